This design comes from an exercise in tuning for small area on the open sky130 flow, not from production work. Where RTL was checked, it was by simulation tests only, not by an equivalence proof against the original. Runs are listed by start time; runs that overlapped did not see each other's results, and the first one shown may already differ from the original design. Not every run is shown, and edits may drop behaviour that the tests do not exercise. No functional check of the RTL was part of run 3. Power figures rest on the tool's default switching activity, not on a simulated workload.

==> flow/design.v <==
package lre_pkg;
  localparam logic OP_BOX   = 1'b0;
  localparam logic OP_POINT = 1'b1;
  localparam logic [2:0] REG_FOCAL_X     = 3'd0;
  localparam logic [2:0] REG_FOCAL_Y     = 3'd1;
  localparam logic [2:0] REG_PRINCIPAL_X = 3'd2;
  localparam logic [2:0] REG_PRINCIPAL_Y = 3'd3;
  localparam logic [2:0] REG_OFF_RIGHT   = 3'd4;
  localparam logic [2:0] REG_OFF_DOWN    = 3'd5;
  localparam logic [2:0] REG_OFF_FWD     = 3'd6;
  localparam int NUM_W = 39;
  localparam int DEN_W = 25;
  localparam logic [16:0] MAX_POINTS = 17'd65536;
  typedef struct packed {
    logic               op;
    logic [11:0]        col;
    logic [11:0]        row;
    logic [11:0]        wid;
    logic [11:0]        hgt;
    logic signed [19:0] fwd;
    logic signed [19:0] lft;
    logic signed [19:0] up;
    logic               last;
  } lre_item_t;
  typedef struct packed {
    logic [15:0]        focal_x;
    logic [15:0]        focal_y;
    logic [15:0]        principal_x;
    logic [15:0]        principal_y;
    logic signed [15:0] off_right;
    logic signed [15:0] off_down;
    logic signed [15:0] off_fwd;
  } lre_cfg_t;
endpackage
import lre_pkg::*;
module lre_div (
  input  logic                       clk,
  input  logic                       rst_n,
  input  logic                       go,
  input  logic [lre_pkg::NUM_W-1:0]  num,
  input  logic [lre_pkg::DEN_W-1:0]  den,
  output logic                       done,
  output logic [lre_pkg::NUM_W-1:0]  quo
);
  logic [NUM_W-1:0] quo_r;
  logic [DEN_W-1:0] rem_r, den_r;
  logic [5:0]       cnt_r;
  logic             busy_r, done_r;
  logic [DEN_W:0]   trial, diff;
  logic             qbit;
  assign trial = {rem_r, quo_r[NUM_W-1]};
  assign diff  = trial - {1'b0, den_r};
  assign qbit  = (trial >= {1'b0, den_r});
  assign done  = done_r;
  assign quo   = quo_r;
  always_ff @(posedge clk) begin
    if (go) begin
      quo_r <= num;
      rem_r <= '0;
      den_r <= den;
    end else if (busy_r) begin
      quo_r <= {quo_r[NUM_W-2:0], qbit};
      rem_r <= qbit ? diff[DEN_W-1:0] : trial[DEN_W-1:0];
    end
    if (!rst_n) begin
      busy_r <= 1'b0;
      done_r <= 1'b0;
      cnt_r  <= '0;
    end else begin
      done_r <= 1'b0;
      if (go) begin
        busy_r <= 1'b1;
        cnt_r  <= 6'(NUM_W);
      end else if (busy_r) begin
        cnt_r <= cnt_r - 6'd1;
        if (cnt_r == 6'd1) begin
          busy_r <= 1'b0;
          done_r <= 1'b1;
        end
      end
    end
  end
endmodule
import lre_pkg::*;
module lre_front (
  input  logic              clk,
  input  logic              rst_n,
  input  logic              start,
  output logic              busy,
  input  lre_pkg::lre_item_t in_item,
  input  logic              pop,
  output logic              q_valid,
  output lre_pkg::lre_item_t q_item
);
  lre_pkg::lre_item_t   mem0_r, mem1_r;
  logic        wr_r, rd_r;
  logic [1:0]  cnt_r;
  logic        push;
  assign busy    = (cnt_r == 2'd2);
  assign push    = start && !busy;
  assign q_valid = (cnt_r != 2'd0);
  assign q_item  = rd_r ? mem1_r : mem0_r;
  always_ff @(posedge clk) begin
    if (push) begin
      if (wr_r) mem1_r <= in_item;
      else mem0_r <= in_item;
    end
    if (!rst_n) begin
      wr_r  <= 1'b0;
      rd_r  <= 1'b0;
      cnt_r <= 2'd0;
    end else begin
      if (push) begin
        wr_r <= ~wr_r;
      end
      if (pop) begin
        rd_r <= ~rd_r;
      end
      cnt_r <= cnt_r + {1'b0, push} - {1'b0, pop};
    end
  end
endmodule
import lre_pkg::*;
module lre_back (
  input  logic               clk,
  input  logic               rst_n,
  input  lre_pkg::lre_cfg_t  cfg,
  input  logic               q_valid,
  input  lre_pkg::lre_item_t q_item,
  output logic               pop,
  output logic               out_valid,
  output logic               out_measured,
  output logic signed [20:0] out_depth_mm,
  output logic [16:0]        out_inside_count
);
  typedef enum logic [3:0] {
    S_IDLE, S_DISP, S_ZCHK, S_MULX, S_ADDX, S_DIVX, S_WAITX,
    S_MULY, S_ADDY, S_DIVY, S_WAITY, S_TEST, S_FIN, S_DIVM, S_WAITM
  } state_t;
  state_t             state_r;
  lre_pkg::lre_item_t          ent_r;
  logic signed [20:0] cx_r, cy_r, cz_r;
  logic signed [37:0] prod_r;
  logic signed [38:0] num_r;
  logic signed [39:0] u_r, v_r;
  logic signed [13:0] left_r, right_r, top_r, bot_r;
  logic signed [35:0] sum_r;
  logic [16:0]        cnt_r;
  logic               out_valid_r, meas_r;
  logic signed [20:0] depth_r;
  logic [16:0]        ocnt_r;
  logic               div_go, div_done;
  logic [NUM_W-1:0]   div_num, div_quo;
  logic [DEN_W-1:0]   div_den;
  logic signed [39:0] qs;
  logic [9:0]         hw, hh;
  logic               in_roi;
  assign pop     = (state_r == S_IDLE) && q_valid;
  assign div_go  = (state_r == S_DIVX) || (state_r == S_DIVY) || (state_r == S_DIVM);
  assign div_num = num_r[38] ? NUM_W'(-num_r) : NUM_W'(num_r);
  assign div_den = (state_r == S_DIVM) ? {8'd0, cnt_r} : {1'b0, cz_r[19:0], 4'd0};
  assign qs      = num_r[38] ? -$signed({1'b0, div_quo}) : $signed({1'b0, div_quo});
  assign hw      = ent_r.wid[11:2];
  assign hh      = ent_r.hgt[11:2];
  assign in_roi  = (u_r > $signed({{26{left_r[13]}}, left_r}))
                && (u_r < $signed({{26{right_r[13]}}, right_r}))
                && (v_r > $signed({{26{top_r[13]}}, top_r}))
                && (v_r < $signed({{26{bot_r[13]}}, bot_r}));
  lre_div u_div (
    .clk  (clk),
    .rst_n(rst_n),
    .go   (div_go),
    .num  (div_num),
    .den  (div_den),
    .done (div_done),
    .quo  (div_quo)
  );
  assign out_valid        = out_valid_r;
  assign out_measured     = meas_r;
  assign out_depth_mm     = depth_r;
  assign out_inside_count = ocnt_r;
  always_ff @(posedge clk) begin
    if (!rst_n) begin
      state_r     <= S_IDLE;
      out_valid_r <= 1'b0;
      left_r      <= '0;
      right_r     <= '0;
      top_r       <= '0;
      bot_r       <= '0;
      sum_r       <= '0;
      cnt_r       <= '0;
    end else begin
      out_valid_r <= 1'b0;
      case (state_r)
        S_IDLE: begin
          if (q_valid) begin
            ent_r   <= q_item;
            state_r <= S_DISP;
          end
        end
        S_DISP: begin
          if (ent_r.op == OP_BOX) begin
            left_r  <= $signed({2'b0, ent_r.col}) - $signed({4'd0, hw});
            right_r <= $signed({2'b0, ent_r.col}) + $signed({4'd0, hw});
            top_r   <= $signed({2'b0, ent_r.row}) - $signed({4'd0, hh});
            bot_r   <= $signed({2'b0, ent_r.row}) + $signed({4'd0, hh});
            sum_r   <= '0;
            cnt_r   <= '0;
            state_r <= S_IDLE;
          end else begin
            cx_r    <= {{5{cfg.off_right[15]}}, cfg.off_right} - {ent_r.lft[19], ent_r.lft};
            cy_r    <= {{5{cfg.off_down[15]}}, cfg.off_down} - {ent_r.up[19], ent_r.up};
            cz_r    <= {{5{cfg.off_fwd[15]}}, cfg.off_fwd} + {ent_r.fwd[19], ent_r.fwd};
            state_r <= S_ZCHK;
          end
        end
        S_ZCHK: begin
          state_r <= (cz_r > 21'sd0) ? S_MULX : S_FIN;
        end
        S_MULX: begin
          prod_r  <= $signed({1'b0, cfg.focal_x}) * cx_r;
          state_r <= S_ADDX;
        end
        S_ADDX: begin
          num_r   <= {prod_r[37], prod_r} + $signed({1'b0, cfg.principal_x}) * cz_r;
          state_r <= S_DIVX;
        end
        S_DIVX: begin
          state_r <= S_WAITX;
        end
        S_WAITX: begin
          if (div_done) begin
            u_r     <= qs;
            state_r <= S_MULY;
          end
        end
        S_MULY: begin
          prod_r  <= $signed({1'b0, cfg.focal_y}) * cy_r;
          state_r <= S_ADDY;
        end
        S_ADDY: begin
          num_r   <= {prod_r[37], prod_r} + $signed({1'b0, cfg.principal_y}) * cz_r;
          state_r <= S_DIVY;
        end
        S_DIVY: begin
          state_r <= S_WAITY;
        end
        S_WAITY: begin
          if (div_done) begin
            v_r     <= qs;
            state_r <= S_TEST;
          end
        end
        S_TEST: begin
          if (in_roi && (cnt_r < MAX_POINTS)) begin
            sum_r <= sum_r + {{16{ent_r.fwd[19]}}, ent_r.fwd};
            cnt_r <= cnt_r + 17'd1;
          end
          state_r <= S_FIN;
        end
        S_FIN: begin
          if (!ent_r.last) begin
            state_r <= S_IDLE;
          end else if (cnt_r == 17'd0) begin
            meas_r      <= 1'b0;
            depth_r     <= '0;
            ocnt_r      <= '0;
            out_valid_r <= 1'b1;
            state_r     <= S_IDLE;
          end else begin
            num_r   <= {{3{sum_r[35]}}, sum_r};
            state_r <= S_DIVM;
          end
        end
        S_DIVM: begin
          state_r <= S_WAITM;
        end
        S_WAITM: begin
          if (div_done) begin
            meas_r      <= 1'b1;
            depth_r     <= qs[20:0] + {{5{cfg.off_fwd[15]}}, cfg.off_fwd};
            ocnt_r      <= cnt_r;
            out_valid_r <= 1'b1;
            sum_r       <= '0;
            cnt_r       <= '0;
            state_r     <= S_IDLE;
          end
        end
        default: state_r <= S_IDLE;
      endcase
    end
  end
endmodule
import lre_pkg::*;
module lidar_roi_depth_estimator (
  input  logic               clk,
  input  logic               rst_n,
  input  logic               start,
  output logic               busy,
  input  logic               in_op,
  input  logic [11:0]        in_box_center_col,
  input  logic [11:0]        in_box_center_row,
  input  logic [11:0]        in_box_width,
  input  logic [11:0]        in_box_height,
  input  logic signed [19:0] in_point_fwd,
  input  logic signed [19:0] in_point_left,
  input  logic signed [19:0] in_point_up,
  input  logic               in_last_point,
  output logic               out_valid,
  output logic               out_measured,
  output logic signed [20:0] out_depth_mm,
  output logic [16:0]        out_inside_count,
  input  logic               cfg_we,
  input  logic [2:0]         cfg_index,
  input  logic [15:0]        cfg_wdata
);
  lre_pkg::lre_cfg_t  cfg_r;
  lre_pkg::lre_item_t in_item, q_item;
  logic      q_valid, pop;
  assign in_item = {in_op, in_box_center_col, in_box_center_row, in_box_width,
                     in_box_height, in_point_fwd, in_point_left, in_point_up,
                     in_last_point};
  always_ff @(posedge clk) begin
    if (!rst_n) begin
      cfg_r.focal_x     <= 16'd9600;
      cfg_r.focal_y     <= 16'd9600;
      cfg_r.principal_x <= 16'd5120;
      cfg_r.principal_y <= 16'd3840;
      cfg_r.off_right   <= -16'sd37;
      cfg_r.off_down    <= 16'sd32;
      cfg_r.off_fwd     <= 16'sd48;
    end else if (cfg_we) begin
      case (cfg_index)
        REG_FOCAL_X:     cfg_r.focal_x     <= cfg_wdata;
        REG_FOCAL_Y:     cfg_r.focal_y     <= cfg_wdata;
        REG_PRINCIPAL_X: cfg_r.principal_x <= cfg_wdata;
        REG_PRINCIPAL_Y: cfg_r.principal_y <= cfg_wdata;
        REG_OFF_RIGHT:   cfg_r.off_right   <= cfg_wdata;
        REG_OFF_DOWN:    cfg_r.off_down    <= cfg_wdata;
        REG_OFF_FWD:     cfg_r.off_fwd     <= cfg_wdata;
        default: ;
      endcase
    end
  end
  lre_front u_front (
    .clk    (clk),
    .rst_n  (rst_n),
    .start  (start),
    .busy   (busy),
    .in_item(in_item),
    .pop    (pop),
    .q_valid(q_valid),
    .q_item (q_item)
  );
  lre_back u_back (
    .clk             (clk),
    .rst_n           (rst_n),
    .cfg             (cfg_r),
    .q_valid         (q_valid),
    .q_item          (q_item),
    .pop             (pop),
    .out_valid       (out_valid),
    .out_measured    (out_measured),
    .out_depth_mm    (out_depth_mm),
    .out_inside_count(out_inside_count)
  );
endmodule
==> flow/run.sh <==
#!/bin/bash
# synth_recipe.tcl (not shown) runs the flow's synth.tcl, then flattens the netlist and writes it again
# the make line also repeats each setting of config.mk as NAME=value (left out here)
make -C /OpenROAD-flow-scripts/flow DESIGN_CONFIG=/design/flow/config.mk WORK_HOME=/design/flow/orfs CLKGATE_MAP_FILE= SYNTH_SCRIPT=/design/flow/synth_recipe.tcl finish
==> flow/config.mk <==
export PLATFORM = sky130hd
export DESIGN_NAME = lidar_roi_depth_estimator
export DESIGN_NICKNAME = lidar_roi_depth_estimator
export VERILOG_FILES = /design/flow/design.v
export SDC_FILE = /design/flow/constraint.sdc
export NUM_CORES = 4
export LEC_CHECK = 0
export CAP_MARGIN = 20
export CORE_MARGIN = 2
export CORE_UTILIZATION = 40
export SLEW_MARGIN = 20
==> flow/constraint.sdc <==
create_clock -name core_clock -period 11.0 [get_ports {clk}]
set_input_delay 2.2000 -clock core_clock [delete_from_list [all_inputs] [get_ports {clk}]]
set_output_delay 2.2000 -clock core_clock [all_outputs]
set_load 0.01 [all_outputs]
==> results.cfg, run 1 <==
[logic_synthesis]
synth_ff_type = edfxtp_1
synth_edf_count = 640
syn_nets = 11639
syn_area_mm2 = 0.0921
postSynthCellCount = 9556
avgSynthCellArea_um2 = 9.64
synth_cell_types = 76
yosysSeqAreaShare_pct = 26.5
ys.warnings.count = 4
synth_async_sr_flop_share_pct = 0
ys_ff_latch = 897

[timing]
rsz0062_at_grt = false
setup_viol = 0
fin_skew_ps = 47.0
relSlewSlack_pct = 19.0
period_minus_slack_ps = 10240
holdWs_ps = 453
finalCritPeriodShare_pct = 93.1
slew_viol_final = 0
hold_viol_final = 0
clock.fmax_ghz = 0.0977
layout_setup_ws_ps = 763
worstMarginPinSlew_ps = 1220
finalSetupTns_ps = 0

[setup_path]
cp_max_fo = 18
startpoint_type = flip-flop
timing.critical_path.mode_cell = fa_1
rrSetupSlack_ps = 760
crit_type = flip-flop to flip-flop
reg2reg_depth = 30
crit_path_max_incr_delay_ps = 1060
critPathLaunch = u_back.cz_r[13]$_DFFE_PP_
critPathArrivalTime_ps = 10710
r2r_start = u_back.cz_r[13]$_DFFE_PP_
crit_required_ps = 11470
r2r_end = u_back.num_r[36]$_DFFE_PP_
crit_path_end_kind = flip-flop
critPathSlowestCell = edfxtp_1
crit_end = u_back.num_r[36]$_DFFE_PP_

[clock_network]
cts_buffer_depth = 3
cts.htree.levels = 3
cts_tree = built
cts-root-buf = clkbuf_16
worstSkewPairLatency_ps = 760
clk_pin_slew_worst_paths_ps = 60
hold_buffers = 0
cts.repair.resized = 0
postCtsSetupRepairBufs = 0
clock-sinks = 897
cts_made_buffers = 96

[cells_and_area]
fin_nets = 11626
syn_to_final_growth_pct = 9.16
utilization_pct = 43.8
layout-drive-gt1-share_pct = 4.71
instances_no_fill = 12666
stdcell_area_mm2 = 0.101

[routing]
drc = 0
via_count = 67079
vias_per_cell = 5.30
firstDrtPassIters = 6
dr_wl_met3_um = 16800
top_layer_used = met5
post_drt_wl_per_cell_um = 20.5
drtAntennaViolNets = 0
met1_length_um = 108000
dr.first_iter.drc_count = 4777
wl_met2_um = 125000
wl_um = 260000

[pwr]
vdd_drop_max_mv = 0.302
powerDensity_mw_per_mm2 = 225
p_leak_nw = 44.2
finalPower_mw = 22.6

[global_routing]
grt_pass1_wl_um = 406000
grtUsageTotal_pct = 22.3
overflow = 0
antenna_found_initial = 34
grt_pass1_vias = 70175
grt_start_max_net_pins = 92

[floorplanning]
fp.coreArea_mm2 = 0.229
die_h_um = 484
die_area_mm2 = 0.234
initial_core_util_pct = 40.1
die_w_um = 484
pin_count = 174
fp-row-count = 176

[placement]
place_congestion = 0.925
place.port_buffers = 169
hpwl_um = 200000
post-place-ws_ps = 1030
placed_cells = 12471
place_area_mm2 = 0.0970

[min_path]
hp-class = flip-flop to flip-flop
min_from = u_back.left_r[7]$_SDFFE_PN0P_

[run]
cap_viol_max_count = 0

[run_status]
status = finished clean
==> critical path, delay by kind of cell, from the launching register on <==
kind                       cells  cell delay [ps]
AOI/OAI and AO/OA              9             3150
xor gates and xnor gates       1              180
adders and majority gates      8             3930
buffers and inverters          4              220
DFF                            1             1060
and+or+nand+nor                8             1360
==> flip-flops by register name (all words and copies together), names as in the netlist, 13 cells and up <==
register            cells
u_back.u_div.den_r     24
u_back.depth_r         21
u_back.ocnt_r          17
u_back.u_r             40
u_back.cx_r            21
u_back.cnt_r           17
u_back.ent_r          106
u_back.u_div.quo_r     39
u_front.mem0_r        106
cfg_r                 112
u_back.num_r           39
u_back.v_r             40
u_front.mem1_r        106
u_back.right_r         13
u_back.sum_r           36
u_back.bot_r           13
u_back.prod_r          38
u_back.cy_r            21
u_back.cz_r            21
u_back.u_div.rem_r     25
==> synth_stat cells, types with 228 or more instances <==
cell type  count  area share, %
nor2_1       290            1.2
and2_1       611            4.2
inv_1       1617            6.6
nand2_1     1355            5.5
fa_1        1209             26
dfxtp_1      257            5.6
a21oi_1      439            2.4
o21ai_0      306            1.7
edfxtp_1     640             21
ha_1         741             10
xnor2_1      228            2.2
clkbuf_1     372            1.5
==> per-layer routing <==
metal / up-vias / track usage, %
li1: 30784 / -
met1: 33798 / 28.7
met2: 2021 / 37.5
met3: 474 / 3.69
met4: 2 / 8.74
met5: - / 0
==> area by class of cell <==
class,count,area (µm²)
antenna,14,35.0
clock buffer,111,2540
clock inverter,70,903
fill,21873,129000
inverter,1618,6080
multi-input combinational,6653,60300
sequential,897,24400
tap,3026,3790
timing repair buffer,277,2500
==> report_power, final <==
group | internal (mW) | total (mW) | switching [mW] | leakage [nW]
Combinational | 5.36 | 14.2 | 8.80 | 34.6
Sequential | 4.40 | 4.85 | 0.459 | 7.96
Clock | 2.04 | 3.56 | 1.52 | 1.66
==> cells by family (layout without fill, tap and decap cells) <==
group	Yosys count	in the layout	synth area share, %
multiplexers	136	136	1.63
XOR/XNOR	378	378	3.59
AO/OA/AOI/OAI	1330	1330	9.03
other	0	14	0
adder cells (fa/ha/maj)	1950	1950	36.3
AND/OR/NAND/NOR	2859	2859	14.8
buffers and inverters	2006	2076	8.18
flip-flops	897	897	26.5
==> cells in the final DEF (no fill, tap or decap), types with 150 or more instances in the layout <==
cell type	synthesis	layout
a21o_1	150	150
xor2_1	150	150
nor2_1	290	285
ha_1	741	741
edfxtp_1	640	640
nand2_1	1355	1354
xnor2_1	228	228
a21oi_1	439	438
fa_1	1209	1209
inv_1	1617	1616
and2_1	611	610
dfxtp_1	257	255
clkdlybuf4s50_1	0	166
o21ai_0	306	305
==> worst min-delay path by stage <==
stage,endpoint,depth (start not counted),slack (ps)
floorplan,u_back.left_r[2]$_SDFFE_PN0P_,2,430
global placement,cfg_r[16]$_SDFFE_PN0P_,2,440
detailed placement,u_back.left_r[7]$_SDFFE_PN0P_,2,450
CTS,u_back.left_r[7]$_SDFFE_PN0P_,2,460
global route,u_back.right_r[12]$_SDFFE_PN0P_,2,480
finish,u_back.left_r[7]$_SDFFE_PN0P_,2,450
==> run 2: changes to the inputs <==
==> flow/design.v (replaced) <==
module lidar_roi_depth_estimator (
  input  logic               clk,
  input  logic               rst_n,
  input  logic               start,
  output logic               busy,
  input  logic               in_op,
  input  logic [11:0]        in_box_center_col,
  input  logic [11:0]        in_box_center_row,
  input  logic [11:0]        in_box_width,
  input  logic [11:0]        in_box_height,
  input  logic signed [19:0] in_point_fwd,
  input  logic signed [19:0] in_point_left,
  input  logic signed [19:0] in_point_up,
  input  logic               in_last_point,
  output logic               out_valid,
  output logic               out_measured,
  output logic signed [20:0] out_depth_mm,
  output logic [16:0]        out_inside_count,
  input  logic               cfg_we,
  input  logic [2:0]         cfg_index,
  input  logic [15:0]        cfg_wdata
);
  localparam logic [15:0] D_FX = 16'd9600;
  localparam logic [15:0] D_FY = 16'd9600;
  localparam logic [15:0] D_PX = 16'd5120;
  localparam logic [15:0] D_PY = 16'd3840;
  localparam logic [15:0] D_OR = 16'hffdb;   
  localparam logic [15:0] D_OD = 16'd32;
  localparam logic [15:0] D_OF = 16'd48;
  logic [15:0] fx, fy, px, py, orr, od, of;
  logic [15:0] w0, w1;
  assign w0 = cfg_wdata & {16{rst_n}};
  assign w1 = cfg_wdata | {16{~rst_n}};
  function automatic logic [15:0] wdef(input logic [15:0] d);
    wdef = (d & w1) | (~d & w0);
  endfunction
  always_ff @(posedge clk) begin
    if (!rst_n || (cfg_we && cfg_index == 3'd0)) fx  <= wdef(D_FX);
    if (!rst_n || (cfg_we && cfg_index == 3'd1)) fy  <= wdef(D_FY);
    if (!rst_n || (cfg_we && cfg_index == 3'd2)) px  <= wdef(D_PX);
    if (!rst_n || (cfg_we && cfg_index == 3'd3)) py  <= wdef(D_PY);
    if (!rst_n || (cfg_we && cfg_index == 3'd4)) orr <= wdef(D_OR);
    if (!rst_n || (cfg_we && cfg_index == 3'd5)) od  <= wdef(D_OD);
    if (!rst_n || (cfg_we && cfg_index == 3'd6)) of  <= wdef(D_OF);
  end
  localparam logic [2:0] P_IDLE = 3'd0, P_PRE = 3'd1, P_EVAL = 3'd2, P_SUM = 3'd3,
                         P_CNT = 3'd4, P_NEG = 3'd5, P_DIV = 3'd6, P_DEP = 3'd7;
  logic [2:0]  ph;
  logic [5:0]  j;
  logic [1:0]  sub;
  logic [1:0]  e;        
  logic        acc;
  logic [11:0] bcol, brow;
  logic [9:0]  bhw, bhh;
  logic        have_box;
  logic [19:0] pf, pl, pu;
  logic        plast;
  logic [35:0] ring;
  logic [16:0] cnt;
  logic [19:0] A;
  logic        ok, lneg, sticky, cznz, neg, outv;
  logic        cxc, czc, rc;
  assign busy = (ph != P_IDLE);
  assign acc  = start && (ph == P_IDLE);
  logic        axis, isl, j0;
  logic        f_j, of_j, offa_j, pa_j, cx_j, cz_j, cxci, czci;
  assign axis = e[1];
  assign isl  = ~e[0];
  assign j0   = (j == 6'd0);
  always_comb begin
    f_j    = (j >= 6'd19) ? pf[19] : pf[j[4:0]];
    of_j   = (j >= 6'd15) ? of[15] : of[j[3:0]];
    offa_j = axis ? ((j >= 6'd15) ? od[15] : od[j[3:0]])
                  : ((j >= 6'd15) ? orr[15] : orr[j[3:0]]);
    pa_j   = axis ? ((j >= 6'd19) ? pu[19] : pu[j[4:0]])
                  : ((j >= 6'd19) ? pl[19] : pl[j[4:0]]);
  end
  assign cxci = j0 ? 1'b1 : cxc;
  assign czci = j0 ? 1'b0 : czc;
  assign cx_j = offa_j ^ ~pa_j ^ cxci;     
  assign cz_j = f_j ^ of_j ^ czci;         
  logic        last_bit;   
  logic        gate_a, inv, dlt;
  logic [19:0] braw, bop, ain, sum;
  logic        cin;
  assign last_bit = (j == 6'd20);
  always_comb begin
    braw   = '0;
    inv    = 1'b0;
    dlt    = 1'b0;
    gate_a = 1'b0;
    case (ph)
      P_PRE: begin
        gate_a = (sub == 2'd0);
        if (sub == 2'd0) braw = {4'd0, axis ? brow : bcol, 4'd0};
        else begin
          braw = {6'd0, axis ? bhh : bhw, 4'd0};
          inv  = 1'b1;
        end
      end
      P_EVAL: begin
        gate_a = j0 && (sub == 2'd0);
        case (sub)
          2'd0: begin
            if (cx_j) braw = {4'd0, axis ? fy : fx};
            inv = last_bit;
          end
          2'd1: begin
            if (cz_j) braw = {4'd0, axis ? py : px};
            inv = last_bit;
          end
          2'd2: begin
            dlt = isl && !lneg && cz_j;
            if (cz_j) braw = {4'd0, axis ? brow : bcol, {4{dlt}}};
            inv = ~last_bit;
          end
          default: begin
            if (cz_j) braw = {6'd0, axis ? bhh : bhw, 4'd0};
            inv = isl ? last_bit : ~last_bit;
          end
        endcase
      end
      P_CNT: begin
        gate_a = 1'b1;
        braw   = {3'd0, cnt};
      end
      P_DIV: begin
        braw = {3'd0, cnt};
        inv  = 1'b1;
      end
      default: ;
    endcase
  end
  assign ain = gate_a ? 20'd0 : A;
  assign bop = braw ^ {20{inv}};
  assign cin = inv ^ dlt ^ (ph == P_CNT);
  assign sum = ain + bop + {19'd0, cin};
  logic sum_pos, in_e, czpos;
  assign sum_pos = !sum[19] && ((sum != 20'd0) || sticky);
  assign in_e    = isl ? (lneg ? sum_pos : !sum[19]) : sum[19];
  assign czpos   = !cz_j && cznz;      
  logic ra, rb, rci, rnew;
  always_comb begin
    ra  = ring[0];
    rb  = 1'b0;
    rci = 1'b0;
    case (ph)
      P_SUM: begin rb = f_j;  rci = j0 ? 1'b0 : rc; end
      P_NEG: begin ra = ~ring[0]; rci = j0 ? 1'b1 : rc; end
      default: begin ra = ring[0] ^ neg; rb = of_j; rci = j0 ? neg : rc; end
    endcase
    rnew = ra ^ rb ^ rci;
  end
  logic clr;
  assign clr = !rst_n || outv || (acc && !in_op);
  always_ff @(posedge clk) begin
    if (acc && !in_op) begin
      bcol <= in_box_center_col;
      brow <= in_box_center_row;
      bhw  <= in_box_width[11:2];
      bhh  <= in_box_height[11:2];
    end
    if (acc && in_op) begin
      pf    <= in_point_fwd;
      pl    <= in_point_left;
      pu    <= in_point_up;
      plast <= in_last_point;
    end
    case (ph)
      P_PRE: if (sub == 2'd0) A <= sum;
      P_EVAL: begin
        if (sub == 2'd3) A <= {sum[19], sum[19:1]};
        else A <= sum;
      end
      P_CNT: if (sub == 2'd0) A <= sum;
      P_DIV: begin
        if (sub == 2'd0) A <= {(j0 ? 19'd0 : A[18:0]), ring[35]};
        else if (!sum[19]) A <= sum;
      end
      default: ;
    endcase
    if (clr) ring <= '0;
    else if (ph == P_SUM || ph == P_NEG || ph == P_DEP) ring <= {rnew, ring[35:1]};
    else if (ph == P_DIV && sub == 2'd1) ring <= {ring[34:0], !sum[19]};
    if (clr) cnt <= '0;
    else if (ph == P_CNT && sub == 2'd1) cnt <= A[16:0];
    if (ph == P_EVAL && sub == 2'd3) begin
      cxc <= (offa_j & ~pa_j) | (offa_j & cxci) | (~pa_j & cxci);
      czc <= (f_j & of_j) | (f_j & czci) | (of_j & czci);
      sticky <= (j0 ? 1'b0 : sticky) | sum[0];
      cznz <= (j0 ? 1'b0 : cznz) | cz_j;
    end
    rc <= (ra & rb) | (ra & rci) | (rb & rci);
    if (ph == P_PRE && sub == 2'd1) lneg <= sum[19];
    if (!rst_n) begin
      ph       <= P_IDLE;
      outv     <= 1'b0;
      have_box <= 1'b0;
      j        <= '0;
      sub      <= '0;
      e        <= '0;
    end else begin
      outv <= 1'b0;
      if (acc && !in_op) have_box <= 1'b1;
      case (ph)
        P_IDLE: begin
          j   <= '0;
          sub <= '0;
          e   <= '0;
          if (acc && in_op) begin
            ph <= P_PRE;
            ok <= have_box && !cnt[16];
          end
        end
        P_PRE: begin
          sub <= sub + 2'd1;
          if (sub == 2'd1) begin
            sub <= '0;
            ph  <= P_EVAL;
          end
        end
        P_EVAL: begin
          sub <= sub + 2'd1;
          if (sub == 2'd3) begin
            j <= j + 6'd1;
            if (last_bit) begin
              j  <= '0;
              ok <= ok && in_e && czpos;
              e  <= e + 2'd1;
              if (e == 2'd3) ph <= (ok && in_e && czpos) ? P_SUM : P_CNT;
              else if (e[0]) ph <= P_PRE;
            end
          end
        end
        P_SUM: begin
          j <= j + 6'd1;
          if (j == 6'd35) begin
            j  <= '0;
            ph <= P_CNT;
          end
        end
        P_CNT: begin
          sub <= sub + 2'd1;
          if (sub == 2'd1 || !ok) begin
            sub <= '0;
            if (!plast) ph <= P_IDLE;
            else if (ok || cnt != 17'd0) begin
              neg <= ring[35];
              ph  <= ring[35] ? P_NEG : P_DIV;
            end else begin
              outv <= 1'b1;
              ph   <= P_IDLE;
            end
          end
        end
        P_NEG: begin
          j <= j + 6'd1;
          if (j == 6'd35) begin
            j  <= '0;
            ph <= P_DIV;
          end
        end
        P_DIV: begin
          sub <= sub ^ 2'd1;
          if (sub == 2'd1) begin
            j <= j + 6'd1;
            if (j == 6'd35) begin
              j  <= '0;
              ph <= P_DEP;
            end
          end
        end
        P_DEP: begin
          j <= j + 6'd1;
          if (j == 6'd35) begin
            j    <= '0;
            outv <= 1'b1;
            ph   <= P_IDLE;
          end
        end
        default: ph <= P_IDLE;
      endcase
    end
  end
  assign out_valid        = outv;
  assign out_measured     = (cnt != 17'd0);
  assign out_depth_mm     = ring[20:0];
  assign out_inside_count = cnt;
endmodule
==> run 2 against run 1 <==
First-iteration DRC count fell by 82%. Final cell count fell by 85%. Non-clock buffer count fell by 82. Hold slack improved by 20 ps. Largest cell class is now sequential cells. Clock power fell by 65%. Global-route usage fell by 2.8 points. Wire length fell by 85%. Via count fell by 84%. Flip-flop and latch count fell by 584. Worst setup slack improved by 2000 ps. Clock skew fell by 22 ps.
==> results.cfg, run 2 <==
[cells_and_area]
final_common_cell = edfxtp_1
final_cell_mix = edfxtp_1 (244), clkdlybuf4s50_1 (168), nand2_1 (122)
diodes = 0
multi_input_area_mm2 = 0.00593
regArea_mm2 = 0.00871
largest_register_ffs = 36
utilization_pct = 49.3
num-fill-cells = 3379
top_register = ring
instances_no_fill = 1915
fin_nets = 1541
layout-drive-gt1-share_pct = 11.8
syn_to_final_growth_pct = 22.1

[clock_network]
cts_buffer_depth = 3
cts.htree.levels = 2
postCtsSetupRepairBufs = 0
worstSkewPairLatency_ps = 540
cts_tree = built
clock-sinks = 313
cts.repair.resized = 0
cts-root-buf = clkbuf_16
clk_pin_slew_worst_paths_ps = 60
hold_buffers = 0
cts_made_buffers = 36

[setup_path]
startpoint_type = flip-flop
r2r_start = j[0]$_SDFFE_PN0P_
cp_max_fo = 18
crit_path_end_kind = flip-flop
crit_type = flip-flop to flip-flop
crit_required_ps = 11260
critPathLaunch = j[0]$_SDFFE_PN0P_
critPathArrivalTime_ps = 8470

[floorplanning]
fp.coreArea_mm2 = 0.0375
die_h_um = 198
die_w_um = 198
fp-row-count = 71
pin_count = 174
die_area_mm2 = 0.0394
initial_core_util_pct = 40.4

[pwr]
powerDensity_mw_per_mm2 = 220
p_leak_nw = 6.17
vdd_drop_max_mv = 0.127

[timing]
layout_setup_ws_ps = 2800
fin_skew_ps = 24.7
finalCritPeriodShare_pct = 74.6
rsz0062_at_grt = false
finalSetupTns_ps = 0
relSlewSlack_pct = 28.5
hold_viol_final = 0
period_minus_slack_ps = 8200
holdWs_ps = 473
clock.fmax_ghz = 0.122
worstMarginPinSlew_ps = 1070
slew_viol_final = 0
setup_viol = 0

[min_path]
min_from = have_box$_SDFFE_PN0P_
hp-class = flip-flop to flip-flop

[routing]
dr.first_iter.drc_count = 877
drc = 0
wl_um = 38200
firstDrtPassIters = 7
via_count = 10532
vias_per_cell = 5.50
post_drt_wl_per_cell_um = 19.9
drtAntennaViolNets = 0

[placement]
place_congestion = 0.871
post-place-ws_ps = 2730
place.port_buffers = 169
hpwl_um = 26200
placed_cells = 1850

[logic_synthesis]
yosys.area.top_type_share_pct = 48.4
postSynthCellCount = 1244
synth_ff_type = edfxtp_1
yosysMostFrequentCell = edfxtp_1
yosysSeqAreaShare_pct = 57.6
synth_top_cell_by_area = edfxtp_1
synth_area_leaders = edfxtp_1 (48%), dfxtp_1 (9.1%), mux4_2 (5.2%)
synth_commonest_cells = edfxtp_1 (244), nand2_1 (122), a21oi_1 (102)
synth_cell_types = 73
ys_ff_latch = 313
ys.warnings.count = 1
syn_area_mm2 = 0.0151
avgSynthCellArea_um2 = 12.2
synth_edf_count = 244
syn_nets = 1408
synth_async_sr_flop_share_pct = 0

[global_routing]
grt_pass1_vias = 10385
overflow = 0
grt_start_max_net_pins = 62
grt_pass1_wl_um = 59300
antenna_found_initial = 0
grtUsageTotal_pct = 19.6

[run]
cap_viol_max_count = 0

[run_status]
status = finished clean
## run 2: cell families (layout without fill, tap and decap cells)
kind of cell / count (synthesis) / in the layout / share of synthesized area (%)
buf+inv: 118 / 278 / 3.49
fa+ha+maj: 31 / 31 / 2.81
compound gates: 297 / 297 / 12.8
xor+xnor: 40 / 40 / 2.37
simple gates: 344 / 344 / 11.2
mux: 101 / 101 / 9.79
flops: 313 / 313 / 57.6
## run 2: power by group
part,switching [mW],internal (mW),total [mW]
clock network,0.474,0.775,1.25
logic,0.774,0.510,1.28
registers,0.0654,1.47,1.54
total,1.31,2.76,4.07
## run 2: layout make-up
| class | instances | area share [%] |
|---|---|---|
| Clock buffer | 48 | 5.57 |
| Timing Repair Buffer | 195 | 10.2 |
| Multi-Input combinational cell | 813 | 32.1 |
| Tap cell | 511 | 3.46 |
| Inverter | 18 | 0.366 |
| Clock inverter | 17 | 1.18 |
| Sequential cell | 313 | 47.1 |
## run 2: path summary, 6_finish.rpt
check | end | depth (start not counted) | slack (ps)
hold reg to reg | have_box$_SDFFE_PN0P_ | 1 | 470
hold / removal | have_box$_SDFFE_PN0P_ | 1 | 470
setup reg to reg | ok$_DFFE_PP_ | 22 | 2800
setup / recovery | ok$_DFFE_PP_ | 22 | 2800
## run 2: critical path, stage by stage (launching register included)
cell	delay [ps]
dfxtp_2	710
buf_4	410
mux4_2	560
mux4_2	480
mux2_2	350
fa_1	1050
nor4bb_1	650
nor2_1	100
o21ai_0	210
xnor2_1	180
fa_1	230
inv_1	60
fa_1	400
a21o_1	210
a221oi_2	320
nand2_1	100
a221o_2	450
xnor2_2	240
or3b_1	380
nor4_2	390
nand3_2	130
a21oi_2	230
o21ai_1	80
## run 2: per-stage QoR
| step | power, mW | instance area, µm² |
|---|---|---|
| finish | 4.07 | 18500 |
| global route | 4.30 | 18500 |
| CTS | 4.09 | 18500 |
| detailed placement | 2.83 | 17200 |
| global placement | 2.81 | 17200 |
| floorplan | 2.48 | 15100 |
## run 2: per-layer routing
layer	vias to the layer above	GRT usage, %	part of all wire [%]
met5	-	0	0
met4	0	6.55	2.9
met3	71	3.15	4.7
met2	275	32.3	48
met1	5229	26.4	44
li1	4957	-	-
==> run 3: changes to the inputs <==
--- a/flow/design.v
+++ b/flow/design.v
@@ -58,8 +58,8 @@
   logic [35:0] ring;
   logic [16:0] cnt;
   logic [19:0] A;
-  logic        ok, lneg, sticky, cznz, neg, outv;
-  logic        cxc, czc, rc;
+  logic        ok, lneg, cznz, outv, zf;
+  logic        cxc, czc;
   assign busy = (ph != P_IDLE);
   assign acc  = start && (ph == P_IDLE);
   logic        axis, isl, j0;
@@ -122,7 +122,7 @@
       end
       P_CNT: begin
         gate_a = 1'b1;
-        braw   = {3'd0, cnt};
+        if (!zf) braw = {3'd0, cnt};
       end
       P_DIV: begin
         braw = {3'd0, cnt};
@@ -131,13 +131,12 @@
       default: ;
     endcase
   end
-  assign ain = gate_a ? 20'd0 : A;
+  assign ain = gate_a ? {20{(ph == P_EVAL) && isl && lneg}} : A;
   assign bop = braw ^ {20{inv}};
-  assign cin = inv ^ dlt ^ (ph == P_CNT);
+  assign cin = inv ^ dlt ^ (ph == P_CNT && ok);
   assign sum = ain + bop + {19'd0, cin};
-  logic sum_pos, in_e, czpos;
-  assign sum_pos = !sum[19] && ((sum != 20'd0) || sticky);
-  assign in_e    = isl ? (lneg ? sum_pos : !sum[19]) : sum[19];
+  logic in_e, czpos;
+  assign in_e    = sum[19] ^ isl;
   assign czpos   = !cz_j && cznz;      
   logic ra, rb, rci, rnew;
   always_comb begin
@@ -145,14 +144,13 @@
     rb  = 1'b0;
     rci = 1'b0;
     case (ph)
-      P_SUM: begin rb = f_j;  rci = j0 ? 1'b0 : rc; end
-      P_NEG: begin ra = ~ring[0]; rci = j0 ? 1'b1 : rc; end
-      default: begin ra = ring[0] ^ neg; rb = of_j; rci = j0 ? neg : rc; end
+      P_SUM: begin ra = ring[0] & !zf; rb = f_j; rci = j0 ? 1'b0 : czc; end
+      P_NEG: begin ra = ~ring[0]; rci = j0 ? 1'b1 : czc; end
+      P_DEP: begin ra = (ring[0] ^ lneg) & !zf; rb = of_j & !zf; rci = j0 ? (lneg & !zf) : czc; end
+      default: ;
     endcase
     rnew = ra ^ rb ^ rci;
   end
-  logic clr;
-  assign clr = !rst_n || outv || (acc && !in_op);
   always_ff @(posedge clk) begin
     if (acc && !in_op) begin
       bcol <= in_box_center_col;
@@ -179,29 +177,31 @@
       end
       default: ;
     endcase
-    if (clr) ring <= '0;
-    else if (ph == P_SUM || ph == P_NEG || ph == P_DEP) ring <= {rnew, ring[35:1]};
+    if (ph == P_SUM || ph == P_NEG || ph == P_DEP) ring <= {rnew, ring[35:1]};
     else if (ph == P_DIV && sub == 2'd1) ring <= {ring[34:0], !sum[19]};
-    if (clr) cnt <= '0;
-    else if (ph == P_CNT && sub == 2'd1) cnt <= A[16:0];
+    if (ph == P_CNT && sub == 2'd1) cnt <= A[16:0];
     if (ph == P_EVAL && sub == 2'd3) begin
       cxc <= (offa_j & ~pa_j) | (offa_j & cxci) | (~pa_j & cxci);
       czc <= (f_j & of_j) | (f_j & czci) | (of_j & czci);
-      sticky <= (j0 ? 1'b0 : sticky) | sum[0];
+    end else if (ph != P_EVAL) begin
+      czc <= (ra & rb) | (ra & rci) | (rb & rci);
+    end
+    if (ph == P_EVAL && sub == 2'd3) begin
       cznz <= (j0 ? 1'b0 : cznz) | cz_j;
     end
-    rc <= (ra & rb) | (ra & rci) | (rb & rci);
     if (ph == P_PRE && sub == 2'd1) lneg <= sum[19];
     if (!rst_n) begin
       ph       <= P_IDLE;
       outv     <= 1'b0;
       have_box <= 1'b0;
+      zf       <= 1'b1;
       j        <= '0;
       sub      <= '0;
       e        <= '0;
     end else begin
       outv <= 1'b0;
       if (acc && !in_op) have_box <= 1'b1;
+      if ((acc && !in_op) || outv) zf <= 1'b1;
       case (ph)
         P_IDLE: begin
           j   <= '0;
@@ -241,15 +241,15 @@
         end
         P_CNT: begin
           sub <= sub + 2'd1;
-          if (sub == 2'd1 || !ok) begin
+          if (sub == 2'd1 || !(ok || (plast && zf))) begin
             sub <= '0;
+            if (ok) zf <= 1'b0;
             if (!plast) ph <= P_IDLE;
-            else if (ok || cnt != 17'd0) begin
-              neg <= ring[35];
-              ph  <= ring[35] ? P_NEG : P_DIV;
+            else if (ok || !zf) begin
+              lneg <= ring[35];
+              ph   <= ring[35] ? P_NEG : P_DIV;
             end else begin
-              outv <= 1'b1;
-              ph   <= P_IDLE;
+              ph <= P_DEP;
             end
           end
         end
@@ -283,7 +283,7 @@
     end
   end
   assign out_valid        = outv;
-  assign out_measured     = (cnt != 17'd0);
+  assign out_measured     = !zf;
   assign out_depth_mm     = ring[20:0];
   assign out_inside_count = cnt;
 endmodule
==> flow/flow/run.sh (new file) <==
#!/bin/bash
# Standard ORFS layout with two changes: port buffers use the smallest buffer cell, and the
# clock tree uses clkbuf_16 with larger sink clusters and no dummy loads.
set -euo pipefail
bash standard.sh \
  "BUFFER_PORTS_ARGS=-buffer_cell sky130_fd_sc_hd__buf_1" \
  "CTS_ARGS=-sink_clustering_enable -repair_clock_nets -dont_use_dummy_load -buf_list sky130_fd_sc_hd__clkbuf_16 -sink_clustering_size 30 -sink_clustering_max_diameter 100" \
  finish > make_finish.log 2>&1
==> flow/standard.sh (new file) <==
#!/bin/bash
# synth_recipe.tcl (not shown) runs the flow's synth.tcl, then flattens the netlist and writes it again
# the make line also repeats each setting of config.mk as NAME=value (left out here)
make -C /OpenROAD-flow-scripts/flow DESIGN_CONFIG=/design/flow/config.mk WORK_HOME=/design/flow/orfs CLKGATE_MAP_FILE= SYNTH_SCRIPT=/design/flow/synth_recipe.tcl "${@:-finish}"
removed: flow/run.sh
==> run 3 against run 2 <==
Synthesized area decreased by 2.7%. Critical endpoint is now A[9]$_DFFE_PP_. Worst setup slack improved by 100 ps. Maximum frequency increased by 1.2%. Largest cell class unchanged. Wire length decreased by 14%.
==> results.cfg, run 3 <==
[run_status]
status = finished clean

[logic_synthesis]
synth_xor_area_share_pct = 2.47
synth_ff_type = edfxtp_1
synth_async_sr_flop_share_pct = 0
synth_compound_area_share_pct = 9.89
ys_ff_latch = 311
synth_comb_area_leader = multiplexers
syn_area_mm2 = 0.0147
synth_cell_types = 73
ys.warnings.count = 1
synth_commonest_cells = edfxtp_1 (294), nand2_1 (64), mux2i_1 (54)
muxShareOfSynthArea_pct = 11.9
yosysSeqAreaShare_pct = 62.3
synth-simple-area-share_pct = 7.52
yosysMostFrequentCell = edfxtp_1
synth_top_cell_by_area = edfxtp_1
postSynthCellCount = 1033
avgSynthCellArea_um2 = 14.2
yosys.area.top_type_share_pct = 60.0
synth-adder-area-share_pct = 2.81
synth_area_leaders = edfxtp_1 (60%), mux4_2 (5.4%), mux2i_1 (3.7%)
syn_nets = 1196
synth_edf_count = 294

[timing]
slew_viol_final = 0
finalCritPeriodShare_pct = 73.7
finalSetupTns_ps = 0
worstMarginPinSlew_ps = 1070
clock.fmax_ghz = 0.123
holdWs_ps = 474
period_minus_slack_ps = 8100
relSlewSlack_pct = 28.7
rsz0062_at_grt = false
hold_viol_final = 0
fin_skew_ps = 68.5
setup_viol = 0

[floorplanning]
pin_count = 174
die_area_mm2 = 0.0383
fp.coreArea_mm2 = 0.0364
fp-row-count = 70
initial_core_util_pct = 40.4
die_h_um = 196
die_w_um = 196

[clock_network]
cts.htree.levels = 1
cts_tree = built
cts_buffer_depth = 3
worstSkewPairLatency_ps = 530
cts_made_buffers = 14
postCtsSetupRepairBufs = 0
cts.repair.resized = 0
hold_buffers = 0
clock-sinks = 311
clk_pin_slew_worst_paths_ps = 120
cts-root-buf = clkbuf_16

[cells_and_area]
final_cell_mix = edfxtp_1 (294), buf_1 (168), nand2_1 (64)
fin_nets = 1327
final_common_cell = edfxtp_1
layout-drive-gt1-share_pct = 10.4
diodes = 0
instances_no_fill = 1630
top_register = ring
largest_register_ffs = 36
num-fill-cells = 3276
syn_to_final_growth_pct = 9.74

[global_routing]
grt_start_max_net_pins = 62
grt_pass1_vias = 8945
antenna_found_initial = 0
overflow = 0
grtUsageTotal_pct = 16.8
grt_pass1_wl_um = 50400

[placement]
placed_cells = 1615
place_congestion = 0.897
place.port_buffers = 169
hpwl_um = 22900

[setup_path]
critPathArrivalTime_ps = 8290
crit_required_ps = 11180
cp_max_fo = 23
crit_type = flip-flop to flip-flop
startpoint_type = flip-flop
crit_path_end_kind = flip-flop

[routing]
drtAntennaViolNets = 0
dr.first_iter.drc_count = 689
drc = 0
post_drt_wl_per_cell_um = 20.2
via_count = 8990
firstDrtPassIters = 5
vias_per_cell = 5.52
wl_um = 32900

[min_path]
hp-class = flip-flop to flip-flop

[pwr]
finalPower_mw = 3.36
powerDensity_mw_per_mm2 = 208
vdd_drop_max_mv = 0.104
p_leak_nw = 5.27

[run]
cap_viol_max_count = 0
-- run 3: where the power goes --
group | internal [mW] | leakage, nW | total (mW) | switching (mW)
logic | 0.507 | 2.18 | 1.19 | 0.680
clock network | 0.231 | 0.173 | 0.574 | 0.343
registers | 1.51 | 2.91 | 1.60 | 0.0889
-- run 3: worst paths after layout --
check | from | endpoint | slack [ps] | depth (start not counted)
max | j[0]$_SDFFE_PN0P_ | A[9]$_DFFE_PP_ | 2900 | 23
min | have_box$_SDFFE_PN0P_ | have_box$_SDFFE_PN0P_ | 470 | 1
max reg2reg | j[0]$_SDFFE_PN0P_ | A[9]$_DFFE_PP_ | 2900 | 23
min reg2reg | have_box$_SDFFE_PN0P_ | have_box$_SDFFE_PN0P_ | 470 | 1
-- run 3: cell type report --
cell class                      instances  area [µm²]  share of cell area, %
Sequential cell                       311        9170                   56.8
Multi-Input combinational cell        627        5160                   31.9
Timing Repair Buffer                  186         791                   4.90
Tap cell                              468         586                   3.63
Clock buffer                           14         350                   2.17
Inverter                               24        90.1                  0.558
-- run 3: metrics by stage --
step	instance area, µm²	worst slack [ps]	utilization [%]
finish	16200	2900	44.3
global route	16200	2410	44.3
CTS	16100	2720	44.3
floorplan	14700	4250	-
detailed placement	15800	2810	43.3
global placement	15800	2650	43.2
-- run 3: kinds of logic after synthesis --
logic type               after synthesis
adder cells (fa/ha/maj)               30
multiplexers                         126
flip-flops                           311
AND/OR/NAND/NOR                      217
XOR/XNOR                              40
AO/OA/AOI/OAI                        214
buffers and inverters                 95
-- run 3: routing by layer --
layer,vias up,GRT usage (%),part of all wire [%]
li1,4232,-,-
met1,4453,22.7,44
met2,262,28.6,49
met3,43,2.51,5.1
met4,0,4.04,2.4
met5,-,0,0
-- run 3: critical path: stages, from the launching register on --
cell and delay (ps):
dfxtp_2 860, buf_4 360, mux4_2 540, mux4_2 470
inv_1 70, o21ai_0 80, mux4_2 500, inv_1 90
fa_1 420, nand2_1 510, o22ai_1 160, o21ai_0 210
nand2_1 90, xor2_1 160, ha_1 330, nor2b_1 140
o31a_1 290, o41a_1 470, a41o_1 340, a211oi_2 290
xnor2_1 230, a211oi_1 280, a311o_1 590, buf_8 240
==> run 4: changes to the inputs <==
--- a/flow/design.v
+++ b/flow/design.v
@@ -53,100 +53,94 @@
   logic [11:0] bcol, brow;
   logic [9:0]  bhw, bhh;
   logic        have_box;
-  logic [19:0] pf, pl, pu;
+  logic [20:0] pf, pl, pu;
+  logic        zb;
   logic        plast;
   logic [35:0] ring;
   logic [16:0] cnt;
   logic [19:0] A;
-  logic        ok, lneg, cznz, outv, zf;
+  logic        ok, lnx, lny, lneg, cznz, outv, zf;
   logic        cxc, czc;
   assign busy = (ph != P_IDLE);
   assign acc  = start && (ph == P_IDLE);
   logic        axis, isl, j0;
   logic        f_j, of_j, offa_j, pa_j, cx_j, cz_j, cxci, czci;
-  assign axis = e[1];
+  assign axis = (ph == P_PRE) ? j[1] : e[1];
   assign isl  = ~e[0];
   assign j0   = (j == 6'd0);
   always_comb begin
-    f_j    = (j >= 6'd19) ? pf[19] : pf[j[4:0]];
     of_j   = (j >= 6'd15) ? of[15] : of[j[3:0]];
     offa_j = axis ? ((j >= 6'd15) ? od[15] : od[j[3:0]])
                   : ((j >= 6'd15) ? orr[15] : orr[j[3:0]]);
-    pa_j   = axis ? ((j >= 6'd19) ? pu[19] : pu[j[4:0]])
-                  : ((j >= 6'd19) ? pl[19] : pl[j[4:0]]);
-  end
+  end
+  assign lneg = axis ? lny : lnx;
+  assign f_j  = pf[0];
+  assign pa_j = axis ? pu[0] : pl[0];
   assign cxci = j0 ? 1'b1 : cxc;
   assign czci = j0 ? 1'b0 : czc;
-  assign cx_j = offa_j ^ ~pa_j ^ cxci;     
-  assign cz_j = f_j ^ of_j ^ czci;         
+  assign cx_j = isl ? (offa_j ^ ~pa_j ^ cxci) : pa_j;    
+  assign cz_j = f_j ^ of_j ^ czci;                       
   logic        last_bit;   
   logic        gate_a, inv, dlt;
   logic [19:0] braw, bop, ain, sum;
   logic        cin;
   assign last_bit = (j == 6'd20);
+  logic s_f, s_p, s_c, s_h, s_n, ev;
+  assign ev  = (ph == P_EVAL);
+  assign s_f = ev && (sub == 2'd0) && cx_j;
+  assign s_p = ev && (sub == 2'd1) && zb;
+  assign s_c = (ev && (sub == 2'd2) && zb) || ((ph == P_PRE) && (j == 6'd0 || j == 6'd2));
+  assign s_h = (ev && (sub == 2'd3) && zb) || ((ph == P_PRE) && (j == 6'd1 || j == 6'd3));
+  assign s_n = ((ph == P_CNT) && !zf) || ((ph == P_DIV) && (sub == 2'd1));
+  logic s_a;    
+  assign s_a = (ph == P_DIV) && (sub == 2'd0);
+  assign dlt = ev && (sub == 2'd2) && isl && !lneg && zb;
+  assign gate_a = (ev && j0 && (sub == 2'd0)) || ((ph == P_PRE) && !j[0]) || (ph == P_CNT) || (s_a && j0);
+  assign braw = ({20{s_f && !axis}} & {4'd0, fx})
+              | ({20{s_f &&  axis}} & {4'd0, fy})
+              | ({20{s_p && !axis}} & {4'd0, px})
+              | ({20{s_p &&  axis}} & {4'd0, py})
+              | ({20{s_c && !axis}} & {4'd0, bcol, 4'd0})
+              | ({20{s_c &&  axis}} & {4'd0, brow, 4'd0})
+              | ({20{s_h && !axis}} & {6'd0, bhw, 4'd0})
+              | ({20{s_h &&  axis}} & {6'd0, bhh, 4'd0})
+              | ({20{s_n}} & {3'd0, cnt})
+              | ({20{s_a && !j0}} & A)
+              | {16'd0, {4{dlt}}};
   always_comb begin
-    braw   = '0;
-    inv    = 1'b0;
-    dlt    = 1'b0;
-    gate_a = 1'b0;
+    inv = 1'b0;
     case (ph)
-      P_PRE: begin
-        gate_a = (sub == 2'd0);
-        if (sub == 2'd0) braw = {4'd0, axis ? brow : bcol, 4'd0};
-        else begin
-          braw = {6'd0, axis ? bhh : bhw, 4'd0};
-          inv  = 1'b1;
-        end
-      end
-      P_EVAL: begin
-        gate_a = j0 && (sub == 2'd0);
-        case (sub)
-          2'd0: begin
-            if (cx_j) braw = {4'd0, axis ? fy : fx};
-            inv = last_bit;
-          end
-          2'd1: begin
-            if (cz_j) braw = {4'd0, axis ? py : px};
-            inv = last_bit;
-          end
-          2'd2: begin
-            dlt = isl && !lneg && cz_j;
-            if (cz_j) braw = {4'd0, axis ? brow : bcol, {4{dlt}}};
-            inv = ~last_bit;
-          end
-          default: begin
-            if (cz_j) braw = {6'd0, axis ? bhh : bhw, 4'd0};
-            inv = isl ? last_bit : ~last_bit;
-          end
+      P_PRE: inv = j[0];
+      P_EVAL: case (sub)
+          2'd0, 2'd1: inv = last_bit;
+          2'd2: inv = ~last_bit;
+          default: inv = isl ? last_bit : ~last_bit;
         endcase
-      end
-      P_CNT: begin
-        gate_a = 1'b1;
-        if (!zf) braw = {3'd0, cnt};
-      end
-      P_DIV: begin
-        braw = {3'd0, cnt};
-        inv  = 1'b1;
-      end
+      P_DIV: inv = (sub == 2'd1) && !A[19];    
       default: ;
     endcase
   end
   assign ain = gate_a ? {20{(ph == P_EVAL) && isl && lneg}} : A;
   assign bop = braw ^ {20{inv}};
-  assign cin = inv ^ dlt ^ (ph == P_CNT && ok);
-  assign sum = ain + bop + {19'd0, cin};
+  assign cin = inv ^ dlt ^ (ph == P_CNT && ok) ^ (s_a && ring[35]);
+  logic [20:0] cy;
+  assign cy[0] = cin;
+  for (genvar i = 0; i < 20; i++) begin : g_add
+    assign sum[i]  = ain[i] ^ bop[i] ^ cy[i];
+    assign cy[i+1] = (ain[i] & bop[i]) | (ain[i] & cy[i]) | (bop[i] & cy[i]);
+  end
   logic in_e, czpos;
   assign in_e    = sum[19] ^ isl;
-  assign czpos   = !cz_j && cznz;      
+  assign czpos   = !zb && cznz;        
   logic ra, rb, rci, rnew;
   always_comb begin
     ra  = ring[0];
     rb  = 1'b0;
     rci = 1'b0;
     case (ph)
-      P_SUM: begin ra = ring[0] & !zf; rb = f_j; rci = j0 ? 1'b0 : czc; end
+      P_SUM: begin ra = ring[0] & !zf; rb = (j > 6'd20) ? zb : f_j; rci = j0 ? 1'b0 : czc; end
       P_NEG: begin ra = ~ring[0]; rci = j0 ? 1'b1 : czc; end
-      P_DEP: begin ra = (ring[0] ^ lneg) & !zf; rb = of_j & !zf; rci = j0 ? (lneg & !zf) : czc; end
+      P_DEP: begin ra = (ring[0] ^ lnx) & !zf; rb = of_j & !zf; rci = j0 ? (lnx & !zf) : czc; end
       default: ;
     endcase
     rnew = ra ^ rb ^ rci;
@@ -159,37 +153,31 @@
       bhh  <= in_box_height[11:2];
     end
     if (acc && in_op) begin
-      pf    <= in_point_fwd;
-      pl    <= in_point_left;
-      pu    <= in_point_up;
+      pf    <= {in_point_fwd[19], in_point_fwd};
+      pl    <= {in_point_left[19], in_point_left};
+      pu    <= {in_point_up[19], in_point_up};
       plast <= in_last_point;
-    end
-    case (ph)
-      P_PRE: if (sub == 2'd0) A <= sum;
-      P_EVAL: begin
-        if (sub == 2'd3) A <= {sum[19], sum[19:1]};
-        else A <= sum;
-      end
-      P_CNT: if (sub == 2'd0) A <= sum;
-      P_DIV: begin
-        if (sub == 2'd0) A <= {(j0 ? 19'd0 : A[18:0]), ring[35]};
-        else if (!sum[19]) A <= sum;
-      end
-      default: ;
-    endcase
-    if (ph == P_SUM || ph == P_NEG || ph == P_DEP) ring <= {rnew, ring[35:1]};
+    end else begin
+      pf <= {pf[15:0], pf[20:16]};
+      pl <= {pl[15:1], (ev && sub == 2'd0 && isl && !axis) ? cx_j : pl[0], pl[20:16]};
+      pu <= {pu[15:1], (ev && sub == 2'd0 && isl &&  axis) ? cx_j : pu[0], pu[20:16]};
+    end
+    if (ph == P_EVAL && sub == 2'd3) A <= {sum[19], sum[19:1]};
+    else A <= sum;
+    if ((ph == P_SUM && sub == 2'd0) || ph == P_NEG || ph == P_DEP) ring <= {rnew, ring[35:1]};
     else if (ph == P_DIV && sub == 2'd1) ring <= {ring[34:0], !sum[19]};
     if (ph == P_CNT && sub == 2'd1) cnt <= A[16:0];
-    if (ph == P_EVAL && sub == 2'd3) begin
-      cxc <= (offa_j & ~pa_j) | (offa_j & cxci) | (~pa_j & cxci);
-      czc <= (f_j & of_j) | (f_j & czci) | (of_j & czci);
-    end else if (ph != P_EVAL) begin
+    if (ph == P_EVAL && sub == 2'd0) begin
+      cxc  <= (offa_j & ~pa_j) | (offa_j & cxci) | (~pa_j & cxci);
+      czc  <= (f_j & of_j) | (f_j & czci) | (of_j & czci);
+      zb   <= cz_j;
+      cznz <= (j0 ? 1'b0 : cznz) | cz_j;
+    end else if ((ph == P_SUM && sub == 2'd0) || ph == P_NEG || ph == P_DEP) begin
       czc <= (ra & rb) | (ra & rci) | (rb & rci);
-    end
-    if (ph == P_EVAL && sub == 2'd3) begin
-      cznz <= (j0 ? 1'b0 : cznz) | cz_j;
-    end
-    if (ph == P_PRE && sub == 2'd1) lneg <= sum[19];
+      zb  <= rb;
+    end
+    if (ph == P_PRE && j == 6'd1) lnx <= sum[19];
+    if (ph == P_PRE && j == 6'd3) lny <= sum[19];
     if (!rst_n) begin
       ph       <= P_IDLE;
       outv     <= 1'b0;
@@ -213,10 +201,10 @@
           end
         end
         P_PRE: begin
-          sub <= sub + 2'd1;
-          if (sub == 2'd1) begin
-            sub <= '0;
-            ph  <= P_EVAL;
+          j <= j + 6'd1;
+          if (j == 6'd20) begin
+            j  <= '0;
+            ph <= P_EVAL;
           end
         end
         P_EVAL: begin
@@ -228,15 +216,17 @@
               ok <= ok && in_e && czpos;
               e  <= e + 2'd1;
               if (e == 2'd3) ph <= (ok && in_e && czpos) ? P_SUM : P_CNT;
-              else if (e[0]) ph <= P_PRE;
             end
           end
         end
         P_SUM: begin
-          j <= j + 6'd1;
-          if (j == 6'd35) begin
-            j  <= '0;
-            ph <= P_CNT;
+          sub <= sub + 2'd1;
+          if (sub == 2'd3) begin
+            j <= j + 6'd1;
+            if (j == 6'd35) begin
+              j  <= '0;
+              ph <= P_CNT;
+            end
           end
         end
         P_CNT: begin
@@ -246,7 +236,7 @@
             if (ok) zf <= 1'b0;
             if (!plast) ph <= P_IDLE;
             else if (ok || !zf) begin
-              lneg <= ring[35];
+              lnx <= ring[35];
               ph   <= ring[35] ? P_NEG : P_DIV;
             end else begin
               ph <= P_DEP;
==> flow/flow/run.sh (replaced) <==
#!/bin/bash
# Standard ORFS layout with two changes: port buffers use the smallest buffer cell, and the
# clock tree uses clkbuf_4 with sink clusters and no dummy loads.
set -euo pipefail
bash standard.sh \
  "BUFFER_PORTS_ARGS=-buffer_cell sky130_fd_sc_hd__buf_1" \
  "CTS_ARGS=-sink_clustering_enable -repair_clock_nets -dont_use_dummy_load -buf_list sky130_fd_sc_hd__clkbuf_4 -sink_clustering_size 10 -sink_clustering_max_diameter 50" \
  finish > make_finish.log 2>&1
==> run 4 against run 3 <==
Largest power group unchanged. Critical path depth rose by 12. The layout now fails its checks (negative setup slack). Utilization increased by 1.0 points. Die area shrank 5.3%. Count of clock-buffer cells in the layout increased by 27. Sequential share of layout area fell by 2.3 points. Wire length is 0.69% lower. Synthesized cell count up 8.8%. Register-to-register slack lost 3000 ps. Largest cell class unchanged. First-iteration DRC count decreased by 1.3%. Maximum frequency is 27% lower. Worst setup slack lost 3000 ps.
==> results.cfg, run 4 <==
[run_status]
status = failed layout checks
so_faults = negative setup slack

[logic_synthesis]
synth_edf_count = 216
synth_top_cell_by_area = edfxtp_1
synth_ff_type = edfxtp_1
yosysSeqAreaShare_pct = 61.0
synth_async_sr_flop_share_pct = 0
ys_ff_latch = 316
avgSynthCellArea_um2 = 12.4
postSynthCellCount = 1124
synth_cell_types = 68
syn_area_mm2 = 0.0139
synth_area_leaders = edfxtp_1 (47%), dfxtp_1 (14%), nand2_1 (7.1%)
syn_nets = 1288
yosys.area.top_type_share_pct = 46.6
ys.warnings.count = 1
synth_commonest_cells = nand2_1 (263), edfxtp_1 (216), dfxtp_1 (100)
yosysMostFrequentCell = nand2_1

[cells_and_area]
fin_nets = 1469
final_cell_mix = nand2_1 (263), edfxtp_1 (216), buf_1 (168)
syn_to_final_growth_pct = 12.0
multi_input_area_mm2 = 0.00509
layout-drive-gt1-share_pct = 15.6
final_common_cell = nand2_1
stdcell_area_mm2 = 0.0156
largest_register_ffs = 36
instances_no_fill = 1760
top_register = ring
regArea_mm2 = 0.00849
num-fill-cells = 3245

[run]
cap_viol_max_count = 0

[clock_network]
cts-root-buf = clkbuf_4
cts_made_buffers = 41
worstSkewPairLatency_ps = 700
cts_buffer_depth = 3
cts.htree.levels = 2
cts_tree = built
hold_buffers = 0
clk_pin_slew_worst_paths_ps = 110
clock-sinks = 316

[floorplanning]
die_h_um = 191
fp-row-count = 68
die_w_um = 191
pin_count = 174
initial_core_util_pct = 40.5
fp.coreArea_mm2 = 0.0344
die_area_mm2 = 0.0363

[timing]
slew_viol_final = 0
layout_setup_ws_ps = -135
clock.fmax_ghz = 0.0898
period_minus_slack_ps = 11130
relSlewSlack_pct = 28.6
holdWs_ps = 411
rsz0062_at_grt = true
setup_viol = 3
worstMarginPinSlew_ps = 1070
finalCritPeriodShare_pct = 101
fin_skew_ps = 58.7
hold_viol_final = 0

[pwr]
powerDensity_mw_per_mm2 = 178
internal_power_mw = 1.95
finalPower_mw = 2.77
pwr-share-seq_pct = 56.2
clkPwrFrac_pct = 19.3
p_leak_nw = 5.65
vdd_drop_max_mv = 0.0832
switching_share_pct = 29.8
combPwrFrac_pct = 24.5
p_sw_mw = 0.827

[setup_path]
critPathLaunch = j[0]$_SDFFE_PN0P_
crit_required_ps = 11590
critPathSlowestCell = mux4_2
crit_path_end_kind = flip-flop
critPathArrivalTime_ps = 11730
r2r_end = ph[1]$_SDFFE_PN0P_
timing.critical_path.mode_cell = fa_2
cp_max_fo = 6
path_depth = 35
crit_type = flip-flop to flip-flop
cpLargestDelayFamily = adder cells
crit_buf_inv = 1
startpoint_type = flip-flop
reg2reg_depth = 35
crit_path_max_incr_delay_ps = 530
r2r_start = j[0]$_SDFFE_PN0P_
crit_end = ph[1]$_SDFFE_PN0P_
rrSetupSlack_ps = -130

[placement]
placed_cells = 1708
place_area_mm2 = 0.0151
hpwl_um = 22400
place.port_buffers = 169
place_congestion = 0.857

[routing]
wl_um = 32700
drtAntennaViolNets = 0
dr.first_iter.drc_count = 680
firstDrtPassIters = 5
post_drt_wl_per_cell_um = 18.6
via_count = 9064
drc = 0
vias_per_cell = 5.15

[global_routing]
overflow = 0
grt_pass1_wl_um = 50700
grtUsageTotal_pct = 18.1
antenna_found_initial = 2
grt_start_max_net_pins = 67
grt_pass1_vias = 9081

[min_path]
hp-class = flip-flop to flip-flop
run 4: worst min path at each step:
stage	startpoint	end	cells past startpoint
floorplan	pf[16]$_DFF_P_	pf[0]$_DFF_P_	2
global placement	pl[17]$_DFF_P_	pl[1]$_DFF_P_	2
detailed placement	pf[16]$_DFF_P_	pf[0]$_DFF_P_	2
CTS	pu[14]$_DFF_P_	pu[19]$_DFF_P_	2
global route	pl[9]$_DFF_P_	pl[14]$_DFF_P_	2
finish	pu[14]$_DFF_P_	pu[19]$_DFF_P_	2
run 4: power groups by stage:
stage / Sequential (mW) / Combinational [mW] / Clock (mW)
floorplan: 1.56 / 0.483 / 0
global placement: 1.59 / 0.638 / 0
detailed placement: 1.59 / 0.652 / 0
CTS: 1.56 / 0.672 / 0.568
global route: 1.58 / 0.760 / 0.608
finish: 1.56 / 0.679 / 0.536
run 4: final cells by class:
| class | count | share of cell area, % |
|---|---|---|
| tap | 455 | 3.65 |
| multi-input combinational | 710 | 32.6 |
| timing repair buffer | 219 | 6.84 |
| inverter | 17 | 0.409 |
| antenna | 2 | 0.0321 |
| sequential | 316 | 54.5 |
| clock buffer | 41 | 1.97 |
run 4: stage by stage:
stage	util [%]	worst slack, ps	TNS (ps)
after floorplan	-	45.1	0
after global placement	44.0	-199	-479
after detailed placement	44.0	-261	-787
after CTS	45.1	-99.3	-192
after global routing	45.4	-432	-1940
final	45.4	-135	-320
run 4: cell families after synthesis:
family	share of synthesized area (%)
XOR/XNOR	1.57
adder cells (fa/ha/maj)	3.97
buffers and inverters	3.50
flip-flops	61.0
AO/OA/AOI/OAI	8.25
AND/OR/NAND/NOR	12.4
multiplexers	9.31
run 4: tightest hold or removal path, cell delays in order (launching register included):
cell and delay, ps:
dfxtp_1 310, nand2_1 50, nand2_1 40
run 4: per-layer routing:
metal	vias to the layer above	share of wire, %	global-route usage, %
met3	51	6.6	3.99
met2	289	45	27.5
li1	4356	-	-
met5	-	0	0
met4	0	2.3	5.49
met1	4368	46	25.9
run 4: timing repair:
item                       CTS  global route
setup buffers                5             2
gates resized for setup      4             3
setup endpoints to repair    8             9
pin swaps                    2             2
==> run 5: changes to the inputs <==
--- a/flow/design.v
+++ b/flow/design.v
@@ -164,7 +164,7 @@
     end
     if (ph == P_EVAL && sub == 2'd3) A <= {sum[19], sum[19:1]};
     else A <= sum;
-    if ((ph == P_SUM && sub == 2'd0) || ph == P_NEG || ph == P_DEP) ring <= {rnew, ring[35:1]};
+    if ((ph == P_SUM && sub == 2'd0 && ok) || ph == P_NEG || ph == P_DEP) ring <= {rnew, ring[35:1]};
     else if (ph == P_DIV && sub == 2'd1) ring <= {ring[34:0], !sum[19]};
     if (ph == P_CNT && sub == 2'd1) cnt <= A[16:0];
     if (ph == P_EVAL && sub == 2'd0) begin
@@ -215,7 +215,7 @@
               j  <= '0;
               ok <= ok && in_e && czpos;
               e  <= e + 2'd1;
-              if (e == 2'd3) ph <= (ok && in_e && czpos) ? P_SUM : P_CNT;
+              if (e == 2'd3) ph <= P_SUM;    
             end
           end
         end
@@ -227,6 +227,10 @@
               j  <= '0;
               ph <= P_CNT;
             end
+          end
+          if (!ok) begin
+            sub <= '0;
+            ph  <= P_CNT;
           end
         end
         P_CNT: begin
==> run 5 against run 4 <==
Still fails the layout checks on negative setup slack. Flip-flop and latch count stayed put. Combinational power rose by 7.2%. Register-to-register slack better by 20 ps. Critical path depth stayed put. Critical path type unchanged. Largest cell class unchanged. Highest routed layer unchanged.
==> results.cfg, run 5 <==
[run_status]
status = failed layout checks
so_faults = negative setup slack

[floorplanning]
fp-row-count = 68
initial_core_util_pct = 40.4
die_h_um = 190
die_w_um = 190
pin_count = 174
die_area_mm2 = 0.0361
fp.coreArea_mm2 = 0.0343

[cells_and_area]
syn_to_final_growth_pct = 12.7
layout-drive-gt1-share_pct = 16.5
fin_nets = 1454
utilization_pct = 45.5
num-fill-cells = 3208
final_cell_mix = nand2_1 (227), edfxtp_1 (216), buf_1 (169)
top_register = ring
largest_register_ffs = 36
final_common_cell = nand2_1

[clock_network]
worstSkewPairLatency_ps = 770
cts_buffer_depth = 3
clock-sinks = 316
cts.htree.levels = 2
cts-root-buf = clkbuf_4
cts_made_buffers = 41
cts_tree = built
clk_pin_slew_worst_paths_ps = 100

[logic_synthesis]
yosys.area.top_type_share_pct = 46.9
ys.warnings.count = 1
synth_async_sr_flop_share_pct = 0
synth_ff_type = edfxtp_1
syn_area_mm2 = 0.0138
synth_commonest_cells = nand2_1 (228), edfxtp_1 (216), dfxtp_1 (100)
yosysSeqAreaShare_pct = 61.3
postSynthCellCount = 1098
ys_ff_latch = 316
synth_top_cell_by_area = edfxtp_1
synth_edf_count = 216
avgSynthCellArea_um2 = 12.6
syn_nets = 1262
synth_area_leaders = edfxtp_1 (47%), dfxtp_1 (14%), nand2_1 (6.2%)
yosysMostFrequentCell = nand2_1
synth_cell_types = 70

[setup_path]
crit_type = flip-flop to flip-flop
crit_path_max_incr_delay_ps = 520
cpLargestDelayFamily = adder cells
crit_path_end_kind = flip-flop
crit_buf_inv = 1
cp_max_fo = 7
critPathArrivalTime_ps = 11590
timing.critical_path.mode_cell = fa_2
crit_required_ps = 11480
startpoint_type = flip-flop
path_depth = 35
critPathSlowestCell = fa_1
reg2reg_depth = 35

[routing]
firstDrtPassIters = 5
drtAntennaViolNets = 0
dr.first_iter.drc_count = 648
wl_um = 31200
vias_per_cell = 5.16
drc = 0
via_count = 9008
post_drt_wl_per_cell_um = 17.9

[placement]
post-place-ws_ps = -295
place.port_buffers = 169
place_congestion = 0.825
hpwl_um = 21300

[run]
cap_viol_max_count = 0

[min_path]
hp-class = flip-flop to flip-flop
hold_depth = 2

[timing]
period_minus_slack_ps = 11120
worstMarginPinSlew_ps = 1010
rsz0062_at_grt = true
slew_viol_final = 0
setup_viol = 3
clock.fmax_ghz = 0.0899
finalCritPeriodShare_pct = 101
layout_setup_ws_ps = -117
hold_viol_final = 0
relSlewSlack_pct = 32.8
fin_skew_ps = 133

[global_routing]
grtUsageTotal_pct = 17.4
antenna_found_initial = 2
grt_pass1_wl_um = 48600
grt_start_max_net_pins = 65
grt_pass1_vias = 8854
overflow = 0

[pwr]
powerDensity_mw_per_mm2 = 183
vdd_drop_max_mv = 0.0973
finalPower_mw = 2.85
p_leak_nw = 5.46
[run 5: routing by layer]
layer	global-route usage (%)	share of wire [%]	vias to the layer above
met3	3.98	6.4	61
met2	27.5	46	288
met4	7.13	3.6	0
met5	0	0	-
met1	23.3	44	4324
li1	-	-	4335
[run 5: kinds of logic after synthesis]
family / Yosys count / synth area share, %
and+or+nand+nor: 363 / 12.0
DFF: 316 / 61.3
AOI/OAI and AO/OA: 171 / 8.70
muxes: 99 / 8.75
buffers and inverters: 93 / 3.59
adders and majority gates: 31 / 4.00
xor gates and xnor gates: 25 / 1.58
[run 5: area by class of cell]
cell class | instances | area [µm²] | area share, %
timing repair buffer | 226 | 1120 | 7.16
inverter | 16 | 60.1 | 0.385
antenna | 3 | 7.51 | 0.0481
clock buffer | 41 | 308 | 1.97
tap | 455 | 569 | 3.65
multi-input combinational | 689 | 5040 | 32.3
sequential | 316 | 8490 | 54.5
[run 5: per-stage QoR]
stage / hold WS, ps / instances / setup TNS (ps) / instance area, µm²
floorplan: 399 / 1098 / -50.4 / 13900
global placement: 401 / 1693 / -705 / 15100
detailed placement: 404 / 1693 / -898 / 15100
CTS: 411 / 1737 / 0 / 15500
global route: 436 / 1746 / -1370 / 15600
finish: 406 / 1746 / -137 / 15600
[run 5: worst paths after layout]
kind / startpoint / to / slack, ps
hold reg to reg: pf[18]$_DFF_P_ / pf[2]$_DFF_P_ / 410
hold / removal: pf[18]$_DFF_P_ / pf[2]$_DFF_P_ / 410
setup reg to reg: j[0]$_SDFFE_PN0P_ / ok$_DFFE_PP_ / -120
setup / recovery: j[0]$_SDFFE_PN0P_ / ok$_DFFE_PP_ / -120
[run 5: tightest hold or removal path: cells and delay by family (launching register included)]
kind / cells / cell delay [ps]
AND/OR/NAND/NOR: 2 / 90
flip-flops: 1 / 300
[run 5: repair_timing]
item	4_1_cts	5_1_grt
pin swaps	1	5
setup endpoints to repair	5	6
hold buffers	0	0
setup buffers	3	5
gates resized for setup	3	11
[run 5: power by group]
group	total, mW	switching, mW	internal (mW)	leakage, nW
registers	1.58	0.0850	1.49	2.88
clock network	0.541	0.370	0.172	0.189
logic	0.728	0.405	0.323	2.39

[what the ideal ports hide]
The results above use ideal ports. As a check the final layouts listed here were re-extracted and re-timed, cells and wires unchanged. Step 1, drivers: a clkbuf_16 drives clk and a buf_2 each remaining input, both assumed. Step 2, shift: input delay + t, output delay - t, t = (earliest + latest rising clock arrival at the registers) / 2. This alone moves slack from input paths to output paths. Slacks: ideal / step 1 / step 2; pairs: ideal / step 1.
run	t, ns	slack for setup (ns)	cell pins on the clock port's net
run 1	0.823	0.763 / 0.763 / 0.763	1
run 2	0.581	2.797 / 2.797 / 2.797	1
run 3	0.544	2.897 / 2.897 / 2.897	1
run 4	0.706	-0.135 / -0.135 / -0.135	1
run 5	0.746	-0.117 / -0.117 / -0.117	1
